From an optimization exercise on the open Yosys and OpenROAD flow, aimed at small area; shortcuts taken in it are not production practice.
In this exercise RTL edits were held to simulation tests only and were not proved equivalent to the original.
Runs are listed by start time; runs that overlapped did not see each other's results, and the first one shown may already differ from the original design.
The series may have gaps, and a smaller design here may also do less where the tests do not look.

==> design.v <==
`default_nettype none
package xmit_pkg;
    typedef logic [7:0] byte_t;
    typedef logic [8:0] buf_addr_t;
    typedef logic [15:0] crc_t;
    typedef enum logic [1:0] {
        SRC_PREAMBLE,
        SRC_SFD,
        SRC_HOST,
        SRC_MAC
    } src_sel_t;
    typedef enum logic [1:0] {
        TM_DIFS,
        TM_BACKOFF,
        TM_ACK
    } timer_mode_t;
    localparam byte_t PREAMBLE_BYTE = 8'h55;
    localparam byte_t SFD_BYTE      = 8'hd0;
    localparam byte_t FTYPE_NO_CRC  = 8'h30;
    localparam byte_t FTYPE_ACK_REQ = 8'h32;
    localparam int MAX_PAYLOAD  = 256;
    localparam int MAX_ATTEMPTS = 5;
endpackage
`default_nettype wire
`default_nettype none
module frame_assembler (
    input  logic     clk,
    input  logic     rst,
    input  xmit_pkg::src_sel_t src_sel,
    input  logic     wr_en,
    input  logic     xvalid,
    input  xmit_pkg::byte_t    xdata,
    input  xmit_pkg::byte_t    mac,
    output xmit_pkg::byte_t    wr_data,
    output xmit_pkg::byte_t    frame_type
);
    logic [1:0] host_idx;
    logic       host_wr;
    assign host_wr = wr_en && (src_sel == xmit_pkg::SRC_HOST) && xvalid;
    always_comb begin
        case (src_sel)
            xmit_pkg::SRC_PREAMBLE: wr_data = xmit_pkg::PREAMBLE_BYTE;
            xmit_pkg::SRC_SFD:      wr_data = xmit_pkg::SFD_BYTE;
            xmit_pkg::SRC_MAC:      wr_data = mac;
            default:      wr_data = xdata;
        endcase
    end
    always_ff @(posedge clk) begin
        if (rst) begin
            host_idx   <= '0;
            frame_type <= '0;
        end else if (wr_en && src_sel == xmit_pkg::SRC_PREAMBLE) begin
            host_idx <= '0;
        end else if (host_wr) begin
            if (host_idx != 2'd2)
                host_idx <= host_idx + 2'd1;
            if (host_idx == 2'd1)
                frame_type <= xdata;
        end
    end
endmodule
`default_nettype wire
`default_nettype none
module frame_buffer (
    input  logic      clk,
    input  logic      rst,
    input  logic      wr_en,
    input  xmit_pkg::byte_t     wr_data,
    input  logic      rd_en,
    input  logic      buf_restart,
    output xmit_pkg::byte_t     rd_data,
    output xmit_pkg::buf_addr_t wr_count,
    output xmit_pkg::buf_addr_t rd_count
);
    xmit_pkg::byte_t     mem [0:511];
    xmit_pkg::buf_addr_t wr_ptr;
    xmit_pkg::buf_addr_t rd_ptr;
    xmit_pkg::buf_addr_t wr_addr;
    logic      new_frame;
    assign new_frame = wr_en && (rd_ptr != '0);
    assign wr_addr   = new_frame ? '0 : wr_ptr;
    assign wr_count  = wr_ptr;
    assign rd_count  = rd_ptr;
    always_ff @(posedge clk) begin
        if (wr_en)
            mem[wr_addr] <= wr_data;
        if (rd_en)
            rd_data <= mem[rd_ptr];
    end
    always_ff @(posedge clk) begin
        if (rst) begin
            wr_ptr <= '0;
            rd_ptr <= '0;
        end else begin
            if (wr_en)
                wr_ptr <= wr_addr + 9'd1;
            if (buf_restart || new_frame)
                rd_ptr <= '0;
            else if (rd_en)
                rd_ptr <= rd_ptr + 9'd1;
        end
    end
endmodule
`default_nettype wire
`default_nettype none
module crc16_gen (
    input  logic  clk,
    input  logic  rst,
    input  logic  crc_clr,
    input  logic  crc_en,
    input  logic  crc_xmit,
    input  xmit_pkg::byte_t rd_data,
    input  logic  mx_rdy,
    input  logic  mx_valid,
    output xmit_pkg::byte_t mx_data,
    output logic  crc_done
);
    localparam xmit_pkg::crc_t crc_poly = 16'h1021;
    localparam xmit_pkg::crc_t crc_init = 16'hffff;
    xmit_pkg::crc_t crc;
    logic lo_sel;
    logic take;
    function automatic logic [15:0] crc_byte(input logic [15:0] c, input logic [7:0] d);
        logic [15:0] r;
        r = c ^ {d, 8'h00};
        for (int i = 0; i < 8; i++)
            r = r[15] ? ({r[14:0], 1'b0} ^ crc_poly) : {r[14:0], 1'b0};
        crc_byte = r;
    endfunction
    assign take     = mx_valid && mx_rdy;
    assign mx_data  = crc_xmit ? (lo_sel ? crc[7:0] : crc[15:8]) : rd_data;
    assign crc_done = crc_xmit && take && lo_sel;
    always_ff @(posedge clk) begin
        if (rst || crc_clr) begin
            crc    <= crc_init;
            lo_sel <= 1'b0;
        end else begin
            if (crc_en && take)
                crc <= crc_byte(crc, rd_data);
            if (crc_xmit && take)
                lo_sel <= !lo_sel;
        end
    end
endmodule
`default_nettype wire
`default_nettype none
module medium_timer #(
    parameter int difs_ticks = 16,
    parameter int slot_ticks = 4,
    parameter int ack_ticks  = 64
) (
    input  logic        clk,
    input  logic        rst,
    input  logic        tick,
    input  logic        timer_start,
    input  xmit_pkg::timer_mode_t timer_mode,
    output logic        timer_expired
);
    logic [15:0] lfsr;
    logic [15:0] count;
    logic [15:0] load_val;
    logic        active;
    always_comb begin
        case (timer_mode)
            xmit_pkg::TM_ACK:     load_val = 16'(ack_ticks);
            xmit_pkg::TM_BACKOFF: load_val = 16'(difs_ticks) + 16'(lfsr[3:0]) * 16'(slot_ticks);
            default:    load_val = 16'(difs_ticks);
        endcase
    end
    always_ff @(posedge clk) begin
        if (rst) begin
            lfsr          <= 16'hace1;
            count         <= '0;
            active        <= 1'b0;
            timer_expired <= 1'b0;
        end else begin
            lfsr          <= {lfsr[14:0], lfsr[15] ^ lfsr[13] ^ lfsr[12] ^ lfsr[10]};
            timer_expired <= 1'b0;
            if (timer_start) begin
                count  <= load_val;
                active <= 1'b1;
            end else if (active && tick) begin
                if (count <= 16'd1) begin
                    active        <= 1'b0;
                    timer_expired <= 1'b1;
                end else begin
                    count <= count - 16'd1;
                end
            end
        end
    end
endmodule
`default_nettype wire
`default_nettype none
module xmit_controller #(
    parameter int preamble_len = 2
) (
    input  logic        clk,
    input  logic        rst,
    input  logic        xvalid,
    input  logic        xsend,
    output logic        xrdy,
    output logic        xbusy,
    input  logic        cardet,
    input  logic        ack_received,
    input  logic        mx_rdy,
    output logic        mx_valid,
    output logic [3:0]  xerrcnt,
    output logic        wr_en,
    output xmit_pkg::src_sel_t    src_sel,
    output logic        buf_restart,
    output logic        rd_en,
    input  xmit_pkg::buf_addr_t   wr_count,
    input  xmit_pkg::buf_addr_t   rd_count,
    input  xmit_pkg::byte_t       frame_type,
    output logic        crc_clr,
    output logic        crc_en,
    output logic        crc_xmit,
    input  logic        crc_done,
    output logic        timer_start,
    output xmit_pkg::timer_mode_t timer_mode,
    input  logic        timer_expired
);
    typedef enum logic [3:0] {
        LOAD_PRE, LOAD_SFD, IDLE, LOAD_MAC, LOAD_TYPE, LOAD_DATA,
        SEND_FETCH, SEND_DATA, SEND_CRC, WAIT_DIFS, WAIT_BACKOFF, WAIT_ACK
    } state_t;
    localparam xmit_pkg::buf_addr_t crc_first = xmit_pkg::buf_addr_t'(preamble_len + 2);
    state_t     state, next;
    logic [7:0] pre_ct;
    logic [7:0] data_ct;
    logic [2:0] attempt_ct;
    logic       sending;
    logic       frame_end;
    logic       give_up;
    logic       retry;
    assign sending  = (state == SEND_FETCH) || (state == SEND_DATA) || (state == SEND_CRC);
    assign xrdy     = (state == IDLE) || (state == LOAD_TYPE) || (state == LOAD_DATA);
    assign mx_valid = ((state == SEND_DATA) || (state == SEND_CRC)) && !cardet;
    assign crc_xmit = (state == SEND_CRC);
    assign crc_en   = (state == SEND_DATA) && (rd_count >= crc_first);
    always_ff @(posedge clk) begin
        if (rst) begin
            state      <= LOAD_PRE;
            pre_ct     <= '0;
            data_ct    <= '0;
            attempt_ct <= '0;
            xbusy      <= 1'b0;
            xerrcnt    <= '0;
        end else begin
            state  <= next;
            pre_ct <= (state == LOAD_PRE) ? pre_ct + 8'd1 : 8'd0;
            if (state == IDLE) begin
                data_ct    <= '0;
                attempt_ct <= '0;
            end
            if (state == LOAD_DATA && xvalid)
                data_ct <= data_ct + 8'd1;
            if (retry)
                attempt_ct <= attempt_ct + 3'd1;
            if (state == IDLE && xvalid)
                xbusy <= 1'b1;
            else if (frame_end)
                xbusy <= 1'b0;
            if (give_up && xerrcnt != 4'hf)
                xerrcnt <= xerrcnt + 4'd1;
        end
    end
    always_comb begin
        next        = state;
        wr_en       = 1'b0;
        src_sel     = xmit_pkg::SRC_HOST;
        rd_en       = 1'b0;
        buf_restart = 1'b0;
        crc_clr     = 1'b0;
        timer_start = 1'b0;
        timer_mode  = xmit_pkg::TM_DIFS;
        frame_end   = 1'b0;
        give_up     = 1'b0;
        retry       = 1'b0;
        case (state)
            LOAD_PRE: begin
                crc_clr = 1'b1;
                wr_en   = 1'b1;
                src_sel = xmit_pkg::SRC_PREAMBLE;
                if (pre_ct == 8'(preamble_len - 1))
                    next = LOAD_SFD;
            end
            LOAD_SFD: begin
                wr_en   = 1'b1;
                src_sel = xmit_pkg::SRC_SFD;
                next    = IDLE;
            end
            IDLE: begin
                if (xvalid) begin
                    wr_en = 1'b1;
                    next  = LOAD_MAC;
                end
            end
            LOAD_MAC: begin
                wr_en   = 1'b1;
                src_sel = xmit_pkg::SRC_MAC;
                next    = LOAD_TYPE;
            end
            LOAD_TYPE: begin
                if (xvalid) begin
                    wr_en = 1'b1;
                    next  = LOAD_DATA;
                end
            end
            LOAD_DATA: begin
                if (xvalid) begin
                    wr_en = 1'b1;
                    if (xsend || data_ct == 8'(xmit_pkg::MAX_PAYLOAD - 1))
                        next = SEND_FETCH;
                end
            end
            SEND_FETCH: begin
                rd_en = 1'b1;
                next  = SEND_DATA;
            end
            SEND_DATA: begin
                if (mx_rdy) begin
                    if (rd_count == wr_count) begin
                        if (frame_type == xmit_pkg::FTYPE_NO_CRC) begin
                            frame_end = 1'b1;
                            next      = LOAD_PRE;
                        end else begin
                            next = SEND_CRC;
                        end
                    end else begin
                        rd_en = 1'b1;
                    end
                end
            end
            SEND_CRC: begin
                if (crc_done) begin
                    if (frame_type == xmit_pkg::FTYPE_ACK_REQ) begin
                        timer_start = 1'b1;
                        timer_mode  = xmit_pkg::TM_ACK;
                        next        = WAIT_ACK;
                    end else begin
                        frame_end = 1'b1;
                        next      = LOAD_PRE;
                    end
                end
            end
            WAIT_DIFS, WAIT_BACKOFF: begin
                if (timer_expired) begin
                    if (cardet) begin
                        timer_start = 1'b1;
                        timer_mode  = xmit_pkg::TM_BACKOFF;
                        next        = WAIT_BACKOFF;
                    end else begin
                        next = SEND_FETCH;
                    end
                end
            end
            WAIT_ACK: begin
                if (ack_received) begin
                    frame_end = 1'b1;
                    next      = LOAD_PRE;
                end else if (timer_expired) begin
                    if (attempt_ct < 3'(xmit_pkg::MAX_ATTEMPTS)) begin
                        retry       = 1'b1;
                        buf_restart = 1'b1;
                        crc_clr     = 1'b1;
                        next        = SEND_FETCH;
                    end else begin
                        give_up   = 1'b1;
                        frame_end = 1'b1;
                        next      = LOAD_PRE;
                    end
                end
            end
            default: next = LOAD_PRE;
        endcase
        if (sending && cardet) begin
            next        = WAIT_DIFS;
            rd_en       = 1'b0;
            buf_restart = 1'b1;
            crc_clr     = 1'b1;
            timer_start = 1'b1;
            timer_mode  = xmit_pkg::TM_DIFS;
            frame_end   = 1'b0;
        end
    end
endmodule
`default_nettype wire
`default_nettype none
module xmit_top #(
    parameter int preamble_len = 2,
    parameter int difs_ticks   = 16,
    parameter int slot_ticks   = 4,
    parameter int ack_ticks    = 64
) (
    input  logic       clk,
    input  logic       rst,
    input  logic       xvalid,
    input  logic       xsend,
    input  xmit_pkg::byte_t      xdata,
    output logic       xrdy,
    input  xmit_pkg::byte_t      mac,
    input  logic       cardet,
    input  logic       ack_received,
    input  logic       tick,
    input  logic       mx_rdy,
    output logic       mx_valid,
    output xmit_pkg::byte_t      mx_data,
    output logic       xbusy,
    output logic [3:0] xerrcnt
);
    logic        wr_en;
    xmit_pkg::src_sel_t    src_sel;
    logic        buf_restart;
    logic        rd_en;
    xmit_pkg::buf_addr_t   wr_count;
    xmit_pkg::buf_addr_t   rd_count;
    xmit_pkg::byte_t       wr_data;
    xmit_pkg::byte_t       rd_data;
    xmit_pkg::byte_t       frame_type;
    logic        crc_clr;
    logic        crc_en;
    logic        crc_xmit;
    logic        crc_done;
    logic        timer_start;
    xmit_pkg::timer_mode_t timer_mode;
    logic        timer_expired;
    xmit_controller #(
        .preamble_len(preamble_len)
    ) xmit_controller_inst (
        .clk(clk), .rst(rst),
        .xvalid(xvalid), .xsend(xsend), .xrdy(xrdy), .xbusy(xbusy),
        .cardet(cardet), .ack_received(ack_received),
        .mx_rdy(mx_rdy), .mx_valid(mx_valid), .xerrcnt(xerrcnt),
        .wr_en(wr_en), .src_sel(src_sel), .buf_restart(buf_restart), .rd_en(rd_en),
        .wr_count(wr_count), .rd_count(rd_count), .frame_type(frame_type),
        .crc_clr(crc_clr), .crc_en(crc_en), .crc_xmit(crc_xmit), .crc_done(crc_done),
        .timer_start(timer_start), .timer_mode(timer_mode), .timer_expired(timer_expired)
    );
    frame_assembler frame_assembler_inst (
        .clk(clk), .rst(rst),
        .src_sel(src_sel), .wr_en(wr_en), .xvalid(xvalid), .xdata(xdata), .mac(mac),
        .wr_data(wr_data), .frame_type(frame_type)
    );
    frame_buffer frame_buffer_inst (
        .clk(clk), .rst(rst),
        .wr_en(wr_en), .wr_data(wr_data), .rd_en(rd_en), .buf_restart(buf_restart),
        .rd_data(rd_data), .wr_count(wr_count), .rd_count(rd_count)
    );
    crc16_gen crc16_gen_inst (
        .clk(clk), .rst(rst),
        .crc_clr(crc_clr), .crc_en(crc_en), .crc_xmit(crc_xmit), .rd_data(rd_data),
        .mx_rdy(mx_rdy), .mx_valid(mx_valid), .mx_data(mx_data), .crc_done(crc_done)
    );
    medium_timer #(
        .difs_ticks(difs_ticks),
        .slot_ticks(slot_ticks),
        .ack_ticks(ack_ticks)
    ) medium_timer_inst (
        .clk(clk), .rst(rst),
        .tick(tick), .timer_start(timer_start), .timer_mode(timer_mode),
        .timer_expired(timer_expired)
    );
endmodule
`default_nettype wire
==> run.sh <==
#!/bin/bash
# synth_recipe.tcl (not shown) runs the flow's synth.tcl, then flattens the netlist and writes it again
# the make line also repeats each setting of config.mk as NAME=value (left out here)
make -C /OpenROAD-flow-scripts/flow DESIGN_CONFIG=/design/flow/config.mk WORK_HOME=/design/flow/orfs CLKGATE_MAP_FILE= SYNTH_SCRIPT=/design/flow/synth_recipe.tcl finish
==> config.mk <==
export PLATFORM = sky130hd
export DESIGN_NAME = xmit_top
export DESIGN_NICKNAME = xmit_top
export VERILOG_FILES = /design/flow/design.v
export SDC_FILE = /design/flow/constraint.sdc
export NUM_CORES = 4
export LEC_CHECK = 0
export CAP_MARGIN = 20
export CORE_MARGIN = 2
export CORE_UTILIZATION = 40
export SLEW_MARGIN = 20
==> constraint.sdc <==
create_clock -name core_clock -period 8.0 [get_ports {clk}]
set_input_delay 1.6000 -clock core_clock [delete_from_list [all_inputs] [get_ports {clk}]]
set_output_delay 1.6000 -clock core_clock [all_outputs]
set_load 0.01 [all_outputs]
==> results of run 1 <==
## layout by cell type, fill, tap and decap left out, types with 20 or more instances in the layout
cell / Yosys / final
sky130_fd_sc_hd__a211oi_1: 46 / 43
sky130_fd_sc_hd__a21oi_1: 107 / 107
sky130_fd_sc_hd__a22o_1: 29 / 26
sky130_fd_sc_hd__a22oi_1: 84 / 84
sky130_fd_sc_hd__buf_12: 0 / 53
sky130_fd_sc_hd__buf_4: 74 / 145
sky130_fd_sc_hd__bufinv_16: 0 / 48
sky130_fd_sc_hd__clkbuf_1: 208 / 69
sky130_fd_sc_hd__clkbuf_16: 0 / 420
sky130_fd_sc_hd__clkdlybuf4s50_1: 0 / 37
sky130_fd_sc_hd__clkinv_1: 1 / 78
sky130_fd_sc_hd__clkinv_2: 0 / 76
sky130_fd_sc_hd__clkinvlp_4: 0 / 37
sky130_fd_sc_hd__dfxtp_1: 107 / 99
sky130_fd_sc_hd__edfxtp_1: 4104 / 4104
sky130_fd_sc_hd__mux2i_1: 292 / 292
sky130_fd_sc_hd__mux4_2: 1012 / 1012
sky130_fd_sc_hd__nand2_1: 246 / 230
sky130_fd_sc_hd__nand3_1: 72 / 71
sky130_fd_sc_hd__nand4_1: 20 / 20
sky130_fd_sc_hd__nor2_1: 654 / 647
sky130_fd_sc_hd__nor3_1: 49 / 48
sky130_fd_sc_hd__o211ai_1: 30 / 30
sky130_fd_sc_hd__o21ai_0: 55 / 54
sky130_fd_sc_hd__o221ai_1: 63 / 63
sky130_fd_sc_hd__o22ai_1: 60 / 60
sky130_fd_sc_hd__xnor2_1: 53 / 53
sky130_fd_sc_hd__xor2_1: 25 / 25
## final cells by class
class	instances	area, µm²	share of cell area
Clock inverter	274	2814	0.01520
Sequential cell	4211	125400	0.6773
Multi-Input combinational cell	3209	36650	0.1980
Clock buffer	491	10800	0.05832
Antenna cell	15	37.54	0.0002027
Inverter	21	88.84	0.0004798
Timing Repair Buffer	237	2530	0.01367
Tap cell	5451	6820	0.03684
## cell families (layout without fill, tap and decap cells)
group / after synthesis / count (layout) / synth area share
flip-flops: 4211 / 4211 / 0.7639
other: 0 / 15 / 0
buffers and inverters: 507 / 1023 / 0.01532
AO/OA/AOI/OAI: 606 / 606 / 0.02635
XOR/XNOR: 78 / 78 / 0.004162
AND/OR/NAND/NOR: 1190 / 1190 / 0.03131
multiplexers: 1317 / 1317 / 0.1576
adder cells (fa/ha/maj): 18 / 18 / 0.001372
## how the worst max path moves through the flow
stage / end / slack, ns / start / cells past startpoint
finish: frame_buffer_inst.rd_data[1] / 2.33 / frame_buffer_inst.rd_ptr[0] / 9
global route: frame_buffer_inst.rd_data[7] / 2.32 / frame_buffer_inst.rd_ptr[0] / 9
CTS: frame_buffer_inst.rd_data[1] / 2.64 / frame_buffer_inst.rd_ptr[0] / 9
detailed placement: frame_buffer_inst.mem[493][4] / 1.76 / xvalid / 11
global placement: frame_buffer_inst.mem[509][4] / 1.80 / xvalid / 11
floorplan: frame_buffer_inst.mem[0][1] / -1.56 / xdata[1] / 1
## per-stage QoR
step                      cells  instance area, µm²
after global placement    13130              171400
after global routing      13900              185100
after floorplan            7927              164200
after detailed placement  13130              171500
after CTS                 13890              185100
final                     13910              185100
## synth_stat cells, types with 55 or more instances
library cell                  n  area share
sky130_fd_sc_hd__nand2_1    246      0.0056
sky130_fd_sc_hd__o221ai_1    63      0.0034
sky130_fd_sc_hd__nor2_1     654       0.015
sky130_fd_sc_hd__buf_4       74      0.0034
sky130_fd_sc_hd__mux4_2    1012        0.14
sky130_fd_sc_hd__o21ai_0     55      0.0017
sky130_fd_sc_hd__edfxtp_1  4104        0.75
sky130_fd_sc_hd__o22ai_1     60      0.0023
sky130_fd_sc_hd__mux2i_1    292       0.018
sky130_fd_sc_hd__buf_2      140      0.0043
sky130_fd_sc_hd__a22oi_1     84      0.0038
sky130_fd_sc_hd__clkbuf_1   208      0.0048
sky130_fd_sc_hd__a21oi_1    107      0.0033
sky130_fd_sc_hd__dfxtp_1    107       0.013
sky130_fd_sc_hd__nand3_1     72      0.0022
## sequential cells by signal, indices dropped and copies added, names as in the netlist
name	flops
medium_timer_inst.active	1
xmit_controller_inst.attempt_ct	3
frame_buffer_inst.rd_ptr	9
xmit_controller_inst.xerrcnt	4
frame_assembler_inst.frame_type	8
xmit_controller_inst.data_ct	8
frame_buffer_inst.rd_data	8
medium_timer_inst.timer_expired	1
crc16_gen_inst.crc	16
frame_assembler_inst.host_idx	2
xmit_controller_inst.xbusy	1
crc16_gen_inst.lo_sel	1
xmit_controller_inst.state	4
frame_buffer_inst.wr_ptr	9
medium_timer_inst.lfsr	16
xmit_controller_inst.pre_ct	8
medium_timer_inst.count	16
frame_buffer_inst.mem	4096
## layer usage
metal	routed length (µm)	global-route usage	vias up
li1	-	-	33240
met1	193600	0.3274	44940
met2	227700	0.3603	5594
met3	53770	0.05326	730
met4	15970	0.06876	14
met5	108	0	-
## worst max-delay path: cells and delay by family, from the launching register on
kind                   cells  cell delay (ns)
AND/OR/NAND/NOR            3             1.13
flip-flops                 1             0.69
AO/OA/AOI/OAI              3             1.51
buffers and inverters      2             1.19
multiplexers               1             0.64
==> impl_metrics.ini, run 1 <==
[clocking]
tritoncts_clock_tree = built
number_of_gates_resized_after_cts = 0
cts_setup_buffers = 0
numCtsBuffers = 414
cts_hold_buffers = 0
htree_levels = 5
worst_setup_hold_path_clk_slew_ns = 0.07
cts.sinks = 4211
clk-insertion-delay-late_ns = 0.98
clock_tree.root_cell = sky130_fd_sc_hd__clkbuf_16
cts_buffer_depth = 4

[setup_path]
worstPathRequired_ns = 8.68
worst_r2r_startpoint = frame_buffer_inst.rd_ptr[0]
timing.critical_path.slowest_stage_cell = sky130_fd_sc_hd__a2111oi_0
biggest_fanout_along_the_worst_timing_path = 86
crit_path_end_kind = flip-flop
critical_path.reg2reg.endpoint = frame_buffer_inst.rd_data[1]
path_cells = buf_12 -> buf_4 -> mux4_2 -> nand2_1 -> nand2_1 -> a2111oi_0 -> nand3_1 -> a21oi_1 -> a32oi_1
startpoint_type = flip-flop
worst_r2r_path_depth = 9
reg2reg_slack_ns = 2.33
critical_path_arrival_ns = 6.36
path_common_cell = sky130_fd_sc_hd__nand2_1
timing.setup.critical_path_class = reg2reg
timing.critical_path.slowest_cell_delay_ns = 0.90

[floorplan]
die_area_um2 = 415500
initial_utilization = 0.4013
num_io_pins = 39
std_cell_rows = 235
die-width_um = 644.6
design.core.area_um2 = 409000
floorplan.die.height_um = 644.6

[placement]
post-dp-hpwl_um = 293200
io_buffer_count = 38
place_ws_ns = 1.762
place_congestion = 0.9262

[grt]
grt_max_degree = 142
first_global_vias = 82670
grt.total_usage = 0.2318
globalRouteOverflowTotal = 0
grt_first_pass_wirelength_um = 680000
grt_antenna_before_repair = 24

[finish]
final.fill_count = 33720
finish.utilization = 0.4527
area.growth.synth_to_final_pct = 12.80
design.final.nets = 8136
final_layout_size_suffix_gt1_frac = 0.2282

[sta]
layout_worst_path_cycle_share = 0.7094
maxClockFrequency_mhz = 176.2
clock-skew-final_ns = 0.05255
relative_slew_slack = 0.1768
final_hold_viol_count = 0
holdWs_ns = 0.4061
grt_setup_unrepaired = false
setup_total_negative_slack_ns = 0
finalMaxSlewViolations = 0
finalCriticalPeriod_ns = 5.675
setup_viol = 0
worst_pin_slew_ns = 1.235
postLayoutSetupSlackWorst_ns = 2.325

[synthesis]
synth_top_flop_cell = sky130_fd_sc_hd__edfxtp_1
syn-cell-area_um2 = 164100
synth-seq-area-share = 0.7639
post_synth_inst_count = 7927
avgSynthCellArea_um2 = 20.70
synth-warning-count = 5
synthDistinctLibCells = 78
mappedNetlistNets = 7969
ys_ff_latch = 4211
postSynth.asyncResetShare = 0
synth_enable_flop_cells = 4104

[routing]
post_drt_via_cell_ratio = 6.077
antenna_violating_nets_post_route = 0
drcViolationCount = 0
drt-wirelength-per-cell_um = 35.31
finalWirelength_um = 491200
drt_first_iter_violations = 13060
drt_pass1_iterations = 5
route.vias.total = 84520

[worst_hold_path]
worstHoldPathType = reg2reg
whs_endpoint = medium_timer_inst.lfsr[10]
worstHoldStart = medium_timer_inst.lfsr[9]
min_delay_path_depth = 1

[run_status]
status = complete, no violations

[run]
maxCapViolCount = 0
Power of run 1 is not shown: the default activity estimate is doubtful for this run.
==> run 2, diff against run 1 <==
==> design.v (replaced) <==
`default_nettype none
package xmit_pkg;
    typedef logic [7:0] byte_t;
    typedef logic [8:0] buf_addr_t;
    typedef logic [15:0] crc_t;
    localparam byte_t PREAMBLE_BYTE = 8'h55;
    localparam byte_t SFD_BYTE      = 8'hd0;
    localparam byte_t FTYPE_NO_CRC  = 8'h30;
    localparam byte_t FTYPE_ACK_REQ = 8'h32;
    localparam int MAX_PAYLOAD  = 256;
    localparam int MAX_ATTEMPTS = 5;
endpackage
`default_nettype wire
`default_nettype none
module frame_assembler (
    input  logic            clk,
    input  logic            type_wr,
    input  xmit_pkg::byte_t xdata,
    output logic            type_no_crc,
    output logic            type_ack_req
);
    always_ff @(posedge clk) begin
        if (type_wr) begin
            type_no_crc  <= (xdata == xmit_pkg::FTYPE_NO_CRC);
            type_ack_req <= (xdata == xmit_pkg::FTYPE_ACK_REQ);
        end
    end
endmodule
`default_nettype wire
`default_nettype none
module frame_buffer #(
    parameter int BASE  = 3,     
    parameter int DEPTH = 259    
) (
    input  logic                clk,
    input  logic                rst,
    input  xmit_pkg::buf_addr_t addr,
    input  logic                wr_en,
    input  xmit_pkg::byte_t     wr_data,
    output xmit_pkg::byte_t     rd_data
);
    localparam int ROWS = (DEPTH + 15) / 16;
    logic            phase;
    xmit_pkg::byte_t wd;
    xmit_pkg::byte_t mem [0:DEPTH-1];
    logic [8:0]      idx;
    logic [15:0]     col;
    logic [ROWS-1:0] row;
    logic [ROWS-1:0] row_wr;
    xmit_pkg::byte_t row_rd [0:ROWS-1];
    xmit_pkg::byte_t acc;
    always_ff @(posedge clk) begin
        if (rst)
            phase <= 1'b0;
        else
            phase <= !phase;
    end
    assign wd  = wr_data ^ {8{phase}};
    assign idx = addr - 9'(BASE);
    always_comb begin
        for (int c = 0; c < 16; c++)
            col[c] = (idx[3:0] == 4'(c));
        for (int r = 0; r < ROWS; r++) begin
            row[r]    = (idx[8:4] == 5'(r));
            row_wr[r] = row[r] && wr_en;
        end
    end
    for (genvar k = 0; k < DEPTH; k++) begin : g_mem
        always_ff @(posedge clk)
            mem[k] <= ~((row_wr[k/16] && col[k%16]) ? wd : mem[k]);
    end
    always_comb begin
        for (int r = 0; r < ROWS; r++) begin
            row_rd[r] = '0;
            for (int c = 0; c < 16; c++)
                if (r * 16 + c < DEPTH)
                    row_rd[r] = row_rd[r] | (mem[r * 16 + c] & {8{col[c]}});
        end
        acc = '0;
        for (int r = 0; r < ROWS; r++)
            acc = acc | (row_rd[r] & {8{row[r]}});
        rd_data = acc ^ {8{phase}};
    end
endmodule
`default_nettype wire
`default_nettype none
module crc16_gen (
    input  logic            clk,
    input  logic            crc_clr,
    input  logic            crc_en,
    input  xmit_pkg::byte_t rd_data,
    output xmit_pkg::crc_t  crc
);
    localparam xmit_pkg::crc_t crc_poly = 16'h1021;
    localparam xmit_pkg::crc_t crc_init = 16'hffff;
    function automatic logic [15:0] crc_byte(input logic [15:0] c, input logic [7:0] d);
        logic [15:0] r;
        r = c ^ {d, 8'h00};
        for (int i = 0; i < 8; i++)
            r = r[15] ? ({r[14:0], 1'b0} ^ crc_poly) : {r[14:0], 1'b0};
        crc_byte = r;
    endfunction
    always_ff @(posedge clk) begin
        if (crc_clr)
            crc <= crc_init;
        else if (crc_en)
            crc <= crc_byte(crc, rd_data);
    end
endmodule
`default_nettype wire
`default_nettype none
module medium_timer #(
    parameter int difs_ticks = 16,
    parameter int slot_ticks = 4,
    parameter int ack_ticks  = 64
) (
    input  logic clk,
    input  logic rst,
    input  logic tick,
    input  logic start_difs,
    input  logic start_backoff,
    input  logic start_ack,
    output logic timer_expired
);
    localparam int MAX_WAIT = (ack_ticks > difs_ticks + 15 * slot_ticks) ?
                              ack_ticks : difs_ticks + 15 * slot_ticks;
    localparam int CW = bits_for(MAX_WAIT);
    function automatic int bits_for(input int v);
        int n;
        n = 1;
        while ((v >> n) != 0)
            n++;
        bits_for = n;
    endfunction
    logic [15:0]   lfsr;
    logic [CW-1:0] count;
    logic          active;
    always_ff @(posedge clk) begin
        if (rst) begin
            lfsr          <= 16'hace1;
            active        <= 1'b0;
            timer_expired <= 1'b0;
        end else begin
            lfsr          <= {lfsr[14:0], lfsr[15] ^ lfsr[13] ^ lfsr[12] ^ lfsr[10]};
            timer_expired <= 1'b0;
            if (start_difs || start_backoff || start_ack) begin
                active <= 1'b1;
            end else if (active && tick && count <= CW'(1)) begin
                active        <= 1'b0;
                timer_expired <= 1'b1;
            end
        end
    end
    always_ff @(posedge clk) begin
        if (start_ack)
            count <= CW'(ack_ticks);
        else if (start_backoff)
            count <= CW'(difs_ticks) + CW'(lfsr[3:0]) * CW'(slot_ticks);
        else if (start_difs)
            count <= CW'(difs_ticks);
        else if (active && tick && count > CW'(1))
            count <= count - CW'(1);
    end
endmodule
`default_nettype wire
`default_nettype none
module xmit_controller #(
    parameter int preamble_len = 2
) (
    input  logic                clk,
    input  logic                rst,
    input  logic                xvalid,
    input  logic                xsend,
    output logic                xrdy,
    output logic                xbusy,
    input  logic                cardet,
    input  logic                ack_received,
    input  logic                mx_rdy,
    output logic                mx_valid,
    output logic [3:0]          xerrcnt,
    output logic                mem_wr,
    output logic                mac_sel,
    output logic                type_wr,
    output xmit_pkg::buf_addr_t buf_addr,
    output xmit_pkg::buf_addr_t rd_addr,
    input  logic                type_no_crc,
    input  logic                type_ack_req,
    output logic                crc_clr,
    output logic                crc_en,
    output logic                crc_hi,
    output logic                crc_lo,
    output logic                start_difs,
    output logic                start_backoff,
    output logic                start_ack,
    input  logic                timer_expired
);
    localparam xmit_pkg::buf_addr_t crc_first = xmit_pkg::buf_addr_t'(preamble_len + 1);
    localparam xmit_pkg::buf_addr_t last_addr =
        xmit_pkg::buf_addr_t'(preamble_len + 3 + xmit_pkg::MAX_PAYLOAD);
    typedef enum logic [3:0] {
        LOAD_PRE, IDLE, LOAD_MAC, LOAD_TYPE, LOAD_DATA,
        SEND_FETCH, SEND_DATA, SEND_CRC_HI, SEND_CRC_LO, WAIT_MEDIUM, WAIT_ACK
    } state_t;
    state_t              state, next;
    xmit_pkg::buf_addr_t wr_ptr;    
    xmit_pkg::buf_addr_t rd_last;   
    xmit_pkg::buf_addr_t rd_next;
    logic [2:0]          attempt_ct;
    logic                sending;
    logic                rd_en;
    logic                at_end;
    logic                take;
    logic                frame_end;
    logic                give_up;
    logic                retry;
    assign sending  = (state == SEND_FETCH) || (state == SEND_DATA) ||
                      (state == SEND_CRC_HI) || (state == SEND_CRC_LO);
    assign xrdy     = (state == IDLE) || (state == LOAD_TYPE) || (state == LOAD_DATA);
    assign mx_valid = ((state == SEND_DATA) || (state == SEND_CRC_HI) ||
                       (state == SEND_CRC_LO)) && !cardet;
    assign take     = mx_valid && mx_rdy;
    assign crc_hi   = (state == SEND_CRC_HI);
    assign crc_lo   = (state == SEND_CRC_LO);
    assign crc_clr  = (state == SEND_FETCH);
    assign crc_en   = (state == SEND_DATA) && take && (rd_last >= crc_first);
    assign mem_wr   = (xrdy && xvalid) || (state == LOAD_MAC);
    assign mac_sel  = (state == LOAD_MAC);
    assign type_wr  = (state == LOAD_TYPE) && xvalid;
    assign rd_next  = rd_last + 9'd1;
    assign at_end   = (rd_next == wr_ptr);
    assign buf_addr = sending ? rd_last : wr_ptr;
    assign rd_addr  = rd_last;
    always_ff @(posedge clk) begin
        if (rst) begin
            state      <= LOAD_PRE;
            wr_ptr     <= '0;
            attempt_ct <= '0;
            xbusy      <= 1'b0;
            xerrcnt    <= '0;
        end else begin
            state <= next;
            if (frame_end)
                wr_ptr <= '0;
            else if (state == LOAD_PRE || mem_wr)
                wr_ptr <= wr_ptr + 9'd1;
            if (state == IDLE)
                attempt_ct <= '0;
            if (retry)
                attempt_ct <= attempt_ct + 3'd1;
            if (state == IDLE && xvalid)
                xbusy <= 1'b1;
            else if (frame_end)
                xbusy <= 1'b0;
            if (give_up && xerrcnt != 4'hf)
                xerrcnt <= xerrcnt + 4'd1;
        end
    end
    always_ff @(posedge clk) begin
        if (!sending || (sending && cardet))
            rd_last <= '1;
        else if (rd_en)
            rd_last <= rd_next;
    end
    always_comb begin
        next          = state;
        rd_en         = 1'b0;
        start_difs    = 1'b0;
        start_backoff = 1'b0;
        start_ack     = 1'b0;
        frame_end     = 1'b0;
        give_up       = 1'b0;
        retry         = 1'b0;
        case (state)
            LOAD_PRE: begin
                if (wr_ptr == xmit_pkg::buf_addr_t'(preamble_len))
                    next = IDLE;
            end
            IDLE: begin
                if (xvalid)
                    next = LOAD_MAC;
            end
            LOAD_MAC: begin
                next = LOAD_TYPE;
            end
            LOAD_TYPE: begin
                if (xvalid)
                    next = LOAD_DATA;
            end
            LOAD_DATA: begin
                if (xvalid && (xsend || wr_ptr == last_addr))
                    next = SEND_FETCH;
            end
            SEND_FETCH: begin
                rd_en = 1'b1;
                next  = SEND_DATA;
            end
            SEND_DATA: begin
                if (mx_rdy) begin
                    if (at_end) begin
                        if (type_no_crc) begin
                            frame_end = 1'b1;
                            next      = LOAD_PRE;
                        end else begin
                            next = SEND_CRC_HI;
                        end
                    end else begin
                        rd_en = 1'b1;
                    end
                end
            end
            SEND_CRC_HI: begin
                if (take)
                    next = SEND_CRC_LO;
            end
            SEND_CRC_LO: begin
                if (take) begin
                    if (type_ack_req) begin
                        start_ack = 1'b1;
                        next      = WAIT_ACK;
                    end else begin
                        frame_end = 1'b1;
                        next      = LOAD_PRE;
                    end
                end
            end
            WAIT_MEDIUM: begin
                if (timer_expired) begin
                    if (cardet) begin
                        start_backoff = 1'b1;
                    end else begin
                        next = SEND_FETCH;
                    end
                end
            end
            WAIT_ACK: begin
                if (ack_received) begin
                    frame_end = 1'b1;
                    next      = LOAD_PRE;
                end else if (timer_expired) begin
                    if (attempt_ct < 3'(xmit_pkg::MAX_ATTEMPTS)) begin
                        retry = 1'b1;
                        next  = SEND_FETCH;
                    end else begin
                        give_up   = 1'b1;
                        frame_end = 1'b1;
                        next      = LOAD_PRE;
                    end
                end
            end
            default: begin
                frame_end = 1'b1;
                next      = LOAD_PRE;
            end
        endcase
        if (sending && cardet) begin
            next       = WAIT_MEDIUM;
            rd_en      = 1'b0;
            start_difs = 1'b1;
            frame_end  = 1'b0;
        end
    end
endmodule
`default_nettype wire
`default_nettype none
module xmit_top #(
    parameter int preamble_len = 2,
    parameter int difs_ticks   = 16,
    parameter int slot_ticks   = 4,
    parameter int ack_ticks    = 64
) (
    input  logic       clk,
    input  logic       rst,
    input  logic       xvalid,
    input  logic       xsend,
    input  xmit_pkg::byte_t      xdata,
    output logic       xrdy,
    input  xmit_pkg::byte_t      mac,
    input  logic       cardet,
    input  logic       ack_received,
    input  logic       tick,
    input  logic       mx_rdy,
    output logic       mx_valid,
    output xmit_pkg::byte_t      mx_data,
    output logic       xbusy,
    output logic [3:0] xerrcnt
);
    logic                mem_wr;
    logic                mac_sel;
    logic                type_wr;
    xmit_pkg::buf_addr_t buf_addr;
    xmit_pkg::buf_addr_t rd_addr;
    xmit_pkg::byte_t     wr_data;
    xmit_pkg::byte_t     mem_data;
    xmit_pkg::byte_t     rd_byte;
    logic                type_no_crc;
    logic                type_ack_req;
    logic                crc_clr;
    logic                crc_en;
    logic                crc_hi;
    logic                crc_lo;
    xmit_pkg::crc_t      crc;
    logic                start_difs;
    logic                start_backoff;
    logic                start_ack;
    logic                timer_expired;
    xmit_controller #(
        .preamble_len(preamble_len)
    ) xmit_controller_inst (
        .clk(clk), .rst(rst),
        .xvalid(xvalid), .xsend(xsend), .xrdy(xrdy), .xbusy(xbusy),
        .cardet(cardet), .ack_received(ack_received),
        .mx_rdy(mx_rdy), .mx_valid(mx_valid), .xerrcnt(xerrcnt),
        .mem_wr(mem_wr), .mac_sel(mac_sel), .type_wr(type_wr),
        .buf_addr(buf_addr), .rd_addr(rd_addr),
        .type_no_crc(type_no_crc), .type_ack_req(type_ack_req),
        .crc_clr(crc_clr), .crc_en(crc_en), .crc_hi(crc_hi), .crc_lo(crc_lo),
        .start_difs(start_difs), .start_backoff(start_backoff), .start_ack(start_ack),
        .timer_expired(timer_expired)
    );
    frame_assembler frame_assembler_inst (
        .clk(clk), .type_wr(type_wr), .xdata(xdata),
        .type_no_crc(type_no_crc), .type_ack_req(type_ack_req)
    );
    assign wr_data = mac_sel ? mac : xdata;
    frame_buffer #(
        .BASE(preamble_len + 1),
        .DEPTH(3 + xmit_pkg::MAX_PAYLOAD)
    ) frame_buffer_inst (
        .clk(clk), .rst(rst),
        .addr(buf_addr), .wr_en(mem_wr), .wr_data(wr_data),
        .rd_data(mem_data)
    );
    always_comb begin
        if (rd_addr < xmit_pkg::buf_addr_t'(preamble_len))
            rd_byte = xmit_pkg::PREAMBLE_BYTE;
        else if (rd_addr == xmit_pkg::buf_addr_t'(preamble_len))
            rd_byte = xmit_pkg::SFD_BYTE;
        else
            rd_byte = mem_data;
    end
    crc16_gen crc16_gen_inst (
        .clk(clk), .crc_clr(crc_clr), .crc_en(crc_en), .rd_data(rd_byte), .crc(crc)
    );
    assign mx_data = crc_hi ? crc[15:8] : crc_lo ? crc[7:0] : rd_byte;
    medium_timer #(
        .difs_ticks(difs_ticks),
        .slot_ticks(slot_ticks),
        .ack_ticks(ack_ticks)
    ) medium_timer_inst (
        .clk(clk), .rst(rst),
        .tick(tick), .start_difs(start_difs), .start_backoff(start_backoff),
        .start_ack(start_ack), .timer_expired(timer_expired)
    );
endmodule
`default_nettype wire
==> run 2 against run 1 <==
The layout now fails its checks (negative setup slack). Die area down 48%. Cell area is 44% lower. Largest cell class unchanged. Non-clock buffer count is 596 higher. Worst setup slack got worse by 2.4 ns. Area after synthesis down 48%. Wire length fell by 11%. Final cell count shrank 13%. Critical path depth grew 11. Critical path type is now reg2out. Fmax is 30% lower. Synthesized cell count up 9.9%.
==> impl_metrics.ini, run 2 <==
[synthesis]
netlist.area_leader.share = 0.5011
synth_largest_area_cell = sky130_fd_sc_hd__dfxtp_1
synth.most_common_cell = sky130_fd_sc_hd__dfxtp_1
synth.cells.most_frequent = sky130_fd_sc_hd__dfxtp_1 (2144), sky130_fd_sc_hd__mux2i_1 (1552), sky130_fd_sc_hd__nor2_1 (1030), sky130_fd_sc_hd__a21oi_1 (940), sky130_fd_sc_hd__clkbuf_1 (508)
synth.area.top_cells = sky130_fd_sc_hd__dfxtp_1 (50%), sky130_fd_sc_hd__mux2i_1 (18%), sky130_fd_sc_hd__a21oi_1 (5.5%)
synth_enable_flop_cells = 2
postSynth.asyncResetShare = 0
synth-warning-count = 8
ys_ff_latch = 2146
synthDistinctLibCells = 102
post_synth_inst_count = 8708
mappedNetlistNets = 8742
syn-cell-area_um2 = 85660
synth_top_flop_cell = sky130_fd_sc_hd__dfxtp_1
synth-seq-area-share = 0.5018
avgSynthCellArea_um2 = 9.837

[floorplan]
floorplan.die.height_um = 466.8
die_area_um2 = 217900
initial_utilization = 0.4031
die-width_um = 466.8
num_io_pins = 39
std_cell_rows = 169
design.core.area_um2 = 212500

[sta]
setup_viol = 2
relative_slew_slack = 0.1544
clock-skew-final_ns = 0.09482
grt_setup_unrepaired = true
postLayoutSetupSlackWorst_ns = -0.06137
final_hold_viol_count = 0
finalCriticalPeriod_ns = 8.061
layout_worst_path_cycle_share = 1.008
maxClockFrequency_mhz = 124.0
worst_pin_slew_ns = 1.268
holdWs_ns = 0.4142
finalMaxSlewViolations = 0

[setup_path]
timing.critical_path.slowest_cell_delay_ns = 0.48
startpoint_type = flip-flop
timing.critical_path.slowest_stage_cell = sky130_fd_sc_hd__clkdlybuf4s50_1
path_buf_inv = 6
family_of_cells_with_the_greatest_summed_delay_on_the_critical_path = compound AO/OA/AOI/OAI gates
timing.setup.critical_path_class = reg2out
biggest_fanout_along_the_worst_timing_path = 37
path_cells = o21ai_4 -> a21oi_1 -> a21oi_4 -> buf_12 -> nor4_2 -> buf_12 -> nand2_4 -> buf_4 -> a21oi_1 -> a221oi_1 -> o2111ai_1 -> o31ai_1 -> buf_4 -> o2111ai_1 -> or3_4 -> a31oi_4 -> buf_4 -> a21oi_1 -> mux2_2 -> clkdlybuf4s50_1
critical_path_arrival_ns = 6.46
worstPathRequired_ns = 6.40
crit_path_end_kind = output port

[finish]
seqCellArea_um2 = 43000
commonest_cells_after_routing_fill_and_taps_aside = sky130_fd_sc_hd__dfxtp_1 (2136), sky130_fd_sc_hd__mux2i_1 (1546), sky130_fd_sc_hd__nor2_1 (959)
multi_input_comb_area_um2 = 41690
final.fill_count = 19510
registers.top_by_ff_count = frame_buffer_inst.mem
largest_register_ffs = 2072
layout_commonest_cell = sky130_fd_sc_hd__dfxtp_1
largestRegisters = frame_buffer_inst.mem: 2072 flops, crc16_gen_inst.crc: 16 flops, medium_timer_inst.lfsr: 16 flops
design.final.nets = 9095
final_layout_size_suffix_gt1_frac = 0.1655
area.growth.synth_to_final_pct = 21.05

[placement]
io_buffer_count = 38
post-dp-hpwl_um = 296300
place_congestion = 1.039

[routing]
route.vias.total = 77900
drt-wirelength-per-cell_um = 36.31
finalWirelength_um = 438500
drt_pass1_iterations = 9
drt_first_iter_violations = 11760
antenna_violating_nets_post_route = 0
post_drt_via_cell_ratio = 6.451
drcViolationCount = 0

[run]
maxCapViolCount = 0

[worst_hold_path]
worstHoldPathType = reg2reg

[clocking]
cts.sinks = 2146
cts_hold_buffers = 0
cts_buffer_depth = 3
tritoncts_clock_tree = built
numCtsBuffers = 222
clk-insertion-delay-late_ns = 0.95
clock_tree.root_cell = sky130_fd_sc_hd__clkbuf_16
worst_setup_hold_path_clk_slew_ns = 0.06
htree_levels = 4

[grt]
grt.total_usage = 0.3872
grt_max_degree = 141
globalRouteOverflowTotal = 0
grt_first_pass_wirelength_um = 595000
first_global_vias = 71820
grt_antenna_before_repair = 41

[run_status]
status = complete, but fails checks
failed_checks = negative setup slack
-- run 2: changes by cell type after synthesis, moves of 58 or more --
cell	change
sky130_fd_sc_hd__a221oi_1	+66
sky130_fd_sc_hd__a22oi_1	+313
sky130_fd_sc_hd__buf_4	-58
sky130_fd_sc_hd__mux2i_1	+1260
sky130_fd_sc_hd__nand2_1	+186
sky130_fd_sc_hd__a21oi_1	+833
sky130_fd_sc_hd__dfxtp_1	+2037
sky130_fd_sc_hd__edfxtp_1	-4102
sky130_fd_sc_hd__nor2_1	+376
sky130_fd_sc_hd__clkbuf_1	+300
sky130_fd_sc_hd__mux4_2	-1012
sky130_fd_sc_hd__nand3_1	+80
sky130_fd_sc_hd__o21ai_0	+90
sky130_fd_sc_hd__a22o_1	+72
-- run 2: stage by stage --
step / std cells / cell area [µm²] / util / TNS [ns] / worst slack [ns]
CTS: 12000 / 102400 / 0.4818 / -0.1106 / -0.1105
floorplan: 8708 / 85660 / - / 0 / 2.441
global route: 12060 / 103700 / 0.4877 / -0.1162 / -0.05553
detailed placement: 11510 / 93280 / 0.4389 / -0.6328 / -0.3960
global placement: 11510 / 93150 / 0.4383 / -0.6701 / -0.4263
finish: 12080 / 103700 / 0.4879 / -0.07321 / -0.06137
-- run 2: cell families (layout without fill, tap and decap cells) --
group,after synthesis,after routing,synth area share
compound gates,2245,2246,0.1712
xor+xnor,71,71,0.007435
fa+ha+maj,10,10,0.001461
buf+inv,723,1254,0.03444
flops,2146,2146,0.5018
mux,1608,1608,0.1887
other cells,0,14,0
simple gates,1905,1906,0.09492
-- run 2: area by class of cell --
type,instances,area share
clock buffers,325,0.06233
inverters,17,0.0006154
multi-input cells,5841,0.4021
repair buffers,833,0.07507
well taps,2821,0.03404
flip-flops and latches,2146,0.4147
clock inverters,79,0.01078
diodes,14,0.0003379
-- run 2: final timing paths --
check / cells after the start / to / slack [ns] / startpoint
worst max-delay path: 20 / mx_data[2] / -0.06 / xmit_controller_inst.state[0]
worst min-delay path: 1 / medium_timer_inst.lfsr[7] / 0.41 / medium_timer_inst.lfsr[6]
worst max register to register: 23 / crc16_gen_inst.crc[5] / 2.24 / xmit_controller_inst.state[2]
worst min register to register: 1 / medium_timer_inst.lfsr[7] / 0.41 / medium_timer_inst.lfsr[6]
-- run 2: repair_timing --
| action | CTS | global route |
|---|---|---|
| pin swaps | 46 | 47 |
| setup endpoints to repair | 8 | 8 |
| setup buffers | 82 | 52 |
| cloned | 2 | 4 |
| resized for setup | 158 | 122 |
-- run 2: routing by layer --
layer / GRT usage / share of wire
met1: 0.5088 / 0.39
met2: 0.5487 / 0.40
met3: 0.1114 / 0.13
met4: 0.2568 / 0.080
met5: 0 / 0.00041
Power of run 2 is not shown: the default activity estimate is doubtful for this run.
==> run 3, diff against run 2 <==
--- a/design.v
+++ b/design.v
@@ -31,3 +31,2 @@
 module frame_buffer #(
-    parameter int BASE  = 3,     
     parameter int DEPTH = 259    
@@ -36,15 +35,17 @@
     input  logic                rst,
-    input  xmit_pkg::buf_addr_t addr,
+    input  xmit_pkg::buf_addr_t wr_addr,
     input  logic                wr_en,
     input  xmit_pkg::byte_t     wr_data,
+    input  xmit_pkg::buf_addr_t rd_addr,
     output xmit_pkg::byte_t     rd_data
 );
-    localparam int ROWS = (DEPTH + 15) / 16;
+    localparam int ROWS = (DEPTH + 31) / 32;
     logic            phase;
+    logic            shift;
+    logic            hold;
     xmit_pkg::byte_t wd;
     xmit_pkg::byte_t mem [0:DEPTH-1];
-    logic [8:0]      idx;
-    logic [15:0]     col;
+    logic [8:0]      place;
+    logic [31:0]     col;
     logic [ROWS-1:0] row;
-    logic [ROWS-1:0] row_wr;
     xmit_pkg::byte_t row_rd [0:ROWS-1];
@@ -57,15 +58,17 @@
     end
-    assign wd  = wr_data ^ {8{phase}};
-    assign idx = addr - 9'(BASE);
-    always_comb begin
-        for (int c = 0; c < 16; c++)
-            col[c] = (idx[3:0] == 4'(c));
-        for (int r = 0; r < ROWS; r++) begin
-            row[r]    = (idx[8:4] == 5'(r));
-            row_wr[r] = row[r] && wr_en;
-        end
-    end
-    for (genvar k = 0; k < DEPTH; k++) begin : g_mem
+    assign wd    = wr_data ^ {8{phase}};
+    assign shift = wr_en;
+    assign hold  = !wr_en;
+    always_ff @(posedge clk)
+        mem[0] <= ~((wd | {8{hold}}) & ({8{shift}} | mem[0]));
+    for (genvar k = 1; k < DEPTH; k++) begin : g_mem
         always_ff @(posedge clk)
-            mem[k] <= ~((row_wr[k/16] && col[k%16]) ? wd : mem[k]);
+            mem[k] <= ~((mem[k-1] | {8{hold}}) & ({8{shift}} | mem[k]));
+    end
+    assign place = wr_addr + ~rd_addr;
+    always_comb begin
+        for (int c = 0; c < 32; c++)
+            col[c] = (place[4:0] == 5'(c));
+        for (int r = 0; r < ROWS; r++)
+            row[r] = (place[8:5] == 4'(r));
     end
@@ -74,5 +77,5 @@
             row_rd[r] = '0;
-            for (int c = 0; c < 16; c++)
-                if (r * 16 + c < DEPTH)
-                    row_rd[r] = row_rd[r] | (mem[r * 16 + c] & {8{col[c]}});
+            for (int c = 0; c < 32; c++)
+                if (r * 32 + c < DEPTH)
+                    row_rd[r] = row_rd[r] | (mem[r * 32 + c] & {8{col[c]}});
         end
@@ -183,4 +186,5 @@
     output logic                type_wr,
-    output xmit_pkg::buf_addr_t buf_addr,
+    output xmit_pkg::buf_addr_t wr_addr,
     output xmit_pkg::buf_addr_t rd_addr,
+    output logic                rd_en,
     input  logic                type_no_crc,
@@ -196,3 +200,3 @@
 );
-    localparam xmit_pkg::buf_addr_t crc_first = xmit_pkg::buf_addr_t'(preamble_len + 1);
+    localparam xmit_pkg::buf_addr_t crc_first = xmit_pkg::buf_addr_t'(preamble_len + 2);
     localparam xmit_pkg::buf_addr_t last_addr =
@@ -205,7 +209,5 @@
     xmit_pkg::buf_addr_t wr_ptr;    
-    xmit_pkg::buf_addr_t rd_last;   
-    xmit_pkg::buf_addr_t rd_next;
+    xmit_pkg::buf_addr_t rd_ptr;    
     logic [2:0]          attempt_ct;
     logic                sending;
-    logic                rd_en;
     logic                at_end;
@@ -224,3 +226,3 @@
     assign crc_clr  = (state == SEND_FETCH);
-    assign crc_en   = (state == SEND_DATA) && take && (rd_last >= crc_first);
+    assign crc_en   = (state == SEND_DATA) && take && (rd_ptr >= crc_first);
     assign mem_wr   = (xrdy && xvalid) || (state == LOAD_MAC);
@@ -228,6 +230,5 @@
     assign type_wr  = (state == LOAD_TYPE) && xvalid;
-    assign rd_next  = rd_last + 9'd1;
-    assign at_end   = (rd_next == wr_ptr);
-    assign buf_addr = sending ? rd_last : wr_ptr;
-    assign rd_addr  = rd_last;
+    assign at_end   = (rd_ptr == wr_ptr);
+    assign wr_addr  = wr_ptr;
+    assign rd_addr  = rd_ptr;
     always_ff @(posedge clk) begin
@@ -258,6 +259,6 @@
     always_ff @(posedge clk) begin
-        if (!sending || (sending && cardet))
-            rd_last <= '1;
+        if (!sending || cardet)
+            rd_ptr <= '0;
         else if (rd_en)
-            rd_last <= rd_next;
+            rd_ptr <= rd_ptr + 9'd1;
     end
@@ -389,4 +390,6 @@
     logic                type_wr;
-    xmit_pkg::buf_addr_t buf_addr;
+    xmit_pkg::buf_addr_t wr_addr;
     xmit_pkg::buf_addr_t rd_addr;
+    logic                rd_en;
+    xmit_pkg::byte_t     rd_data;
     xmit_pkg::byte_t     wr_data;
@@ -413,3 +416,3 @@
         .mem_wr(mem_wr), .mac_sel(mac_sel), .type_wr(type_wr),
-        .buf_addr(buf_addr), .rd_addr(rd_addr),
+        .wr_addr(wr_addr), .rd_addr(rd_addr), .rd_en(rd_en),
         .type_no_crc(type_no_crc), .type_ack_req(type_ack_req),
@@ -425,3 +428,2 @@
     frame_buffer #(
-        .BASE(preamble_len + 1),
         .DEPTH(3 + xmit_pkg::MAX_PAYLOAD)
@@ -429,3 +431,3 @@
         .clk(clk), .rst(rst),
-        .addr(buf_addr), .wr_en(mem_wr), .wr_data(wr_data),
+        .wr_addr(wr_addr), .wr_en(mem_wr), .wr_data(wr_data), .rd_addr(rd_addr),
         .rd_data(mem_data)
@@ -440,6 +442,9 @@
     end
+    always_ff @(posedge clk)
+        if (rd_en)
+            rd_data <= rd_byte;
     crc16_gen crc16_gen_inst (
-        .clk(clk), .crc_clr(crc_clr), .crc_en(crc_en), .rd_data(rd_byte), .crc(crc)
+        .clk(clk), .crc_clr(crc_clr), .crc_en(crc_en), .rd_data(rd_data), .crc(crc)
     );
-    assign mx_data = crc_hi ? crc[15:8] : crc_lo ? crc[7:0] : rd_byte;
+    assign mx_data = crc_hi ? crc[15:8] : crc_lo ? crc[7:0] : rd_data;
     medium_timer #(
==> flow/run.sh (new file) <==
#!/bin/bash
# Own layout flow: the standard synthesis, then an area-oriented re-mapping
# of the combinational logic only (every register instance is kept as it is,
# with its name and cell), then the standard layout steps on that netlist.
# Each tool's full output goes to a log file of its own in the work folder.
set -euo pipefail
W=$PWD
R=$W/orfs/results/$FLOW_PLATFORM/xmit_top/base
LIB=$FLOW_HOME/platforms/$FLOW_PLATFORM/lib/sky130_fd_sc_hd__tt_025C_1v80.lib

# 1. standard synthesis (netlist and its odb)
bash standard.sh synth > $W/flow_1_synth.log 2>&1
cp $R/1_2_yosys.v $W/std_synth.v

# 2. re-map the combinational logic for area
FFS=$(grep -o 'sky130_fd_sc_hd__[a-z0-9_]*' $W/std_synth.v | sort -u | grep -E '__(dfxtp|dfxbp|dfrtp|dfstp|dfrbp|dfsbp|dfbbp|dfbbn|dfrtn|edfxtp|edfxbp|sdf|dlx|dlr)' | tr '\n' ' ')
sed -e "s#@LIB@#$LIB#g" -e "s#@IN@#$W/std_synth.v#g" -e "s#@OUT@#$W/remap.v#g" \
    -e "s#@FFS@#$FFS#g" -e "s#@ABC@#$W/flow/remap.abc#g" $W/flow/remap.ys > $W/remap_run.ys
sed -e "s#@LIB@#$LIB#g" -e "s#@OUT@#$W/remap.v#g" -e "s#@MAP@#$W/flow/mux2i_map.v#g" $W/flow/fix.ys > $W/fix_run.ys
yosys -s $W/remap_run.ys > $W/flow_2_remap.log 2>&1
yosys -s $W/fix_run.ys > $W/flow_2_fix.log 2>&1

# 3. the layout from the re-mapped netlist
cp $W/remap.v $R/1_2_yosys.v
rm -f $R/1_synth.odb $R/1_synth.sdc
bash standard.sh synth > $W/flow_3_synth_odb.log 2>&1
bash standard.sh > $W/flow_4_layout.log 2>&1
==> flow/fix.ys (new file) <==
# pass 2: read the re-mapped netlist against the cell library, tidy it up as ORFS's synthesis does
read_liberty -lib @LIB@
read_verilog @OUT@.tmp.v
hierarchy -check -top xmit_top
techmap -map @MAP@
opt_merge -share_all
opt_clean -purge
hilomap -singleton -hicell sky130_fd_sc_hd__conb_1 HI -locell sky130_fd_sc_hd__conb_1 LO
splitnets
opt_clean -purge
insbuf -buf sky130_fd_sc_hd__buf_4 A X
rename -enumerate
tee -o @OUT@.stat.txt stat -liberty @LIB@
check -assert -mapped
write_verilog -noattr -noexpr -nohex -nodec @OUT@
==> flow/mux2i_map.v (new file) <==
module \sky130_fd_sc_hd__mux2i_1 (input A0, input A1, input S, output Y);
    wire sn;
    \sky130_fd_sc_hd__inv_1 _inv_ (.A(S), .Y(sn));
    \sky130_fd_sc_hd__o22ai_1 _o22ai_ (.A1(A1), .A2(sn), .B1(A0), .B2(S), .Y(Y));
endmodule
==> flow/remap.abc (new file) <==
strash
dc2
dch -f
&get -n
&nf -a -R 1000
&put
==> flow/remap.ys (new file) <==
# pass 1: flatten the combinational cells into logic (registers stay cells) and re-map them
read_liberty -ignore_miss_func @LIB@
read_verilog @IN@
hierarchy -check -top xmit_top
blackbox @FFS@
flatten
opt -purge
abc -liberty @LIB@ -dont_use *probe* -dont_use *lpflow* -script @ABC@
opt_clean -purge
select -module xmit_top
write_verilog -noattr -noexpr -nohex -nodec -selected @OUT@.tmp.v
==> standard.sh (new file) <==
#!/bin/bash
# synth_recipe.tcl (not shown) runs the flow's synth.tcl, then flattens the netlist and writes it again
# the make line also repeats each setting of config.mk as NAME=value (left out here)
make -C /OpenROAD-flow-scripts/flow DESIGN_CONFIG=/design/flow/config.mk WORK_HOME=/design/flow/orfs CLKGATE_MAP_FILE= SYNTH_SCRIPT=/design/flow/synth_recipe.tcl "${@:-finish}"
--- a/config.mk
+++ b/config.mk
@@ -9,3 +9,7 @@
 export CORE_MARGIN = 2
-export CORE_UTILIZATION = 40
+export CORE_UTILIZATION = 55
+export CTS_BUF_LIST = sky130_fd_sc_hd__clkbuf_16
+export CTS_CLUSTER_DIAMETER = 80
+export CTS_CLUSTER_SIZE = 24
+export PLACE_DENSITY = 0.65
 export SLEW_MARGIN = 20
removed: run.sh
==> run 3 against run 2 <==
Now clean on timing, DRC and antenna. Worst setup slack improved by 2.0 ns. Cell area fell by 26%. First-iteration DRC count fell by 15%. Critical path depth did not move. Synthesized cell count fell by 30%. Worst hold slack improved by 0.011 ns. Wire length fell by 44%. Clock skew fell by 0.058 ns. Register-to-register slack got worse by 0.28 ns. Die area fell by 41%. Sequential share of layout area rose by 15 points. Highest routed layer unchanged.
==> impl_metrics.ini, run 3 <==
[run_status]
status = complete, no violations

[synthesis]
synth-warning-count = 8
avgSynthCellArea_um2 = 11.32
post_synth_inst_count = 6118
syn-cell-area_um2 = 69280
mappedNetlistNets = 6142

[clocking]
cts.sinks = 2154
number_of_gates_resized_after_cts = 0
tritoncts_clock_tree = built
cts_setup_buffers = 0
numCtsBuffers = 102
clock_tree.root_cell = sky130_fd_sc_hd__clkbuf_16
clk-insertion-delay-late_ns = 0.76
cts_buffer_depth = 3
htree_levels = 3
cts_hold_buffers = 0
worst_setup_hold_path_clk_slew_ns = 0.10

[setup_path]
biggest_fanout_along_the_worst_timing_path = 44
timing.critical_path.slowest_cell_delay_ns = 0.79
startpoint_type = flip-flop
worst_r2r_path_depth = 20
timing.setup.critical_path_class = reg2reg
critical_path_arrival_ns = 6.52
path_common_cell = sky130_fd_sc_hd__nor2_1
timing.critical_path.slowest_stage_cell = sky130_fd_sc_hd__nor3_1
critical_path.reg2reg.endpoint = rd_data[1]
path_cells = clkinv_1 -> nor2_1 -> maj3_1 -> nand3_1 -> and3_1 -> nor2_1 -> nor2_2 -> buf_4 -> nand2_1 -> nor2_4 -> buf_12 -> a22o_1 -> a221oi_1 -> nand4_1 -> nor3_1 -> o22ai_1 -> nor2_1 -> o2111ai_1 -> inv_1 -> o22ai_1
reg2reg_slack_ns = 1.96
worstPathRequired_ns = 8.48
crit_path_end_kind = flip-flop
worst_r2r_startpoint = xmit_controller_inst.wr_ptr[0]

[finish]
design.final.nets = 6440
commonest_cells_after_routing_fill_and_taps_aside = sky130_fd_sc_hd__dfxtp_1 (2143), sky130_fd_sc_hd__o22ai_1 (2117), sky130_fd_sc_hd__a22oi_1 (476)
final_cell_area_um2 = 76430
largest_register_ffs = 2072
finish.utilization = 0.6103
multi_input_comb_area_um2 = 26210
final.fill_count = 10580
largestRegisters = frame_buffer_inst.mem: 2072 flops, crc16_gen_inst.crc: 16 flops, medium_timer_inst.lfsr: 16 flops
area.growth.synth_to_final_pct = 10.33
layout_commonest_cell = sky130_fd_sc_hd__dfxtp_1
registers.top_by_ff_count = frame_buffer_inst.mem
final_layout_size_suffix_gt1_frac = 0.04970
seqCellArea_um2 = 43220
n_antenna_cell = 0

[sta]
finalMaxSlewViolations = 0
setup_total_negative_slack_ns = 0
final_hold_viol_count = 0
setup_viol = 0
layout_worst_path_cycle_share = 0.7553
relative_slew_slack = 0.1203
finalCriticalPeriod_ns = 6.042
worst_pin_slew_ns = 1.320
clock-skew-final_ns = 0.03715
maxClockFrequency_mhz = 165.5
grt_setup_unrepaired = false

[placement]
io_buffer_count = 38
post-dp-hpwl_um = 142700
dpl_cell_area_um2 = 73540
place_congestion = 0.9075

[routing]
drt-wirelength-per-cell_um = 30.46
drt_pass1_iterations = 10
antenna_violating_nets_post_route = 0
drcViolationCount = 0
finalWirelength_um = 246400
post_drt_via_cell_ratio = 7.511
drt_first_iter_violations = 9986
route.vias.total = 60750

[grt]
grt_antenna_before_repair = 1
grt_max_degree = 268
first_global_vias = 55070
globalRouteOverflowTotal = 0
grt.total_usage = 0.3638
grt_first_pass_wirelength_um = 364500

[floorplan]
num_io_pins = 39
die_area_um2 = 128800
initial_utilization = 0.5531
floorplan.die.height_um = 358.9
std_cell_rows = 130
design.core.area_um2 = 125200
die-width_um = 358.9

[worst_hold_path]
whs_endpoint = medium_timer_inst.lfsr[10]
worstHoldStart = medium_timer_inst.lfsr[9]
min_delay_path_depth = 1
worstHoldPathType = reg2reg

[run]
maxCapViolCount = 0
run 3: layout make-up:
cell class | count | share of cell area
Clock buffer | 106 | 0.03471
Multi-Input combinational cell | 3940 | 0.3429
Tap cell | 1650 | 0.02701
Sequential cell | 2154 | 0.5655
Timing Repair Buffer | 198 | 0.02603
Inverter | 20 | 0.001080
Clock inverter | 20 | 0.002734
run 3: per-stage QoR:
stage          worst slack [ns]  instances  hold slack [ns]
6_report                  1.958       8088           0.4257
5_1_grt                   1.699       8088           0.4448
4_1_cts                   2.118       8087           0.4343
3_5_place_dp              2.166       7961           0.4065
3_3_place_gp              2.194       7960           0.3992
2_1_floorplan           -210.94       6118           0.3909
run 3: routing by layer:
metal,GRT usage,wire length (µm),up-vias
met2,0.5365,105200,3607
met3,0.07531,29050,651
met5,0,18,-
li1,-,-,26830
met1,0.5257,101100,29660
met4,0.1350,11010,2
run 3: worst max-delay path, delay by kind of cell (launching register included):
| family | cells | cell delay (ns) |
|---|---|---|
| adder cells (fa/ha/maj) | 1 | 0.44 |
| flip-flops | 1 | 0.36 |
| AND/OR/NAND/NOR | 10 | 2.83 |
| buffers and inverters | 4 | 0.89 |
| AO/OA/AOI/OAI | 5 | 1.13 |
run 3: worst max path at each step:
stage / cells past startpoint / startpoint / endpoint / slack, ns
floorplan: 4 / xmit_controller_inst.state[0] / frame_buffer_inst.mem[100][0] / -210.94
global placement: 18 / xmit_controller_inst.wr_ptr[0] / rd_data[3] / 2.19
detailed placement: 18 / xmit_controller_inst.wr_ptr[0] / rd_data[6] / 2.17
CTS: 18 / xmit_controller_inst.wr_ptr[0] / rd_data[6] / 2.12
global route: 20 / xmit_controller_inst.wr_ptr[0] / rd_data[3] / 1.70
finish: 20 / xmit_controller_inst.wr_ptr[0] / rd_data[1] / 1.96
Power of run 3 is not shown: the default activity estimate is doubtful for this run.
==> run 4, diff against run 3 <==
--- a/flow/run.sh
+++ b/flow/run.sh
@@ -26,2 +26,3 @@
 bash standard.sh synth > $W/flow_3_synth_odb.log 2>&1
-bash standard.sh > $W/flow_4_layout.log 2>&1
+# after global routing, ORFS's power recovery downsizes gates that have slack
+RECOVER_POWER=100 bash standard.sh > $W/flow_4_layout.log 2>&1
--- a/config.mk
+++ b/config.mk
@@ -11,4 +11,4 @@
 export CTS_BUF_LIST = sky130_fd_sc_hd__clkbuf_16
-export CTS_CLUSTER_DIAMETER = 80
-export CTS_CLUSTER_SIZE = 24
+export CTS_CLUSTER_DIAMETER = 90
+export CTS_CLUSTER_SIZE = 27
 export PLACE_DENSITY = 0.65
==> run 4 against run 3 <==
The layout now fails its checks (max-capacitance violations, max-slew violations). Fmax down 11%. Via count fell by 0.25%. Global-route usage down 0.095 points. Sequential share of layout area is 0.39 points higher. Final cell count fell by 0.16%. Register-to-register slack lost 0.77 ns. Largest cell class unchanged. Die area unchanged. Critical path depth is the same. Worst hold slack gained 0.0029 ns. Wire length fell by 0.22%.
==> impl_metrics.ini, run 4 <==
[sta]
postLayoutSetupSlackWorst_ns = 1.190
finalCriticalPeriod_ns = 6.810
grt_setup_unrepaired = false
setup_total_negative_slack_ns = 0
final_hold_viol_count = 0
layout_worst_path_cycle_share = 0.8512
setup_viol = 0
worst_pin_slew_ns = 4.042
relative_slew_slack = -1.695
finalMaxSlewViolations = 1369
maxClockFrequency_mhz = 146.9
clock-skew-final_ns = 0.03023

[grt]
grt_max_degree = 268
grt_antenna_before_repair = 1
grt_first_pass_wirelength_um = 364100
first_global_vias = 54910
grt.total_usage = 0.3628
globalRouteOverflowTotal = 0

[placement]
place_congestion = 0.9075
place_ws_ns = 2.166
io_buffer_count = 38
post-dp-hpwl_um = 142700

[finish]
final_layout_size_suffix_gt1_frac = 0.04469
registers.top_by_ff_count = frame_buffer_inst.mem
design.final.nets = 6429
largestRegisters = frame_buffer_inst.mem: 2072 flops, crc16_gen_inst.crc: 16 flops, medium_timer_inst.lfsr: 16 flops
layout_commonest_cell = sky130_fd_sc_hd__dfxtp_1
finish.utilization = 0.6060
largest_register_ffs = 2072
area.growth.synth_to_final_pct = 9.563
commonest_cells_after_routing_fill_and_taps_aside = sky130_fd_sc_hd__dfxtp_1 (2143), sky130_fd_sc_hd__o22ai_1 (2117), sky130_fd_sc_hd__a22oi_1 (476)

[setup_path]
path_common_cell = sky130_fd_sc_hd__nor2_1
timing.critical_path.slowest_cell_delay_ns = 0.95
worstPathRequired_ns = 8.57
startpoint_type = flip-flop
timing.setup.critical_path_class = reg2reg
critical_path_arrival_ns = 7.38
crit_path_end_kind = flip-flop
timing.critical_path.slowest_stage_cell = sky130_fd_sc_hd__clkbuf_2
path_cells = clkinv_1 -> nor2_1 -> maj3_1 -> nand3_1 -> nand3_1 -> nor2_1 -> nor2_2 -> buf_4 -> nor2_1 -> clkbuf_2 -> buf_4 -> a22o_1 -> a221oi_1 -> nand3_1 -> nor4_1 -> nor2_1 -> or3_1 -> nor3_1 -> inv_1 -> o22ai_1
biggest_fanout_along_the_worst_timing_path = 31
reg2reg_slack_ns = 1.19

[run_status]
status = complete, but fails checks
failed_checks = max-capacitance violations, max-slew violations

[routing]
drt_pass1_iterations = 9
drt_first_iter_violations = 9923
route.vias.total = 60600
drcViolationCount = 0
finalWirelength_um = 245800
post_drt_via_cell_ratio = 7.504
drt-wirelength-per-cell_um = 30.44
antenna_violating_nets_post_route = 0

[clocking]
clk-insertion-delay-late_ns = 0.74
cts.sinks = 2154
tritoncts_clock_tree = built
numCtsBuffers = 90
clock_tree.root_cell = sky130_fd_sc_hd__clkbuf_16
cts_buffer_depth = 3
htree_levels = 3
cts_hold_buffers = 0
worst_setup_hold_path_clk_slew_ns = 0.11
number_of_gates_resized_after_cts = 0
cts_setup_buffers = 0

[floorplan]
design.core.area_um2 = 125200
floorplan.die.height_um = 358.9
std_cell_rows = 130
initial_utilization = 0.5531
die-width_um = 358.9
die_area_um2 = 128800
num_io_pins = 39

[synthesis]
syn-cell-area_um2 = 69280
mappedNetlistNets = 6142
synth-warning-count = 8
avgSynthCellArea_um2 = 11.32
post_synth_inst_count = 6118

[worst_hold_path]
worstHoldPathType = reg2reg

[run]
maxCapViolCount = 18
[run 4: area by class of cell]
cell class	count	area (µm²)
flip-flops and latches	2154	43220
clock buffers	92	2302
diodes	3	7.507
repair buffers	199	1896
clock inverters	17	135.1
well taps	1650	2064
multi-input cells	3940	26190
inverters	20	82.58
fillers	10630	49340
[run 4: final timing paths]
kind                            depth (start not counted)                    endpoint                            from
worst max-delay path                                   20                  rd_data[5]  xmit_controller_inst.wr_ptr[0]
worst max register to register                         20                  rd_data[5]  xmit_controller_inst.wr_ptr[0]
worst min register to register                          1  medium_timer_inst.lfsr[10]       medium_timer_inst.lfsr[9]
worst min-delay path                                    1  medium_timer_inst.lfsr[10]       medium_timer_inst.lfsr[9]
[run 4: metal layers]
| layer | global-route usage | routed length, µm | share of wire |
|---|---|---|---|
| met5 | 0 | 11 | 0.000045 |
| met4 | 0.1382 | 10710 | 0.044 |
| met1 | 0.5251 | 102000 | 0.41 |
| met3 | 0.07347 | 28150 | 0.11 |
| met2 | 0.5337 | 104900 | 0.43 |
[run 4: metrics by stage]
| stage | std cells | cell area, µm² | hold slack [ns] |
|---|---|---|---|
| after detailed placement | 7961 | 73540 | 0.4065 |
| after global placement | 7960 | 73530 | 0.3992 |
| final | 8075 | 75900 | 0.4286 |
| after CTS | 8070 | 75980 | 0.4363 |
| after global routing | 8072 | 75890 | 0.4482 |
| after floorplan | 6118 | 69290 | 0.3909 |
[run 4: worst max-delay path, delay by kind of cell (launching register included)]
kind,cells,cell delay (ns)
adder cells (fa/ha/maj),1,0.44
AO/OA/AOI/OAI,3,0.69
buffers and inverters,5,2.16
flip-flops,1,0.36
AND/OR/NAND/NOR,11,2.92
Power of run 4 is not shown: the default activity estimate is doubtful for this run.
==> run 5, diff against run 4 <==
--- a/flow/run.sh
+++ b/flow/run.sh
@@ -26,3 +26,2 @@
 bash standard.sh synth > $W/flow_3_synth_odb.log 2>&1
-# after global routing, ORFS's power recovery downsizes gates that have slack
-RECOVER_POWER=100 bash standard.sh > $W/flow_4_layout.log 2>&1
+bash standard.sh > $W/flow_4_layout.log 2>&1
==> run 5 against run 4 <==
Now clean on timing, DRC and antenna. Highest routed layer unchanged. Sequential share of layout area shrank 0.094 points. Via count grew 0.17%. Worst hold slack gained 0.0016 ns. Area after synthesis is the same. Synthesized cell count is the same. Non-clock buffer count is the same.
==> impl_metrics.ini, run 5 <==
[clocking]
cts_buffer_depth = 3
number_of_gates_resized_after_cts = 0
clk-insertion-delay-late_ns = 0.74
worst_setup_hold_path_clk_slew_ns = 0.11
clock_tree.root_cell = sky130_fd_sc_hd__clkbuf_16
tritoncts_clock_tree = built
cts.sinks = 2154
numCtsBuffers = 90
cts_setup_buffers = 0
cts_hold_buffers = 0
htree_levels = 3

[finish]
commonest_cells_after_routing_fill_and_taps_aside = sky130_fd_sc_hd__dfxtp_1 (2143), sky130_fd_sc_hd__o22ai_1 (2117), sky130_fd_sc_hd__a22oi_1 (476)
registers.top_by_ff_count = frame_buffer_inst.mem
largest_register_ffs = 2072
largestRegisters = frame_buffer_inst.mem: 2072 flops, crc16_gen_inst.crc: 16 flops, medium_timer_inst.lfsr: 16 flops
design.final.nets = 6429
final.fill_count = 10610
layout_commonest_cell = sky130_fd_sc_hd__dfxtp_1
final_cell_area_um2 = 76030
final_layout_size_suffix_gt1_frac = 0.04687
n_antenna_cell = 0
area.growth.synth_to_final_pct = 9.744

[sta]
setup_total_negative_slack_ns = 0
final_hold_viol_count = 0
clock-skew-final_ns = 0.03021
relative_slew_slack = 0.1525
maxClockFrequency_mhz = 164.9
setup_viol = 0
worst_pin_slew_ns = 1.268
finalCriticalPeriod_ns = 6.066
grt_setup_unrepaired = false
finalMaxSlewViolations = 0
layout_worst_path_cycle_share = 0.7582

[routing]
routed.top_layer = met5
route.vias.total = 60700
drt_first_iter_violations = 9839
drcViolationCount = 0
route.layer.met1.wl_um = 101600
drt-wirelength-per-cell_um = 30.43
post_drt_via_cell_ratio = 7.520
drt_pass1_iterations = 10
total_met2_wirelength_after_detailed_routing_um = 104000
antenna_violating_nets_post_route = 0
finalWirelength_um = 245600
route.met3.wl_um = 28890

[run_status]
status = complete, no violations

[floorplan]
initial_utilization = 0.5531
num_io_pins = 39
die_area_um2 = 128800
std_cell_rows = 130
die-width_um = 358.9
floorplan.die.height_um = 358.9
design.core.area_um2 = 125200

[worst_hold_path]
min_delay_path_depth = 1
worstHoldPathType = reg2reg

[placement]
post-dp-hpwl_um = 142700
place_congestion = 0.9075
io_buffer_count = 38
dpl_cell_area_um2 = 73540

[synthesis]
syn-cell-area_um2 = 69280
synth-warning-count = 8
avgSynthCellArea_um2 = 11.32
post_synth_inst_count = 6118
mappedNetlistNets = 6142

[setup_path]
biggest_fanout_along_the_worst_timing_path = 21
path_buf_inv = 3
crit_path_end_kind = flip-flop
worst_r2r_path_depth = 17
family_of_cells_with_the_greatest_summed_delay_on_the_critical_path = simple AND/OR/NAND/NOR gates
timing.critical_path.slowest_cell_delay_ns = 0.69
crit_path_cell_count = 17
timing.setup.critical_path_class = reg2reg
path_cells = clkinv_1 -> nor2_1 -> maj3_1 -> nand3_1 -> and3_1 -> nor2_1 -> nor2_2 -> buf_4 -> nand2_1 -> nor2_4 -> buf_4 -> a222oi_1 -> nand3_1 -> nor4_1 -> o22ai_1 -> nor4_1 -> mux2_1
critical_path_arrival_ns = 6.55
worstPathRequired_ns = 8.49
timing.critical_path.slowest_stage_cell = sky130_fd_sc_hd__nor4_1
startpoint_type = flip-flop

[grt]
globalRouteOverflowTotal = 0
grt_max_degree = 268
grt.total_usage = 0.3628
grt_first_pass_wirelength_um = 364100
first_global_vias = 54910
grt_antenna_before_repair = 1

[run]
maxCapViolCount = 0
## run 5: path summary, 6_finish.rpt
| path | start | endpoint | slack [ns] |
|---|---|---|---|
| min | medium_timer_inst.lfsr[9] | medium_timer_inst.lfsr[10] | 0.43 |
| max reg2reg | xmit_controller_inst.wr_ptr[0] | rd_data[6] | 1.93 |
| min reg2reg | medium_timer_inst.lfsr[9] | medium_timer_inst.lfsr[10] | 0.43 |
| max | xmit_controller_inst.wr_ptr[0] | rd_data[6] | 1.93 |
## run 5: final cells by class
class,count,area [µm²],share of cell area
Sequential cell,2154,43220,0.5685
Multi-Input combinational cell,3940,26210,0.3447
Clock buffer,92,2302,0.03028
Tap cell,1650,2064,0.02715
Timing Repair Buffer,199,2009,0.02643
Clock inverter,17,135.1,0.001777
Inverter,20,82.58,0.001086
## run 5: stage by stage
stage / instances / hold WS [ns] / worst slack (ns) / util
finish: 8072 / 0.4302 / 1.934 / 0.6070
global route: 8072 / 0.4482 / 1.688 / 0.6070
CTS: 8070 / 0.4363 / 2.130 / 0.6066
detailed placement: 7961 / 0.4065 / 2.166 / 0.5872
global placement: 7960 / 0.3992 / 2.194 / 0.5871
floorplan: 6118 / 0.3909 / -210.94 / -
## run 5: routing by layer
layer | vias up | GRT usage
li1 | 26790 | -
met1 | 29540 | 0.5251
met2 | 3693 | 0.5337
met3 | 672 | 0.07347
met4 | 2 | 0.1382
met5 | - | 0
Power of run 5 is not shown: the default activity estimate is doubtful for this run.
==> run 6, diff against run 5 <==
--- a/config.mk
+++ b/config.mk
@@ -9,3 +9,3 @@
 export CORE_MARGIN = 2
-export CORE_UTILIZATION = 55
+export CORE_UTILIZATION = 65
 export CTS_BUF_LIST = sky130_fd_sc_hd__clkbuf_16
@@ -13,3 +13,3 @@
 export CTS_CLUSTER_SIZE = 27
-export PLACE_DENSITY = 0.65
+export PLACE_DENSITY = 0.72
 export SLEW_MARGIN = 20
==> run 6 against run 5 <==
Worst hold slack lost 0.00093 ns. Critical path depth is 3 higher. Fmax rose by 3.5%. Highest routed layer unchanged. Worst setup slack improved by 0.20 ns. Largest cell class unchanged.
==> impl_metrics.ini, run 6 <==
[routing]
route.met3.wl_um = 29940
drt_first_iter_violations = 10910
total_met2_wirelength_after_detailed_routing_um = 97560
antenna_violating_nets_post_route = 0
post_drt_via_cell_ratio = 7.831
route.layer.met1.wl_um = 92640
drt_pass1_iterations = 11
route.vias.total = 60980
finalWirelength_um = 232800
drt-wirelength-per-cell_um = 29.89
routed.top_layer = met5
drcViolationCount = 0

[setup_path]
worstPathRequired_ns = 8.45
path_common_cell = sky130_fd_sc_hd__nor2_1
family_of_cells_with_the_greatest_summed_delay_on_the_critical_path = simple AND/OR/NAND/NOR gates
path_cells = clkinv_1 -> nor2_1 -> maj3_1 -> nand3_1 -> and3_1 -> nor2_1 -> nor2_2 -> buf_4 -> nand2_1 -> nor2_4 -> buf_12 -> a22o_1 -> a221oi_1 -> nand4_1 -> nor3_1 -> o22ai_1 -> o21bai_1 -> nor4_1 -> xor2_1 -> o21ai_0
startpoint_type = flip-flop
timing.critical_path.slowest_cell_delay_ns = 0.51
timing.setup.critical_path_class = reg2reg
path_buf_inv = 3
critical_path_arrival_ns = 6.32
worst_r2r_path_depth = 20
crit_path_cell_count = 20
crit_path_end_kind = flip-flop
timing.critical_path.slowest_stage_cell = sky130_fd_sc_hd__nor3_1
biggest_fanout_along_the_worst_timing_path = 48

[clocking]
htree_levels = 3
number_of_gates_resized_after_cts = 0
clk-insertion-delay-late_ns = 0.73
worst_setup_hold_path_clk_slew_ns = 0.11
cts_buffer_depth = 3
tritoncts_clock_tree = built
cts_setup_buffers = 0
cts_hold_buffers = 0
clock_tree.root_cell = sky130_fd_sc_hd__clkbuf_16
cts.sinks = 2154
numCtsBuffers = 89

[placement]
post-dp-hpwl_um = 135300
io_buffer_count = 38
place_congestion = 0.9332

[sta]
relative_slew_slack = 0.1848
grt_setup_unrepaired = false
layout_worst_path_cycle_share = 0.7327
worst_pin_slew_ns = 1.214
setup_total_negative_slack_ns = 0
setup_viol = 0
finalCriticalPeriod_ns = 5.861
clock-skew-final_ns = 0.03220
final_hold_viol_count = 0
maxClockFrequency_mhz = 170.6
finalMaxSlewViolations = 0

[run_status]
status = complete, no violations

[finish]
largest_register_ffs = 2072
area.growth.synth_to_final_pct = 9.018
commonest_cells_after_routing_fill_and_taps_aside = sky130_fd_sc_hd__dfxtp_1 (2144), sky130_fd_sc_hd__o22ai_1 (2117), sky130_fd_sc_hd__a22oi_1 (476)
layout_commonest_cell = sky130_fd_sc_hd__dfxtp_1
largestRegisters = frame_buffer_inst.mem: 2072 flops, crc16_gen_inst.crc: 16 flops, medium_timer_inst.lfsr: 16 flops
final_layout_size_suffix_gt1_frac = 0.04257
design.final.nets = 6401
registers.top_by_ff_count = frame_buffer_inst.mem

[floorplan]
die_area_um2 = 109200
floorplan.die.height_um = 330.5
die-width_um = 330.5
std_cell_rows = 119
design.core.area_um2 = 105600
num_io_pins = 39
initial_utilization = 0.6562

[grt]
first_global_vias = 54290
globalRouteOverflowTotal = 0
grt_antenna_before_repair = 5
grt_max_degree = 260
grt.total_usage = 0.4082
grt_first_pass_wirelength_um = 344500

[run]
maxCapViolCount = 0

[synthesis]
synth-warning-count = 8
syn-cell-area_um2 = 69280
mappedNetlistNets = 6142
avgSynthCellArea_um2 = 11.32
post_synth_inst_count = 6118

[worst_hold_path]
min_delay_path_depth = 1
worstHoldPathType = reg2reg
## run 6: area by class of cell
class / instances / area (µm²)
fillers: 7941 / 30040
inverters: 20 / 82.58
well taps: 1391 / 1740
repair buffers: 172 / 1844
diodes: 7 / 17.52
clock inverters: 10 / 58.81
multi-input cells: 3940 / 26230
flip-flops and latches: 2154 / 43220
clock buffers: 93 / 2327
## run 6: per-stage QoR
| step | std cells | worst slack (ns) | area, µm² | util | hold slack [ns] |
|---|---|---|---|---|---|
| after floorplan | 6118 | -210.94 | 69290 | - | 0.3909 |
| after global placement | 7676 | 2.437 | 73060 | 0.6921 | 0.3943 |
| after detailed placement | 7676 | 2.292 | 73070 | 0.6922 | 0.4051 |
| after CTS | 7779 | 2.292 | 75460 | 0.7148 | 0.4326 |
| after global routing | 7780 | 1.911 | 75510 | 0.7153 | 0.4474 |
| final | 7787 | 2.139 | 75520 | 0.7154 | 0.4292 |
## run 6: path summary, 6_finish.rpt
path                                       start                         to  slack (ns)
hold reg to reg        medium_timer_inst.lfsr[5]  medium_timer_inst.lfsr[6]        0.43
setup / recovery  xmit_controller_inst.wr_ptr[0]                 rd_data[2]        2.14
setup reg to reg  xmit_controller_inst.wr_ptr[0]                 rd_data[2]        2.14
hold / removal         medium_timer_inst.lfsr[5]  medium_timer_inst.lfsr[6]        0.43
## run 6: routing by layer
layer	vias to the layer above	GRT usage
li1	26690	-
met3	864	0.09432
met1	29320	0.5866
met5	-	0
met2	4106	0.5873
met4	2	0.1822
Power of run 6 is not shown: the default activity estimate is doubtful for this run.
==> run 7, diff against run 6 <==
--- a/config.mk
+++ b/config.mk
@@ -7,2 +7,3 @@
 export LEC_CHECK = 0
+export ABC_AREA = 1
 export CAP_MARGIN = 20
==> run 7 against run 6 <==
Core utilization fell by 0.31 points. Wire length fell by 2.9%. Worst setup slack improved by 0.092 ns. Critical endpoint is now rd_data[3]. Clock skew rose by 0.0038 ns. Cell area fell by 0.57%. Sequential cell count did not move. Still clean. Highest routed layer unchanged. Synthesized cell count fell by 0.15%.
==> impl_metrics.ini, run 7 <==
[placement]
place_congestion = 0.8817
io_buffer_count = 38
dpl_cell_area_um2 = 72690
post-dp-hpwl_um = 126400

[sta]
maxClockFrequency_mhz = 173.3
clock-skew-final_ns = 0.03598
layout_worst_path_cycle_share = 0.7211
relative_slew_slack = 0.2221
finalMaxSlewViolations = 0
setup_total_negative_slack_ns = 0
grt_setup_unrepaired = false
worst_pin_slew_ns = 1.167
setup_viol = 0
final_hold_viol_count = 0
finalCriticalPeriod_ns = 5.769

[setup_path]
crit_path_end_kind = flip-flop
critPathLaunch = xmit_controller_inst.rd_ptr[1]
startpoint_type = flip-flop
path_cells = nand2b_1 -> a21oi_1 -> a21oi_1 -> maj3_1 -> xnor2_2 -> buf_4 -> nor3_2 -> buf_4 -> buf_4 -> a22o_1 -> a221oi_1 -> nand3_1 -> nor4_1 -> o22ai_1 -> nor2_1 -> o221ai_1 -> or3_1 -> o21ai_0 -> a21oi_1
timing.critical_path.slowest_stage_cell = sky130_fd_sc_hd__maj3_1
worst_r2r_startpoint = xmit_controller_inst.rd_ptr[1]
worstPathRequired_ns = 8.44
timing.critical_path.slowest_cell_delay_ns = 0.48
biggest_fanout_along_the_worst_timing_path = 33
critical_path_arrival_ns = 6.21
timing.setup.critical_path_class = reg2reg

[clocking]
cts_setup_buffers = 0
numCtsBuffers = 89
tritoncts_clock_tree = built
clock_tree.root_cell = sky130_fd_sc_hd__clkbuf_16
clk-insertion-delay-late_ns = 0.74
number_of_gates_resized_after_cts = 0
cts_buffer_depth = 3
cts.sinks = 2154
worst_setup_hold_path_clk_slew_ns = 0.11
htree_levels = 3
cts_hold_buffers = 0

[synthesis]
avgSynthCellArea_um2 = 11.32
synth-warning-count = 8
mappedNetlistNets = 6133
syn-cell-area_um2 = 69150
post_synth_inst_count = 6109

[routing]
antenna_violating_nets_post_route = 0
finalWirelength_um = 226100
post_drt_via_cell_ratio = 7.731
drcViolationCount = 0
drt-wirelength-per-cell_um = 29.06
drt_first_iter_violations = 9715
drt_pass1_iterations = 19
route.vias.total = 60150

[finish]
area.growth.synth_to_final_pct = 8.593
commonest_cells_after_routing_fill_and_taps_aside = sky130_fd_sc_hd__dfxtp_1 (2143), sky130_fd_sc_hd__o22ai_1 (2100), sky130_fd_sc_hd__a22oi_1 (706)
final_layout_size_suffix_gt1_frac = 0.04244
final.fill_count = 7903
layout_commonest_cell = sky130_fd_sc_hd__dfxtp_1
largest_register_ffs = 2072
finish.utilization = 0.7123
registers.top_by_ff_count = frame_buffer_inst.mem
seqCellArea_um2 = 43220
design.final.nets = 6395
largestRegisters = frame_buffer_inst.mem: 2072 flops, crc16_gen_inst.crc: 16 flops, medium_timer_inst.lfsr: 16 flops
multi_input_comb_area_um2 = 26050
final_cell_area_um2 = 75090

[run]
maxCapViolCount = 0

[run_status]
status = complete, no violations

[floorplan]
num_io_pins = 39
die_area_um2 = 109000
floorplan.die.height_um = 330.2
design.core.area_um2 = 105400
initial_utilization = 0.6560
std_cell_rows = 119
die-width_um = 330.2

[worst_hold_path]
worstHoldStart = medium_timer_inst.lfsr[14]
worstHoldPathType = reg2reg

[grt]
grt_antenna_before_repair = 3
grt.total_usage = 0.3977
first_global_vias = 54460
globalRouteOverflowTotal = 0
grt_max_degree = 252
grt_first_pass_wirelength_um = 337300
[run 7: stage by stage]
stage | cells | hold slack (ns) | worst slack [ns]
final | 7780 | 0.4402 | 2.231
after global routing | 7777 | 0.4473 | 2.045
after CTS | 7777 | 0.4443 | 2.412
after detailed placement | 7671 | 0.4070 | 2.447
after global placement | 7671 | 0.3939 | 2.480
after floorplan | 6109 | 0.3909 | -54.30
[run 7: final cells by class]
type	count	share of cell area
multi-input combinational	3940	0.3469
antenna	3	0.00009997
clock inverter	13	0.0008331
clock buffer	93	0.03099
timing repair buffer	175	0.02176
inverter	11	0.0006498
sequential	2154	0.5756
tap	1391	0.02318
[run 7: critical path: cells and delay by family (launching register included)]
family,cells,cell delay (ns)
AO/OA/AOI/OAI,8,1.66
XOR/XNOR,1,0.19
adder cells (fa/ha/maj),1,0.48
buffers and inverters,3,1.02
flip-flops,1,0.40
AND/OR/NAND/NOR,6,1.71
[run 7: path summary, 6_finish.rpt]
check,end,slack [ns],cells after the start
hold / removal,medium_timer_inst.lfsr[15],0.44,1
setup / recovery,rd_data[3],2.23,19
setup reg to reg,rd_data[3],2.23,19
hold reg to reg,medium_timer_inst.lfsr[15],0.44,1
[run 7: routing by layer]
| layer | vias to the layer above | global-route usage | wire length (µm) |
|---|---|---|---|
| li1 | 26560 | - | - |
| met1 | 28870 | 0.5662 | 89030 |
| met2 | 3857 | 0.5800 | 95810 |
| met3 | 861 | 0.08672 | 28630 |
| met4 | 2 | 0.1817 | 12630 |
| met5 | - | 0 | 13 |
Power of run 7 is not shown: the default activity estimate is doubtful for this run.

==> what the ideal ports hide <==
The flow's constraints put no driver on any port. The routed layouts listed below were extracted and timed again, unchanged, in two steps. Step 1, drivers: a clkbuf_16 drives clk and a buf_2 each remaining input, both assumed. Step 2 moves the port delays by t, midway between the first and last clock arrival at a register: inputs arrive t later, outputs are due t later. That takes back most of the time a late clock gives input paths. Three values: ideal, step 1, step 2; two values: the first two.
run | t (ns) | setup WS [ns] | clock arrival spread, ns | pins driven straight from the clock port
run 1 | 1.070 | 2.325 / 2.325 / 1.644 | 0.059 / 0.059 | 1
run 2 | 0.996 | -0.061 / -0.155 / 0.841 | 0.100 / 0.099 | 1
run 3 | 0.818 | 1.958 / 1.958 / 1.958 | 0.038 / 0.037 | 1
run 4 | 0.799 | 1.190 / 1.190 / 0.469 | 0.042 / 0.042 | 1
run 5 | 0.800 | 1.934 / 1.934 / 1.934 | 0.041 / 0.041 | 1
run 6 | 0.798 | 2.139 / 2.139 / 2.139 | 0.033 / 0.033 | 1
run 7 | 0.798 | 2.231 / 2.231 / 2.231 | 0.046 / 0.046 | 1
The setup slack of run 4, which loses most, moves by 0.000 ns with the drivers and by -0.721 ns with both steps.
